From an optimization exercise on the open Yosys and OpenROAD flow, aimed at small area, a short achievable clock period and few clock cycles per item; shortcuts taken in it are not production practice.
Function was checked by simulation only, so behaviour that the tests miss may differ from the original.
The runs stand in the order in which they began. Some may have run side by side, so a run need not build on the results above it, and the first need not be the original design.
Not every run is shown, and edits may drop behaviour that the tests do not exercise.
No activity file was given, so power comes from the tool's default toggle rates.

**flow/design.v**
```verilog
`timescale 1ns / 1ps
package gbs_pkg;
  localparam int COORD_W          = 12;
  localparam int AREA_W           = 2 * COORD_W;
  localparam int UNION_W          = AREA_W + 1;
  localparam int THR_W            = 9;
  localparam int TOTAL_W          = 7;
  localparam int MAX_ACCEPTED_DEF = 64;
  localparam logic [THR_W-1:0] THR_RESET = 9'd128;
  typedef struct packed {
    logic [COORD_W-1:0] left;
    logic [COORD_W-1:0] top;
    logic [COORD_W-1:0] width;
    logic [COORD_W-1:0] height;
  } box_t;
  localparam int BOX_W = 4 * COORD_W;
  typedef struct packed {
    logic               first_of_set;
    box_t               box;
    logic [AREA_W-1:0]  area;
  } item_t;
  typedef struct packed {
    logic busy;
    logic hit;
  } iou_status_t;
endpackage
`timescale 1ns / 1ps
module gbs_ram #(
  parameter int WIDTH = 48,
  parameter int DEPTH = 64
) (
  input  logic                                   clk,
  input  logic                                   we,
  input  logic [((DEPTH > 1) ? $clog2(DEPTH) : 1)-1:0] waddr,
  input  logic [WIDTH-1:0]                       wdata,
  input  logic                                   re,
  input  logic [((DEPTH > 1) ? $clog2(DEPTH) : 1)-1:0] raddr,
  output logic [WIDTH-1:0]                       rdata
);
  logic [WIDTH-1:0] mem [0:DEPTH-1];
  always_ff @(posedge clk) begin
    if (we) begin
      mem[waddr] <= wdata;
    end
  end
  always_ff @(posedge clk) begin
    if (re) begin
      rdata <= mem[raddr];
    end
  end
endmodule
`timescale 1ns / 1ps
import gbs_pkg::*;
module gbs_iou (
  input  logic                       clk,
  input  logic                       rst,
  input  logic                       rd_issue,
  input  gbs_pkg::box_t              stored,
  input  gbs_pkg::box_t              cand,
  input  logic [gbs_pkg::AREA_W-1:0] cand_area,
  input  logic [gbs_pkg::THR_W-1:0]  thr,
  output gbs_pkg::iou_status_t       status
);
  localparam int PROD_W = THR_W + UNION_W;
  logic v0, v1, v2, v3, v4;
  logic [COORD_W-1:0] ow1, oh1;
  logic [AREA_W-1:0]  area_s1;
  logic [AREA_W-1:0]  inter2, area_s2;
  logic [AREA_W-1:0]  inter3;
  logic [UNION_W-1:0] uni3;
  logic               hit4;
  logic [PROD_W-1:0]  prod;
  logic [PROD_W-1:0]  inter_sh;
  function automatic logic [COORD_W-1:0] span_overlap(
    input logic [COORD_W-1:0] a0,
    input logic [COORD_W-1:0] alen,
    input logic [COORD_W-1:0] b0,
    input logic [COORD_W-1:0] blen
  );
    logic [COORD_W:0] lo;
    logic [COORD_W:0] ae;
    logic [COORD_W:0] be;
    logic [COORD_W:0] hi;
    logic [COORD_W:0] diff;
    lo   = (a0 > b0) ? {1'b0, a0} : {1'b0, b0};
    ae   = {1'b0, a0} + {1'b0, alen};
    be   = {1'b0, b0} + {1'b0, blen};
    hi   = (ae < be) ? ae : be;
    diff = hi - lo;
    span_overlap = (hi > lo) ? diff[COORD_W-1:0] : '0;
  endfunction
  always_ff @(posedge clk) begin
    if (rst) begin
      v0 <= 1'b0;
      v1 <= 1'b0;
      v2 <= 1'b0;
      v3 <= 1'b0;
      v4 <= 1'b0;
    end else begin
      v0 <= rd_issue;
      v1 <= v0;
      v2 <= v1;
      v3 <= v2;
      v4 <= v3;
    end
  end
  always_ff @(posedge clk) begin
    ow1     <= span_overlap(stored.left, stored.width, cand.left, cand.width);
    oh1     <= span_overlap(stored.top, stored.height, cand.top, cand.height);
    area_s1 <= AREA_W'(stored.width) * AREA_W'(stored.height);
  end
  always_ff @(posedge clk) begin
    inter2  <= AREA_W'(ow1) * AREA_W'(oh1);
    area_s2 <= area_s1;
  end
  always_ff @(posedge clk) begin
    uni3   <= UNION_W'(area_s2) + UNION_W'(cand_area) - UNION_W'(inter2);
    inter3 <= inter2;
  end
  assign prod     = PROD_W'(thr) * PROD_W'(uni3);
  assign inter_sh = PROD_W'({inter3, 8'b0});
  always_ff @(posedge clk) begin
    if (rst) begin
      hit4 <= 1'b0;
    end else begin
      hit4 <= v3 && (uni3 != '0) && !(inter_sh < prod);
    end
  end
  assign status.busy = v0 | v1 | v2 | v3 | v4;
  assign status.hit  = v4 & hit4;
endmodule
`timescale 1ns / 1ps
import gbs_pkg::*;
module gbs_front (
  input  logic                        clk,
  input  logic                        rst,
  input  logic                        in_valid,
  output logic                        in_ready,
  input  logic                        first_of_set,
  input  logic [gbs_pkg::COORD_W-1:0] box_left,
  input  logic [gbs_pkg::COORD_W-1:0] box_top,
  input  logic [gbs_pkg::COORD_W-1:0] box_width,
  input  logic [gbs_pkg::COORD_W-1:0] box_height,
  output logic                        q_valid,
  input  logic                        q_pop,
  output gbs_pkg::item_t              q_item
);
  gbs_pkg::item_t       entry0;
  gbs_pkg::item_t       entry1;
  logic        wptr;
  logic        rptr;
  logic [1:0]  fill;
  gbs_pkg::item_t       item_in;
  logic        push;
  always_comb begin
    item_in.first_of_set = first_of_set;
    item_in.box.left     = box_left;
    item_in.box.top      = box_top;
    item_in.box.width    = box_width;
    item_in.box.height   = box_height;
    item_in.area         = AREA_W'(box_width) * AREA_W'(box_height);
  end
  assign in_ready = (fill != 2'd2);
  assign push     = in_valid && in_ready;
  assign q_valid  = (fill != 2'd0);
  assign q_item   = rptr ? entry1 : entry0;
  always_ff @(posedge clk) begin
    if (push && !wptr) begin
      entry0 <= item_in;
    end
    if (push && wptr) begin
      entry1 <= item_in;
    end
  end
  always_ff @(posedge clk) begin
    if (rst) begin
      wptr <= 1'b0;
      rptr <= 1'b0;
      fill <= 2'd0;
    end else begin
      if (push) begin
        wptr <= ~wptr;
      end
      if (q_pop) begin
        rptr <= ~rptr;
      end
      unique case ({push, q_pop})
        2'b10:   fill <= fill + 2'd1;
        2'b01:   fill <= fill - 2'd1;
        default: fill <= fill;
      endcase
    end
  end
endmodule
`timescale 1ns / 1ps
import gbs_pkg::*;
module gbs_back #(
  parameter int MAX_ACCEPTED = gbs_pkg::MAX_ACCEPTED_DEF
) (
  input  logic                        clk,
  input  logic                        rst,
  input  logic [gbs_pkg::THR_W-1:0]   thr,
  input  logic                        q_valid,
  output logic                        q_pop,
  input  gbs_pkg::item_t              q_item,
  output logic                        out_valid,
  input  logic                        out_ready,
  output logic                        accepted,
  output logic                        store_full,
  output logic [gbs_pkg::TOTAL_W-1:0] accepted_total
);
  localparam int CW = $clog2(MAX_ACCEPTED + 1);
  localparam int AW = (MAX_ACCEPTED > 1) ? $clog2(MAX_ACCEPTED) : 1;
  localparam logic [CW-1:0] COUNT_MAX = CW'(MAX_ACCEPTED);
  typedef enum logic [3:0] {
    ST_IDLE  = 4'b0001,
    ST_SCAN  = 4'b0010,
    ST_DRAIN = 4'b0100,
    ST_DONE  = 4'b1000
  } state_t;
  state_t      state, state_next;
  gbs_pkg::item_t       cand;
  logic [CW-1:0] count;
  logic [CW-1:0] idx;
  logic        sup;
  logic        rd_issue;
  logic        wr_en;
  logic        commit;
  logic        room;
  logic [BOX_W-1:0] rd_data;
  gbs_pkg::box_t        stored;
  gbs_pkg::iou_status_t status;
  assign room     = (count != COUNT_MAX);
  assign q_pop    = (state == ST_IDLE) && q_valid;
  assign rd_issue = (state == ST_SCAN) && (idx != count);
  assign commit   = (state == ST_DONE) && (!out_valid || out_ready);
  assign wr_en    = commit && !sup && room;
  assign stored   = gbs_pkg::box_t'(rd_data);
  gbs_ram #(
    .WIDTH (BOX_W),
    .DEPTH (MAX_ACCEPTED)
  ) u_store (
    .clk   (clk),
    .we    (wr_en),
    .waddr (count[AW-1:0]),
    .wdata (cand.box),
    .re    (rd_issue),
    .raddr (idx[AW-1:0]),
    .rdata (rd_data)
  );
  gbs_iou u_iou (
    .clk       (clk),
    .rst       (rst),
    .rd_issue  (rd_issue),
    .stored    (stored),
    .cand      (cand.box),
    .cand_area (cand.area),
    .thr       (thr),
    .status    (status)
  );
  always_comb begin
    state_next = state;
    unique case (state)
      ST_IDLE:  if (q_valid) state_next = ST_SCAN;
      ST_SCAN:  if (idx == count) state_next = ST_DRAIN;
      ST_DRAIN: if (!status.busy) state_next = ST_DONE;
      ST_DONE:  if (commit) state_next = ST_IDLE;
      default:  state_next = ST_IDLE;
    endcase
  end
  always_ff @(posedge clk) begin
    if (rst) begin
      state <= ST_IDLE;
      count <= '0;
      idx   <= '0;
      sup   <= 1'b0;
    end else begin
      state <= state_next;
      if (q_pop) begin
        idx <= '0;
        sup <= 1'b0;
        if (q_item.first_of_set) begin
          count <= '0;
        end
      end else begin
        if (rd_issue) begin
          idx <= idx + CW'(1);
        end
        if (status.hit) begin
          sup <= 1'b1;
        end
        if (wr_en) begin
          count <= count + CW'(1);
        end
      end
    end
  end
  always_ff @(posedge clk) begin
    if (q_pop) begin
      cand <= q_item;
    end
  end
  always_ff @(posedge clk) begin
    if (rst) begin
      out_valid <= 1'b0;
    end else if (commit) begin
      out_valid <= 1'b1;
    end else if (out_ready) begin
      out_valid <= 1'b0;
    end
  end
  always_ff @(posedge clk) begin
    if (commit) begin
      accepted       <= !sup;
      store_full     <= !sup && !room;
      accepted_total <= wr_en ? TOTAL_W'(count + CW'(1)) : TOTAL_W'(count);
    end
  end
endmodule
`timescale 1ns / 1ps
import gbs_pkg::*;
module greedy_box_suppression #(
  parameter int MAX_ACCEPTED = gbs_pkg::MAX_ACCEPTED_DEF
) (
  input  logic                        clk,
  input  logic                        rst,
  input  logic                        cfg_we,
  input  logic [gbs_pkg::THR_W-1:0]   cfg_wdata,
  input  logic                        in_valid,
  output logic                        in_ready,
  input  logic                        first_of_set,
  input  logic [gbs_pkg::COORD_W-1:0] box_left,
  input  logic [gbs_pkg::COORD_W-1:0] box_top,
  input  logic [gbs_pkg::COORD_W-1:0] box_width,
  input  logic [gbs_pkg::COORD_W-1:0] box_height,
  output logic                        out_valid,
  input  logic                        out_ready,
  output logic                        accepted,
  output logic                        store_full,
  output logic [gbs_pkg::TOTAL_W-1:0] accepted_total
);
  logic [THR_W-1:0] iou_threshold;
  logic             q_valid;
  logic             q_pop;
  gbs_pkg::item_t            q_item;
  always_ff @(posedge clk) begin
    if (rst) begin
      iou_threshold <= THR_RESET;
    end else if (cfg_we) begin
      iou_threshold <= cfg_wdata;
    end
  end
  gbs_front u_front (
    .clk          (clk),
    .rst          (rst),
    .in_valid     (in_valid),
    .in_ready     (in_ready),
    .first_of_set (first_of_set),
    .box_left     (box_left),
    .box_top      (box_top),
    .box_width    (box_width),
    .box_height   (box_height),
    .q_valid      (q_valid),
    .q_pop        (q_pop),
    .q_item       (q_item)
  );
  gbs_back #(
    .MAX_ACCEPTED (MAX_ACCEPTED)
  ) u_back (
    .clk            (clk),
    .rst            (rst),
    .thr            (iou_threshold),
    .q_valid        (q_valid),
    .q_pop          (q_pop),
    .q_item         (q_item),
    .out_valid      (out_valid),
    .out_ready      (out_ready),
    .accepted       (accepted),
    .store_full     (store_full),
    .accepted_total (accepted_total)
  );
endmodule
```
**flow/run.sh**
```bash
#!/bin/bash
# synth_recipe.tcl (not shown) runs the flow's synth.tcl, then flattens the netlist and writes it again
# the make line also repeats each setting of config.mk as NAME=value (left out here)
make -C /OpenROAD-flow-scripts/flow DESIGN_CONFIG=/design/flow/config.mk WORK_HOME=/design/flow/orfs CLKGATE_MAP_FILE= SYNTH_SCRIPT=/design/flow/synth_recipe.tcl finish
```
**flow/config.mk**
```make
export PLATFORM = sky130hd
export DESIGN_NAME = greedy_box_suppression
export DESIGN_NICKNAME = greedy_box_suppression
export VERILOG_FILES = /design/flow/design.v
export SDC_FILE = /design/flow/constraint.sdc
export NUM_CORES = 4
export LEC_CHECK = 0
export CAP_MARGIN = 20
export CORE_MARGIN = 2
export CORE_UTILIZATION = 40
export PLACE_DENSITY = 0.6
export SLEW_MARGIN = 20
```
**flow/constraint.sdc**
```tcl
create_clock -name core_clock -period 9.0 [get_ports {clk}]
set_input_delay 1.8000 -clock core_clock [delete_from_list [all_inputs] [get_ports {clk}]]
set_output_delay 1.8000 -clock core_clock [all_outputs]
set_load 0.01 [all_outputs]
```
==> impl_metrics.env, run 1 <==
export IMPL_timing_clock_skew_ns=0.09690
export IMPL_wirelength_um=436000
export IMPL_syn_area_per_cell_um2=18.54
export IMPL_muxShareOfSynthArea_pct=15.29
export IMPL_layout_cells_most_common_list="sky130_fd_sc_hd__edfxtp_1 (3347), sky130_fd_sc_hd__mux4_2 (1008), sky130_fd_sc_hd__inv_1 (733)"
export IMPL_report_final_hold_viol_count=0
export IMPL_crit_path_end_kind="flop"
export IMPL_max_vdd_ir_drop_mv=0.3124
export IMPL_maxCapViolCount=0
export IMPL_sort_of_element_at_the_start_of_the_critical_path="flop"
export IMPL_area_growth_syn_to_layout_pct=12.73
export IMPL_setup_worst_path_start="u_back.cand[61]$_DFFE_PP_"
export IMPL_cpMostUsedCell="sky130_fd_sc_hd__a21oi_1"
export IMPL_rsz_0062_raised_after_global_routing="no"
export IMPL_postLayoutCoreUtil_pct=45.29
export IMPL_synth_edf_count=3347
export IMPL_drt_drc_violations_left=0
export IMPL_share_of_cells_above_drive_strength_1_pct=20.93
export IMPL_dominant_combinational_cell_family_by_area_after_synthesis="multiplexers"
export IMPL_critical_path_slowest_cell="sky130_fd_sc_hd__edfxtp_1"
export IMPL_path_cells="fa_1 > a21o_1 > a21oi_1 > o21bai_1 > a21oi_1 > o21bai_1 > a21oi_1 > xnor2_1 > inv_1 > ha_1 > nand3_1 > o31a_1 > o21ai_1 > buf_4 > mux2i_1 > ha_1 > a21o_1 > a31o_2 > a21oi_1 > o21ai_0 > a211o_1 > or3_1 > a21oi_1 > nor2_1"
export IMPL_finalCritPeriodShare_pct=82.44
export IMPL_cts_hold_buf=0
export IMPL_placementRows=230
export IMPL_clock_sinks=3531
export IMPL_seq_area_frac_synth_pct=66.11
export IMPL_cp_buffers_inverters=2
export IMPL_insertion_delay_ns=0.97
export IMPL_synth_area_top_cells="sky130_fd_sc_hd__edfxtp_1 (64%), sky130_fd_sc_hd__mux4_2 (14%), sky130_fd_sc_hd__fa_1 (6.2%)"
export IMPL_global_route_overflow_total=0
export IMPL_nets=9734
export IMPL_wire_per_inst_um=30.51
export IMPL_ioPinCount=74
export IMPL_postSynthRegisterBits=3531
export IMPL_placedInstanceArea_um2=166200
export IMPL_worstSetupPathType="flop to flop"
export IMPL_die_x_um=631.7
export IMPL_place_worst_setup_slack_ns=1.085
export IMPL_clk_pin_slew_worst_setup_hold_paths_ns=0.06
export IMPL_cts_max_path_buffers=4
export IMPL_synth_async_sr_flop_share_pct=0
export IMPL_r2r_end="u_back.u_iou.ow1[7]$_SDFF_PP0_"
export IMPL_finalWorstPathRequiredPeriod_ns=7.420
export IMPL_synth_top_area_share_pct=63.77
export IMPL_synth_simple_gate_area_share_pct=3.495
export IMPL_postSynthNetCount=9469
export IMPL_worst_setup_path_endpoint="u_back.u_iou.ow1[7]$_SDFF_PP0_"
export IMPL_critical_path_depth=24
export IMPL_rr_worst_depth=24
export IMPL_timing_slew_headroom_pct=15.77
export IMPL_whs_path_depth=0
export IMPL_initialDrtViolationCount=10040
export IMPL_achievable_frequency_mhz=134.8
export IMPL_yosys_warnings=5
export IMPL_drt_antenna_violating_nets=0
export IMPL_totalPowerFinal_w=0.05250
export IMPL_worstPathArrival_ns=8.22
export IMPL_post_synth_inst_count=8501
export IMPL_firstDrtPassIters=5
export IMPL_design_core_area_um2=392200
export IMPL_worst_slew_pin_transition_ns=1.263
export IMPL_tritoncts_clock_tree="done"
export IMPL_detailed_route_via_count=81220
export IMPL_adder_and_majority_cell_fraction_of_the_synthesized_area_pct=9.529
export IMPL_stdcell_area_um2=177700
export IMPL_fin_ws_ns=1.580
export IMPL_regToRegSetupSlack_ns=1.58
export IMPL_floorplan_initialDensity_pct=40.18
export IMPL_slew_viol_final=0
export IMPL_layout_commonest_cell="sky130_fd_sc_hd__edfxtp_1"
export IMPL_cts_resized=0
export IMPL_grt_antenna_before_repair=29
export IMPL_run_status="complete, no violations"
export IMPL_grt_first_pass_wirelength_um=620200
export IMPL_gp_congestion=0.8523
export IMPL_synthesized_area_fraction_occupied_by_xor_and_xnor_cells_pct=1.006
export IMPL_chipHeight_um=631.7
export IMPL_cts_htree_levels=5
export IMPL_fin_setup_tns_ns=0
export IMPL_grtUsageTotal_pct=21.77
export IMPL_synth_top_cell_by_area="sky130_fd_sc_hd__edfxtp_1"
export IMPL_avgViaCountPerCell=5.683
export IMPL_cp_max_fo=21
export IMPL_synthFlopType="sky130_fd_sc_hd__edfxtp_1"
export IMPL_first_global_vias=83750
export IMPL_numPortBuffers=73
export IMPL_pin_count_of_the_biggest_net_entering_global_routing=133
export IMPL_die_area_um2=399000
export IMPL_ys_types=71
export IMPL_cts_buffers_inserted=366
export IMPL_critical_path_reg2reg_startpoint="u_back.cand[61]$_DFFE_PP_"
export IMPL_leakage_power_figure_nw=59.53
export IMPL_root_buffer="sky130_fd_sc_hd__clkbuf_16"
export IMPL_netlist_area_um2=157600
export IMPL_dp_hpwl_um=258300
export IMPL_finalSetupViolCount=0
export IMPL_timing_hold_worst_class="flop to flop"
export IMPL_number_of_setup_buffers_added_after_cts=0
export IMPL_cp_required_ns=9.80
export IMPL_synth_compound_gate_area_share_pct=1.869
export IMPL_cpLargestDelayFamily="compound AO/OA/AOI/OAI gates"
export IMPL_critPathMaxStageDelay_ns=0.79
export IMPL_powerDensity_nw_per_um2=295.5
[synth_stat cells (all sizes together), types with 13 or more instances]
library cell,number
edfxtp,3347
mux4,1008
inv,735
fa,492
nand2,486
ha,413
clkbuf,267
and2,259
nor2,213
dfxtp,184
a21oi,165
xnor2,119
buf,115
mux2,80
o21ai,75
a21o,73
xor2,62
mux2i,49
nor3,40
nand3,38
nor2b,29
o21bai,29
nand4,24
o21a,20
nand2b,18
a31oi,13
[worst min-delay path by stage]
stage	startpoint	slack, ns	to
global placement	u_back.u_iou.area_s1[14]$_DFF_P_	0.32	u_back.u_iou.area_s2[14]$_DFF_P_
CTS	u_back.u_iou.area_s1[16]$_DFF_P_	0.33	u_back.u_iou.area_s2[16]$_DFF_P_
detailed placement	u_back.u_iou.area_s1[14]$_DFF_P_	0.31	u_back.u_iou.area_s2[14]$_DFF_P_
global route	u_back.u_iou.area_s1[12]$_DFF_P_	0.33	u_back.u_iou.area_s2[12]$_DFF_P_
finish	u_back.u_iou.area_s1[16]$_DFF_P_	0.33	u_back.u_iou.area_s2[16]$_DFF_P_
floorplan	u_back.u_iou.area_s1[0]$_DFF_P_	0.31	u_back.u_iou.area_s2[0]$_DFF_P_
[registers in the layout, summed over array words and instances, names as in the netlist, 2 cells and up]
name	count
u_back.u_iou.uni3	25
u_back.accepted_total	7
u_back.u_store.rdata	48
u_back.cand	72
u_back.u_iou.area_s1	24
u_front.entry0	73
u_back.u_iou.ow1	12
u_back.count	7
u_back.u_store.mem	3072
u_back.u_iou.inter2	24
u_front.fill	2
u_front.entry1	73
u_back.u_iou.area_s2	24
u_back.state	4
u_back.u_iou.inter3	24
u_back.u_iou.oh1	12
u_back.idx	7
iou_threshold	9
[per-layer routing]
layer  track usage (%)  routed length [um]  vias to the layer above
met5                 0                  80                        -
met4             6.379               13530                       12
met3             3.224               34060                      625
met2             35.91              212000                     3590
met1             30.07              176400                    43770
li1                  -                   -                    33220
[kinds of logic after synthesis]
| kind of cell | Yosys count |
|---|---|
| XOR/XNOR | 181 |
| buffers and inverters | 1117 |
| multiplexers | 1137 |
| AND/OR/NAND/NOR | 1168 |
| flip-flops | 3531 |
| AO/OA/AOI/OAI | 462 |
| adder cells (fa/ha/maj) | 905 |
[metrics by stage]
stage | hold WS [ns] | cells
finish | 0.3274 | 14290
global route | 0.3342 | 14290
CTS | 0.3267 | 14280
detailed placement | 0.3135 | 13620
global placement | 0.3157 | 13620
floorplan | 0.3096 | 8501
[worst register-to-register path, delay by kind of cell, from the launching register on]
family | cells | cell delay (ns)
multiplexers | 1 | 0.31
AND/OR/NAND/NOR | 3 | 0.53
buffers and inverters | 2 | 0.40
XOR/XNOR | 1 | 0.23
flip-flops | 1 | 0.79
adder cells (fa/ha/maj) | 3 | 1.28
AO/OA/AOI/OAI | 14 | 3.74
[report_power, final]
part | internal [W] | switching, W | leakage (nW)
combinational | 0.00598 | 0.0104 | 22.3
clock | 0.00829 | 0.00634 | 5.57
sequential | 0.0207 | 0.000824 | 31.7
[area by class of cell]
class	instances	area [um^2]
diodes	16	40.04
clock buffers	456	9718
clock inverters	202	1712
fillers	33010	214600
inverters	735	2763
multi-input cells	3853	49640
flip-flops and latches	3531	104200
well taps	5220	6531
repair buffers	279	3030
Testbench counts, summed over its fixed seeds: cycles 300,498, items 7,850.
==> inputs of run 2 (changes only) <==
==> flow/design.v (replaced) <==
`timescale 1ns / 1ps
module greedy_box_suppression #(
  parameter int MAX_ACCEPTED = 64
) (
  input  logic        clk,
  input  logic        rst,
  input  logic        cfg_we,
  input  logic [8:0]  cfg_wdata,
  input  logic        in_valid,
  output logic        in_ready,
  input  logic        first_of_set,
  input  logic [11:0] box_left,
  input  logic [11:0] box_top,
  input  logic [11:0] box_width,
  input  logic [11:0] box_height,
  output logic        out_valid,
  input  logic        out_ready,
  output logic        accepted,
  output logic        store_full,
  output logic [6:0]  accepted_total
);
  localparam int N  = 64;
  localparam int OD = 16;   
  logic [8:0] thr;
  logic       thr_zero;    
  always_ff @(posedge clk) begin
    if (rst) begin
      thr      <= 9'd128;
      thr_zero <= 1'b0;
    end else if (cfg_we) begin
      thr      <= cfg_wdata;
      thr_zero <= (cfg_wdata == 9'd0);
    end
  end
  logic [48:0] fq0, fq1;
  logic        fwp, frp;
  logic [1:0]  fcnt;
  logic        fpush, fpop, fvalid;
  logic [48:0] fhead;
  assign in_ready = (fcnt != 2'd2);
  assign fpush    = in_valid && in_ready;
  assign fvalid   = (fcnt != 2'd0);
  assign fhead    = frp ? fq1 : fq0;
  always_ff @(posedge clk) begin
    if (fpush && !fwp) fq0 <= {first_of_set, box_left, box_top, box_width, box_height};
    if (fpush &&  fwp) fq1 <= {first_of_set, box_left, box_top, box_width, box_height};
  end
  always_ff @(posedge clk) begin
    if (rst) begin
      fwp  <= 1'b0;
      frp  <= 1'b0;
      fcnt <= 2'd0;
    end else begin
      if (fpush) fwp <= ~fwp;
      if (fpop)  frp <= ~frp;
      fcnt <= fcnt + {1'b0, fpush} - {1'b0, fpop};
    end
  end
  logic        qv, q_first;
  logic [11:0] q_l, q_t, q_w, q_h;
  logic [12:0] q_r, q_b;
  logic        pfire;
  assign fpop = fvalid && (!qv || pfire);
  always_ff @(posedge clk) begin
    if (rst)       qv <= 1'b0;
    else if (fpop) qv <= 1'b1;
    else if (pfire) qv <= 1'b0;
  end
  always_ff @(posedge clk) begin
    if (fpop) begin
      q_first <= fhead[48];
      q_l     <= fhead[47:36];
      q_t     <= fhead[35:24];
      q_w     <= fhead[23:12];
      q_h     <= fhead[11:0];
      q_r     <= {1'b0, fhead[47:36]} + {1'b0, fhead[23:12]};
      q_b     <= {1'b0, fhead[35:24]} + {1'b0, fhead[11:0]};
    end
  end
  logic [11:0] st_l [0:N-1];
  logic [11:0] st_t [0:N-1];
  logic [12:0] st_r [0:N-1];
  logic [12:0] st_b [0:N-1];
  logic [N-1:0] st_ep;      
  logic [N-1:0] valid;      
  logic [N-1:0] pend;       
  logic         cur_ep;
  logic [N-1:0] ovl;
  logic [N-1:0] alloc;      
  logic [N-1:0] pmask;
  genvar gi;
  generate
    for (gi = 0; gi < N; gi++) begin : g_slot
      assign ovl[gi] = ({1'b0, q_l} < st_r[gi]) && ({1'b0, st_l[gi]} < q_r) &&
                       ({1'b0, q_t} < st_b[gi]) && ({1'b0, st_t[gi]} < q_b);
      always_ff @(posedge clk) begin
        if (pfire && alloc[gi]) begin
          st_l[gi]  <= q_l;
          st_t[gi]  <= q_t;
          st_r[gi]  <= q_r;
          st_b[gi]  <= q_b;
          st_ep[gi] <= cur_ep ^ q_first;
        end
      end
    end
  endgenerate
  function automatic logic [N-1:0] lowest(input logic [N-1:0] x);
    logic [N-1:0] p;
    p = x;
    for (int d = 1; d < N; d = d * 2) p = p | (p << d);
    lowest = x & ~(p << 1);
  endfunction
  logic [6:0]  infl;        
  logic [4:0]  outst;       
  logic        has_free, first_clear, noslot, slot_ok, credit_ok;
  logic [N-1:0] free_vec;
  assign free_vec    = ~pend & ~valid;
  assign has_free    = |free_vec;
  assign first_clear = q_first && (infl == 7'd0);
  assign noslot      = !q_first && !has_free && (pend == '0);
  assign slot_ok     = has_free || first_clear || noslot;
  assign alloc       = (first_clear ? {{(N-1){1'b0}}, 1'b1} : lowest(free_vec)) &
                       {N{!noslot}};
  assign credit_ok   = (outst != 5'(OD));
  assign pmask       = (ovl | {N{thr_zero}}) & (valid | pend) & ~(st_ep ^ {N{cur_ep}}) & {N{!q_first}};
  logic         pmv, pm_first, pm_has;
  logic [N-1:0] pm_mask;
  logic [11:0]  pm_l, pm_t, pm_w, pm_h;
  logic [12:0]  pm_r, pm_b;
  logic [5:0]   pm_slot;
  logic         pm_take;
  function automatic logic [5:0] enc64(input logic [N-1:0] x);
    logic [5:0] e;
    e = '0;
    for (int i = 0; i < N; i++) if (x[i]) e = e | 6'(i);
    enc64 = e;
  endfunction
  assign pfire = qv && (!pmv || pm_take) && credit_ok && slot_ok;
  always_ff @(posedge clk) begin
    if (rst)          pmv <= 1'b0;
    else if (pfire)   pmv <= 1'b1;
    else if (pm_take) pmv <= 1'b0;
  end
  always_ff @(posedge clk) begin
    if (pfire) begin
      pm_first <= q_first;
      pm_has   <= !noslot;
      pm_mask  <= pmask;
      pm_l     <= q_l;
      pm_t     <= q_t;
      pm_w     <= q_w;
      pm_h     <= q_h;
      pm_r     <= q_r;
      pm_b     <= q_b;
      pm_slot  <= enc64(alloc);
    end
  end
  logic         iv, is_first, is_has;
  logic [N-1:0] is_s, is_m;
  logic [11:0]  is_l, is_t, is_w, is_h;
  logic [12:0]  is_r, is_b;
  logic [5:0]   is_slot;
  logic         is_last, issue_free;
  logic [N-1:0] pm_low, m_low;
  assign is_last    = (is_m == '0);
  assign issue_free = !iv || is_last;
  assign pm_take    = pmv && issue_free;
  assign pm_low     = lowest(pm_mask);
  assign m_low      = lowest(is_m);
  always_ff @(posedge clk) begin
    if (rst) begin
      iv <= 1'b0;
    end else if (pm_take) begin
      iv <= 1'b1;
    end else if (issue_free) begin
      iv <= 1'b0;
    end
  end
  always_ff @(posedge clk) begin
    if (pm_take) begin
      is_s     <= pm_low;
      is_m     <= pm_mask & ~pm_low;
      is_first <= pm_first;
      is_has   <= pm_has;
      is_l     <= pm_l;
      is_t     <= pm_t;
      is_w     <= pm_w;
      is_h     <= pm_h;
      is_r     <= pm_r;
      is_b     <= pm_b;
      is_slot  <= pm_slot;
    end else begin
      is_s <= m_low;
      is_m <= is_m & ~m_low;
    end
  end
  logic [49:0] rd_mux;
  always_comb begin
    rd_mux = '0;
    for (int i = 0; i < N; i++)
      if (is_s[i]) rd_mux = rd_mux | {st_l[i], st_t[i], st_r[i], st_b[i]};
  end
  logic        rv, r_tv, r_last, r_first, r_has;
  logic [5:0]  r_idx, r_slot;
  logic [11:0] rs_l, rs_t;
  logic [12:0] rs_r, rs_b;
  logic [11:0] rc_l, rc_t, rc_w, rc_h;
  logic [12:0] rc_r, rc_b;
  always_ff @(posedge clk) begin
    if (rst) rv <= 1'b0;
    else     rv <= iv;
  end
  always_ff @(posedge clk) begin
    r_tv    <= |is_s;
    r_last  <= is_last;
    r_first <= is_first;
    r_has   <= is_has;
    r_idx   <= enc64(is_s);
    r_slot  <= is_slot;
    {rs_l, rs_t, rs_r, rs_b} <= rd_mux;
    rc_l <= is_l;
    rc_t <= is_t;
    rc_w <= is_w;
    rc_h <= is_h;
    rc_r <= is_r;
    rc_b <= is_b;
  end
  logic        av, a_tv, a_last, a_first, a_has;
  logic [5:0]  a_idx, a_slot;
  logic [12:0] a_hx, a_hy;     
  logic [11:0] a_lx, a_ly;     
  logic [11:0] a_sw, a_sh, a_cw, a_ch;
  always_ff @(posedge clk) begin
    if (rst) av <= 1'b0;
    else     av <= rv;
  end
  always_ff @(posedge clk) begin
    a_tv    <= r_tv;
    a_last  <= r_last;
    a_first <= r_first;
    a_has   <= r_has;
    a_idx   <= r_idx;
    a_slot  <= r_slot;
    a_hx    <= (rs_r < rc_r) ? rs_r : rc_r;
    a_hy    <= (rs_b < rc_b) ? rs_b : rc_b;
    a_lx    <= (rs_l > rc_l) ? rs_l : rc_l;
    a_ly    <= (rs_t > rc_t) ? rs_t : rc_t;
    a_sw    <= 12'(rs_r - {1'b0, rs_l});
    a_sh    <= 12'(rs_b - {1'b0, rs_t});
    a_cw    <= rc_w;
    a_ch    <= rc_h;
  end
  logic        bv, b_tv, b_last, b_first, b_has;
  logic [5:0]  b_idx, b_slot;
  logic [11:0] b_ow, b_oh, b_sw, b_sh, b_cw, b_ch;
  logic [12:0] dx, dy;
  assign dx = a_hx - {1'b0, a_lx};
  assign dy = a_hy - {1'b0, a_ly};
  always_ff @(posedge clk) begin
    if (rst) bv <= 1'b0;
    else     bv <= av;
  end
  always_ff @(posedge clk) begin
    b_tv    <= a_tv;
    b_last  <= a_last;
    b_first <= a_first;
    b_has   <= a_has;
    b_idx   <= a_idx;
    b_slot  <= a_slot;
    b_ow    <= (a_hx > {1'b0, a_lx}) ? dx[11:0] : 12'd0;
    b_oh    <= (a_hy > {1'b0, a_ly}) ? dy[11:0] : 12'd0;
    b_sw    <= a_sw;
    b_sh    <= a_sh;
    b_cw    <= a_cw;
    b_ch    <= a_ch;
  end
  logic        cv, c_tv, c_last, c_first, c_has;
  logic [5:0]  c_idx, c_slot;
  logic [23:0] c_in, c_as, c_ac;
  always_ff @(posedge clk) begin
    if (rst) cv <= 1'b0;
    else     cv <= bv;
  end
  always_ff @(posedge clk) begin
    c_tv    <= b_tv;
    c_last  <= b_last;
    c_first <= b_first;
    c_has   <= b_has;
    c_idx   <= b_idx;
    c_slot  <= b_slot;
    c_in    <= 24'(b_ow) * 24'(b_oh);
    c_as    <= 24'(b_sw) * 24'(b_sh);
    c_ac    <= 24'(b_cw) * 24'(b_ch);
  end
  logic        dv, d_tv, d_last, d_first, d_has;
  logic [5:0]  d_idx, d_slot;
  logic [23:0] d_in;
  logic [24:0] d_un;
  always_ff @(posedge clk) begin
    if (rst) dv <= 1'b0;
    else     dv <= cv;
  end
  always_ff @(posedge clk) begin
    d_tv    <= c_tv;
    d_last  <= c_last;
    d_first <= c_first;
    d_has   <= c_has;
    d_idx   <= c_idx;
    d_slot  <= c_slot;
    d_in    <= c_in;
    d_un    <= 25'(c_as) + 25'(c_ac) - 25'(c_in);
  end
  logic        e1v, e1_tv, e1_last, e1_first, e1_has;
  logic [5:0]  e1_idx, e1_slot;
  logic [23:0] e1_in;
  logic        e1_nz;
  logic [29:0] e1_plo;
  logic [28:0] e1_phi;
  always_ff @(posedge clk) begin
    if (rst) e1v <= 1'b0;
    else     e1v <= dv;
  end
  always_ff @(posedge clk) begin
    e1_tv    <= d_tv;
    e1_last  <= d_last;
    e1_first <= d_first;
    e1_has   <= d_has;
    e1_idx   <= d_idx;
    e1_slot  <= d_slot;
    e1_in    <= d_in;
    e1_nz    <= (d_un != '0);
    e1_plo   <= 30'(d_un) * 30'(thr[4:0]);
    e1_phi   <= 29'(d_un) * 29'(thr[8:5]);
  end
  logic        e2v, e2_hit, e2_last, e2_first, e2_has;
  logic [5:0]  e2_idx, e2_slot;
  logic [33:0] prod;
  assign prod = 34'(e1_plo) + {e1_phi, 5'b0};
  always_ff @(posedge clk) begin
    if (rst) e2v <= 1'b0;
    else     e2v <= e1v;
  end
  always_ff @(posedge clk) begin
    e2_hit   <= e1_tv && e1_nz && !({2'b0, e1_in, 8'b0} < prod);
    e2_last  <= e1_last;
    e2_first <= e1_first;
    e2_has   <= e1_has;
    e2_idx   <= e1_idx;
    e2_slot  <= e1_slot;
  end
  logic       acc_sup;
  logic [6:0] count;
  logic       sup, decide, full, kept;
  logic [6:0] c0, total;
  logic [N-1:0] slot_dec;
  assign sup      = acc_sup || (e2_hit && valid[e2_idx]);
  assign decide   = e2v && e2_last;
  assign c0       = e2_first ? 7'd0 : count;
  assign full     = (c0 == 7'(MAX_ACCEPTED));
  assign kept     = !sup && !full && e2_has;
  assign total    = c0 + {6'd0, kept};
  assign slot_dec = {{(N-1){1'b0}}, 1'b1} << e2_slot;
  always_ff @(posedge clk) begin
    if (rst) begin
      acc_sup <= 1'b0;
      count   <= 7'd0;
      valid   <= '0;
      pend    <= '0;
      cur_ep  <= 1'b0;
      infl    <= 7'd0;
    end else begin
      if (e2v) acc_sup <= decide ? 1'b0 : sup;
      if (decide) count <= total;
      infl <= infl + {6'd0, pfire} - {6'd0, decide};
      if (pfire && q_first) cur_ep <= ~cur_ep;
      begin
        logic [N-1:0] vn;
        vn = valid;
        if (pfire && first_clear) vn = '0;
        if (decide && e2_first) vn = '0;
        if (decide && kept) vn = vn | slot_dec;
        valid <= vn;
      end
      begin
        logic [N-1:0] pn;
        pn = pend;
        if (decide && e2_has) pn = pn & ~slot_dec;
        if (pfire) pn = pn | alloc;
        pend <= pn;
      end
    end
  end
  logic [8:0] oq [0:OD-1];
  logic [3:0] owp, orp;
  logic [4:0] ocnt;
  logic       opop;
  assign out_valid = (ocnt != 5'd0);
  assign opop      = out_valid && out_ready;
  assign {accepted, store_full, accepted_total} = oq[orp];
  always_ff @(posedge clk) begin
    if (decide) oq[owp] <= {!sup, !sup && full, total};
  end
  always_ff @(posedge clk) begin
    if (rst) begin
      owp   <= 4'd0;
      orp   <= 4'd0;
      ocnt  <= 5'd0;
      outst <= 5'd0;
    end else begin
      if (decide) owp <= owp + 4'd1;
      if (opop)   orp <= orp + 4'd1;
      ocnt  <= ocnt + {4'd0, decide} - {4'd0, opop};
      outst <= outst + {4'd0, pfire} - {4'd0, opop};
    end
  end
endmodule
==> impl_metrics.env, run 2 <==
export IMPL_run_status="finished with violations"
export IMPL_violations="capacitance limit, slew limit"
export IMPL_seq_area_frac_synth_pct=51.85
export IMPL_avgViaCountPerCell=6.853
export IMPL_final_seq_area_um2=133200
export IMPL_ys_types=96
export IMPL_wire_per_inst_um=51.18
export IMPL_synthTopCellsByCount="sky130_fd_sc_hd__edfxtp_1 (3809), sky130_fd_sc_hd__ha_1 (3295), sky130_fd_sc_hd__inv_1 (2270), sky130_fd_sc_hd__a21oi_1 (1008), sky130_fd_sc_hd__o21ai_0 (943)"
export IMPL_finalWorstPathRequiredPeriod_ns=6.677
export IMPL_tritoncts_clock_tree="done"
export IMPL_synth_most_common_cell="sky130_fd_sc_hd__edfxtp_1"
export IMPL_pin_count_of_the_biggest_net_entering_global_routing=118
export IMPL_crit_path_end_kind="flop"
export IMPL_dp_hpwl_um=1177000
export IMPL_sort_of_element_at_the_start_of_the_critical_path="flop"
export IMPL_nets=25420
export IMPL_slew_viol_final=22
export IMPL_synth_async_sr_flop_share_pct=0
export IMPL_numPortBuffers=73
export IMPL_timing_clock_skew_ns=0.09648
export IMPL_grtUsageTotal_pct=47.50
export IMPL_yosys_warnings=5
export IMPL_clk_pin_slew_worst_setup_hold_paths_ns=0.07
export IMPL_postLayoutCoreUtil_pct=45.72
export IMPL_drt_drc_violations_left=0
export IMPL_gr_usage_met2_pct=64.34
export IMPL_cts_htree_levels=6
export IMPL_worst_slew_pin_transition_ns=1.672
export IMPL_global_route_overflow_total=0
export IMPL_maxCapViolCount=4
export IMPL_timing_slew_headroom_pct=-11.45
export IMPL_clock_sinks=4737
export IMPL_share_of_cells_above_drive_strength_1_pct=9.297
export IMPL_stdcell_area_um2=292500
export IMPL_cp_max_fo=65
export IMPL_initialDrtViolationCount=39790
export IMPL_placedInstanceArea_um2=272300
export IMPL_finalSetupViolCount=0
export IMPL_cp_required_ns=9.83
export IMPL_postSynthNetCount=24730
export IMPL_synthFlopType="sky130_fd_sc_hd__edfxtp_1"
export IMPL_post_place_cells=29460
export IMPL_cts_resized=0
export IMPL_floorplan_initialDensity_pct=40.09
export IMPL_worstSetupPathType="flop to flop"
export IMPL_achievable_frequency_mhz=149.8
export IMPL_global_route_usage_met3_pct=19.79
export IMPL_synth_top_cell_by_area="sky130_fd_sc_hd__edfxtp_1"
export IMPL_chipHeight_um=804.7
export IMPL_insertion_delay_ns=1.25
export IMPL_cts_max_path_buffers=4
export IMPL_number_of_setup_buffers_added_after_cts=0
export IMPL_report_final_hold_viol_count=0
export IMPL_layout_cells_most_common_list="sky130_fd_sc_hd__edfxtp_1 (3809), sky130_fd_sc_hd__ha_1 (3295), sky130_fd_sc_hd__inv_1 (2190)"
export IMPL_leakage_power_figure_nw=121.4
export IMPL_placementRows=294
export IMPL_first_global_vias=190500
export IMPL_synth_area_top_cells="sky130_fd_sc_hd__edfxtp_1 (45%), sky130_fd_sc_hd__ha_1 (16%), sky130_fd_sc_hd__dfxtp_1 (7.2%)"
export IMPL_powerDensity_nw_per_um2=408.4
export IMPL_timing_hold_worst_class="flop to flop"
export IMPL_synth_edf_count=3809
export IMPL_grt_antenna_before_repair=441
export IMPL_cts_hold_buf=0
export IMPL_multi_input_area_um2=113300
export IMPL_busiest_layer_in_global_routing="met2"
export IMPL_worstPathArrival_ns=7.51
export IMPL_max_vdd_ir_drop_mv=1.470
export IMPL_netlist_area_um2=256400
export IMPL_regToRegSetupSlack_ns=2.32
export IMPL_grt_first_pass_wirelength_um=1997000
export IMPL_ioPinCount=74
export IMPL_drt_antenna_violating_nets=0
export IMPL_rsz_0062_raised_after_global_routing="no"
export IMPL_timing_hold_ws_ns=0.3183
export IMPL_layout_commonest_cell="sky130_fd_sc_hd__edfxtp_1"
export IMPL_finalCritPeriodShare_pct=74.19
export IMPL_syn_area_per_cell_um2=12.25
export IMPL_fin_setup_tns_ns=0
export IMPL_firstDrtPassIters=7
export IMPL_wirelength_um=1586000
export IMPL_area_growth_syn_to_layout_pct=14.06
export IMPL_design_core_area_um2=639700
export IMPL_grt_use_met1_pct=56.97
export IMPL_die_area_um2=647500
export IMPL_layoutNonFillerInstCount=31000
export IMPL_die_x_um=804.7
export IMPL_root_buffer="sky130_fd_sc_hd__clkbuf_16"
export IMPL_postSynthRegisterBits=4737
export IMPL_cts_buffers_inserted=566
export IMPL_synth_top_area_share_pct=44.61
export IMPL_gp_congestion=1.180
export IMPL_detailed_route_via_count=212400
export IMPL_post_synth_inst_count=20930
export IMPL_reg_largest_list="st_b (832), st_r (832)"
export IMPL_filler_cell_count=58090
run 2: changes by cell type in the layout (fill, tap and decap cells not counted), moves of 504 or more:
cell and change:
sky130_fd_sc_hd__a21oi_1 +762, sky130_fd_sc_hd__a22o_1 +864, sky130_fd_sc_hd__inv_1 +1457, sky130_fd_sc_hd__dfxtp_1 +683, sky130_fd_sc_hd__nor2_1 +569, sky130_fd_sc_hd__a21o_1 +805
sky130_fd_sc_hd__buf_4 +504, sky130_fd_sc_hd__a221oi_1 +807, sky130_fd_sc_hd__o21ai_0 +828, sky130_fd_sc_hd__mux4_2 -942, sky130_fd_sc_hd__ha_1 +2882
run 2: metal layers:
layer | vias up | wire length [um]
met5 | - | 1576
met4 | 138 | 176900
met3 | 5631 | 222500
met2 | 19500 | 623700
met1 | 106700 | 561800
li1 | 80500 | -
run 2: logic make-up after synthesis:
| logic type | Yosys count | share of synthesized area [%] |
|---|---|---|
| DFF | 4737 | 51.85 |
| buffers and inverters | 2956 | 4.346 |
| xor gates and xnor gates | 266 | 0.9086 |
| muxes | 152 | 0.9500 |
| and+or+nand+nor | 3985 | 8.476 |
| adders and majority gates | 3744 | 19.58 |
| AOI/OAI and AO/OA | 5087 | 13.89 |
run 2: power breakdown:
part           switching (W)  internal (W)
Clock                 0.0105        0.0132
Combinational         0.0435        0.0209
Sequential           0.00310        0.0283
Total                 0.0571        0.0624
run 2: metrics by stage:
step / worst slack (ns) / total power [W]
after floorplan: 1.228 / 0.06503
after global placement: 2.448 / 0.09348
after detailed placement: 2.565 / 0.09329
after CTS: 2.518 / 0.1170
after global routing: 2.082 / 0.1242
final: 2.323 / 0.1195
run 2: worst max-delay path: stages, from the launching register on:
cell and delay, ns:
sky130_fd_sc_hd__edfxtp_1 0.44, sky130_fd_sc_hd__buf_12 0.19, sky130_fd_sc_hd__inv_2 0.74, sky130_fd_sc_hd__ha_1 0.35, sky130_fd_sc_hd__a21o_1 0.22, sky130_fd_sc_hd__a21o_1 0.23, sky130_fd_sc_hd__a21o_1 0.25, sky130_fd_sc_hd__a21oi_1 0.58
sky130_fd_sc_hd__nor2b_1 0.10, sky130_fd_sc_hd__o21ai_0 0.54, sky130_fd_sc_hd__a21oi_1 0.67, sky130_fd_sc_hd__or3_1 0.64, sky130_fd_sc_hd__o21ai_0 0.99
run 2: cell type report:
class                      instances  share of cell area, %
timing repair buffer             803                  2.409
inverter                        2272                  2.977
sequential                      4737                  45.54
clock inverter                   300                  1.088
tap                             8436                  3.609
clock buffer                     726                  5.222
multi-input combinational      13230                  38.73
antenna                          491                 0.4201
run 2: worst paths after layout:
check	from	endpoint	cells after the start
max	q_b[2]$_DFFE_PP_	pm_mask[25]$_DFFE_PP_	12
min reg2reg	r_last$_DFF_P_	a_last$_DFF_P_	0
min	r_last$_DFF_P_	a_last$_DFF_P_	0
max reg2reg	q_b[2]$_DFFE_PP_	pm_mask[25]$_DFFE_PP_	12
Testbench counts for the RTL of run 2, summed over its fixed seeds: cycles 13,582, items 7,850.
==> inputs of run 3 (changes only) <==
==> flow/design.v (replaced) <==
`timescale 1ns / 1ps
module gbs_le9v #(parameter int N = 64) (
  input  logic [8:0][N-1:0] a,
  input  logic [8:0][N-1:0] b,
  output logic [N-1:0]      le
);
  logic [8:0][N-1:0] g0, l0;
  logic [4:0][N-1:0] g1, l1;
  logic [2:0][N-1:0] g2, l2;
  logic [1:0][N-1:0] g3, l3;
  logic [N-1:0] g4;
  always_comb begin
    for (int k = 0; k < 9; k++) begin
      g0[k] = a[k] & ~b[k];
      l0[k] = ~a[k] & b[k];
    end
    for (int k = 0; k < 4; k++) begin
      g1[k] = g0[2*k+1] | (~l0[2*k+1] & g0[2*k]);
      l1[k] = l0[2*k+1] | (~g0[2*k+1] & l0[2*k]);
    end
    g1[4] = g0[8];
    l1[4] = l0[8];
    for (int k = 0; k < 2; k++) begin
      g2[k] = g1[2*k+1] | (~l1[2*k+1] & g1[2*k]);
      l2[k] = l1[2*k+1] | (~g1[2*k+1] & l1[2*k]);
    end
    g2[2] = g1[4];
    l2[2] = l1[4];
    g3[0] = g2[1] | (~l2[1] & g2[0]);
    l3[0] = l2[1] | (~g2[1] & l2[0]);
    g3[1] = g2[2];
    l3[1] = l2[2];
    g4 = g3[1] | (~l3[1] & g3[0]);
  end
  assign le = ~g4;
endmodule
module gbs_le13v #(parameter int N = 1) (
  input  logic [12:0][N-1:0] a,
  input  logic [12:0][N-1:0] b,
  output logic [N-1:0]       le
);
  logic [12:0][N-1:0] g0, l0;
  logic [6:0][N-1:0]  g1, l1;
  logic [3:0][N-1:0]  g2, l2;
  logic [1:0][N-1:0]  g3, l3;
  logic [N-1:0]       g4;
  always_comb begin
    for (int k = 0; k < 13; k++) begin
      g0[k] = a[k] & ~b[k];
      l0[k] = ~a[k] & b[k];
    end
    for (int k = 0; k < 6; k++) begin
      g1[k] = g0[2*k+1] | (~l0[2*k+1] & g0[2*k]);
      l1[k] = l0[2*k+1] | (~g0[2*k+1] & l0[2*k]);
    end
    g1[6] = g0[12];
    l1[6] = l0[12];
    for (int k = 0; k < 3; k++) begin
      g2[k] = g1[2*k+1] | (~l1[2*k+1] & g1[2*k]);
      l2[k] = l1[2*k+1] | (~g1[2*k+1] & l1[2*k]);
    end
    g2[3] = g1[6];
    l2[3] = l1[6];
    for (int k = 0; k < 2; k++) begin
      g3[k] = g2[2*k+1] | (~l2[2*k+1] & g2[2*k]);
      l3[k] = l2[2*k+1] | (~g2[2*k+1] & l2[2*k]);
    end
    g4 = g3[1] | (~l3[1] & g3[0]);
  end
  assign le = ~g4;
endmodule
module greedy_box_suppression #(
  parameter int MAX_ACCEPTED = 64
) (
  input  logic        clk,
  input  logic        rst,
  input  logic        cfg_we,
  input  logic [8:0]  cfg_wdata,
  input  logic        in_valid,
  output logic        in_ready,
  input  logic        first_of_set,
  input  logic [11:0] box_left,
  input  logic [11:0] box_top,
  input  logic [11:0] box_width,
  input  logic [11:0] box_height,
  output logic        out_valid,
  input  logic        out_ready,
  output logic        accepted,
  output logic        store_full,
  output logic [6:0]  accepted_total
);
  localparam int N  = 64;
  localparam int OD = 16;   
  function automatic logic [35:0] padd(input logic [35:0] a, input logic [35:0] b,
                                       input logic ci);
    logic [35:0] g, p, h;
    int j;
    h = a ^ b;
    g = a & b;
    p = h;
    g[0] = g[0] | (p[0] & ci);
    for (int l = 0; l < 6; l++) begin
      for (int i = 0; i < 36; i++) begin
        if (((i >> l) & 1) == 1) begin
          j = ((i >> l) << l) - 1;
          g[i] = g[i] | (p[i] & g[j]);
          p[i] = p[i] & p[j];
        end
      end
    end
    padd = h ^ {g[34:0], ci};
  endfunction
  function automatic logic [71:0] csa(input logic [35:0] a, input logic [35:0] b,
                                      input logic [35:0] c);
    logic [35:0] s, m;
    s = a ^ b ^ c;
    m = (a & b) | (a & c) | (b & c);
    csa = {m[34:0], 1'b0, s};
  endfunction
  function automatic logic [71:0] mul12(input logic [11:0] a, input logic [11:0] b);
    logic [35:0] r [0:11];
    logic [35:0] s1 [0:7];
    logic [35:0] s2 [0:5];
    logic [35:0] s3 [0:3];
    logic [35:0] s4 [0:2];
    logic [71:0] t;
    for (int i = 0; i < 12; i++) r[i] = b[i] ? (36'(a) << i) : 36'd0;
    t = csa(r[0], r[1], r[2]);   s1[0] = t[35:0]; s1[1] = t[71:36];
    t = csa(r[3], r[4], r[5]);   s1[2] = t[35:0]; s1[3] = t[71:36];
    t = csa(r[6], r[7], r[8]);   s1[4] = t[35:0]; s1[5] = t[71:36];
    t = csa(r[9], r[10], r[11]); s1[6] = t[35:0]; s1[7] = t[71:36];
    t = csa(s1[0], s1[1], s1[2]); s2[0] = t[35:0]; s2[1] = t[71:36];
    t = csa(s1[3], s1[4], s1[5]); s2[2] = t[35:0]; s2[3] = t[71:36];
    s2[4] = s1[6]; s2[5] = s1[7];
    t = csa(s2[0], s2[1], s2[2]); s3[0] = t[35:0]; s3[1] = t[71:36];
    t = csa(s2[3], s2[4], s2[5]); s3[2] = t[35:0]; s3[3] = t[71:36];
    t = csa(s3[0], s3[1], s3[2]); s4[0] = t[35:0]; s4[1] = t[71:36];
    s4[2] = s3[3];
    t = csa(s4[0], s4[1], s4[2]);
    mul12 = {10'd0, t[61:36], 10'd0, t[25:0]};    
  endfunction
  function automatic logic [N-1:0] lowest(input logic [N-1:0] x);
    logic [N-1:0] p;
    p = x;
    for (int d = 1; d < N; d = d * 2) p = p | (p << d);
    lowest = x & ~(p << 1);
  endfunction
  function automatic logic [5:0] enc64(input logic [N-1:0] x);
    logic [5:0] e;
    e = '0;
    for (int i = 0; i < N; i++) if (x[i]) e = e | 6'(i);
    enc64 = e;
  endfunction
  logic [8:0] thr;
  logic       thr_zero;    
  always_ff @(posedge clk) begin
    if (rst) begin
      thr      <= 9'd128;
      thr_zero <= 1'b0;
    end else if (cfg_we) begin
      thr      <= cfg_wdata;
      thr_zero <= (cfg_wdata == 9'd0);
    end
  end
  logic [48:0] fq0, fq1;
  logic        fwp, frp;
  logic [1:0]  fcnt;
  logic        fpush, fpop, fvalid;
  logic [48:0] fhead;
  assign in_ready = (fcnt != 2'd2);
  assign fpush    = in_valid && in_ready;
  assign fvalid   = (fcnt != 2'd0);
  assign fhead    = frp ? fq1 : fq0;
  always_ff @(posedge clk) begin
    if (fpush && !fwp) fq0 <= {first_of_set, box_left, box_top, box_width, box_height};
    if (fpush &&  fwp) fq1 <= {first_of_set, box_left, box_top, box_width, box_height};
  end
  always_ff @(posedge clk) begin
    if (rst) begin
      fwp  <= 1'b0;
      frp  <= 1'b0;
      fcnt <= 2'd0;
    end else begin
      if (fpush) fwp <= ~fwp;
      if (fpop)  frp <= ~frp;
      fcnt <= fcnt + {1'b0, fpush} - {1'b0, fpop};
    end
  end
  logic        gv, g_first;
  logic [11:0] g_l, g_t, g_w, g_h;
  logic [12:0] g_r, g_b;
  logic [16:0] g_px, g_py;
  logic        g_adv;
  logic [35:0] fr_sum, fb_sum;
  assign fr_sum = padd(36'(fhead[47:36]), 36'(fhead[23:12]), 1'b0);
  assign fb_sum = padd(36'(fhead[35:24]), 36'(fhead[11:0]), 1'b0);
  always_ff @(posedge clk) begin
    if (rst)        gv <= 1'b0;
    else if (fpop)  gv <= 1'b1;
    else if (g_adv) gv <= 1'b0;
  end
  always_ff @(posedge clk) begin
    if (fpop) begin
      g_first <= fhead[48];
      g_l     <= fhead[47:36];
      g_t     <= fhead[35:24];
      g_w     <= fhead[23:12];
      g_h     <= fhead[11:0];
      g_r     <= fr_sum[12:0];
      g_b     <= fb_sum[12:0];
      g_px    <= 17'(fhead[23:12]) * 17'(thr[8:4]);
      g_py    <= 17'(fhead[11:0]) * 17'(thr[8:4]);
    end
  end
  localparam int K = 4;
  logic        qv, q_first, q_never;
  logic [11:0] q_l, q_t, q_w, q_h;
  logic [12:0] q_r, q_b;
  logic [12-K:0] q_xa, q_ya;    
  logic [11-K:0] q_xb, q_yb;    
  logic        pfire;
  logic [12:0] ddx, ddy;
  logic [35:0] sxa, sya, sxb, syb;
  assign fpop  = fvalid && (!gv || g_adv);
  assign g_adv = gv && (!qv || pfire);
  assign ddx = (g_px[16:4] == 13'd0) ? 13'd1 : g_px[16:4];
  assign ddy = (g_py[16:4] == 13'd0) ? 13'd1 : g_py[16:4];
  assign sxa = padd(36'(g_l), 36'(ddx), 1'b0);
  assign sya = padd(36'(g_t), 36'(ddy), 1'b0);
  assign sxb = padd(36'(g_r), ~(36'(ddx)), 1'b1);
  assign syb = padd(36'(g_b), ~(36'(ddy)), 1'b1);
  always_ff @(posedge clk) begin
    if (rst)        qv <= 1'b0;
    else if (g_adv) qv <= 1'b1;
    else if (pfire) qv <= 1'b0;
  end
  always_ff @(posedge clk) begin
    if (g_adv) begin
      q_first <= g_first;
      q_l     <= g_l;
      q_t     <= g_t;
      q_w     <= g_w;
      q_h     <= g_h;
      q_r     <= g_r;
      q_b     <= g_b;
      q_xa    <= sxa[12:K];
      q_ya    <= sya[12:K];
      q_xb    <= (sxb[13:12] != 2'b00) ? '1 : sxb[11:K];
      q_yb    <= (syb[13:12] != 2'b00) ? '1 : syb[11:K];
      q_never <= sxa[13] || sya[13] || sxb[35] || syb[35];
    end
  end
  localparam int L0 = 0, T0 = 12, R0 = 24, B0 = 37;
  logic [49:0][N-1:0] stT;
  logic [N-1:0] st_ep;      
  logic [N-1:0] valid;      
  logic [N-1:0] pend;       
  logic         cur_ep;
  logic         wb_v;
  logic [N-1:0] wb_sel;
  logic [11:0]  wb_l, wb_t;
  logic [12:0]  wb_r, wb_b;
  logic [49:0]  wb_box;
  logic [N-1:0] ovl;
  logic         ovl_wb;
  logic [N-1:0] alloc;      
  logic [N-1:0] pmask;
  logic [8:0][N-1:0] bc_xa, bc_xb, bc_ya, bc_yb;
  always_comb begin
    for (int k = 0; k < 9; k++) begin
      bc_xa[k] = {N{q_xa[k]}};
      bc_ya[k] = {N{q_ya[k]}};
      bc_xb[k] = (k < 8) ? {N{q_xb[k]}} : {N{1'b0}};
      bc_yb[k] = (k < 8) ? {N{q_yb[k]}} : {N{1'b0}};
    end
  end
  logic [N-1:0] ok_xa, ok_xb, ok_ya, ok_yb;
  gbs_le9v #(.N(N)) u_xa (.a(bc_xa),             .b(stT[R0+12:R0+K]),      .le(ok_xa));
  gbs_le9v #(.N(N)) u_xb (.a({{N{1'b0}}, stT[L0+11:L0+K]}), .b(bc_xb),      .le(ok_xb));
  gbs_le9v #(.N(N)) u_ya (.a(bc_ya),             .b(stT[B0+12:B0+K]),      .le(ok_ya));
  gbs_le9v #(.N(N)) u_yb (.a({{N{1'b0}}, stT[T0+11:T0+K]}), .b(bc_yb),      .le(ok_yb));
  assign ovl = ok_xa & ok_xb & ok_ya & ok_yb;
  always_ff @(posedge clk) begin
    for (int k = 0; k < 50; k++)
      for (int i = 0; i < N; i++)
        if (wb_v && wb_sel[i]) stT[k][i] <= wb_box[k];
  end
  always_ff @(posedge clk) begin
    for (int i = 0; i < N; i++)
      if (pfire && alloc[i]) st_ep[i] <= cur_ep ^ q_first;
  end
  assign wb_box = {wb_b, wb_r, wb_t, wb_l};
  logic wok_xa, wok_xb, wok_ya, wok_yb;
  gbs_le9v #(.N(1)) u_wxa (.a(q_xa),              .b(wb_r[12:K]), .le(wok_xa));
  gbs_le9v #(.N(1)) u_wxb (.a({1'b0, wb_l[11:K]}), .b(q_xb),       .le(wok_xb));
  gbs_le9v #(.N(1)) u_wya (.a(q_ya),              .b(wb_b[12:K]), .le(wok_ya));
  gbs_le9v #(.N(1)) u_wyb (.a({1'b0, wb_t[11:K]}), .b(q_yb),       .le(wok_yb));
  assign ovl_wb = wok_xa && wok_xb && wok_ya && wok_yb;
  logic [6:0]  infl;        
  logic [4:0]  outst;       
  logic        has_free, first_clear, noslot, slot_ok, credit_ok;
  logic [N-1:0] free_vec, wb_cur, cand_vec;
  assign free_vec    = ~pend & ~valid;
  assign has_free    = |free_vec;
  assign first_clear = q_first && (infl == 7'd0);
  assign noslot      = !q_first && !has_free && (pend == '0);
  assign slot_ok     = has_free || first_clear || noslot;
  assign alloc       = (first_clear ? {{(N-1){1'b0}}, 1'b1} : lowest(free_vec)) &
                       {N{!noslot}};
  assign credit_ok   = (outst != 5'(OD));
  assign wb_cur      = wb_sel & {N{wb_v}};
  assign cand_vec    = (((ovl & ~wb_cur) | (wb_cur & {N{ovl_wb}})) & {N{!q_never}}) |
                       {N{thr_zero}};
  assign pmask       = cand_vec & (valid | pend) & ~(st_ep ^ {N{cur_ep}}) & {N{!q_first}};
  always_ff @(posedge clk) begin
    if (rst) wb_v <= 1'b0;
    else     wb_v <= pfire && !noslot;
  end
  always_ff @(posedge clk) begin
    if (pfire) begin
      wb_sel <= alloc;
      wb_l   <= q_l;
      wb_t   <= q_t;
      wb_r   <= q_r;
      wb_b   <= q_b;
    end
  end
  logic         pmv, pm_first, pm_has;
  logic [N-1:0] pm_mask;
  logic [11:0]  pm_l, pm_t, pm_w, pm_h;
  logic [12:0]  pm_r, pm_b;
  logic [5:0]   pm_slot;
  logic         pm_take;
  assign pfire = qv && (!pmv || pm_take) && credit_ok && slot_ok;
  always_ff @(posedge clk) begin
    if (rst)          pmv <= 1'b0;
    else if (pfire)   pmv <= 1'b1;
    else if (pm_take) pmv <= 1'b0;
  end
  always_ff @(posedge clk) begin
    if (pfire) begin
      pm_first <= q_first;
      pm_has   <= !noslot;
      pm_mask  <= pmask;
      pm_l     <= q_l;
      pm_t     <= q_t;
      pm_w     <= q_w;
      pm_h     <= q_h;
      pm_r     <= q_r;
      pm_b     <= q_b;
      pm_slot  <= enc64(alloc);
    end
  end
  logic         iv, is_first, is_has, is_last;
  logic [N-1:0] is_s, is_m;
  logic [11:0]  is_l, is_t, is_w, is_h;
  logic [12:0]  is_r, is_b;
  logic [5:0]   is_slot;
  logic         issue_free;
  logic [N-1:0] pm_low, m_low, pm_rest, m_rest;
  assign issue_free = !iv || is_last;
  assign pm_take    = pmv && issue_free;
  assign pm_low     = lowest(pm_mask);
  assign m_low      = lowest(is_m);
  assign pm_rest    = pm_mask & ~pm_low;
  assign m_rest     = is_m & ~m_low;
  always_ff @(posedge clk) begin
    if (rst) begin
      iv <= 1'b0;
    end else if (pm_take) begin
      iv <= 1'b1;
    end else if (issue_free) begin
      iv <= 1'b0;
    end
  end
  always_ff @(posedge clk) begin
    if (pm_take) begin
      is_s     <= pm_low;
      is_m     <= pm_rest;
      is_last  <= (pm_rest == '0);
      is_first <= pm_first;
      is_has   <= pm_has;
      is_l     <= pm_l;
      is_t     <= pm_t;
      is_w     <= pm_w;
      is_h     <= pm_h;
      is_r     <= pm_r;
      is_b     <= pm_b;
      is_slot  <= pm_slot;
    end else begin
      is_s     <= m_low;
      is_m     <= m_rest;
      is_last  <= (m_rest == '0);
    end
  end
  logic [49:0] rd_mux;
  always_comb begin
    for (int k = 0; k < 50; k++) rd_mux[k] = |(stT[k] & is_s);
  end
  logic        rv, r_tv, r_last, r_first, r_has;
  logic [5:0]  r_idx, r_slot;
  logic [11:0] rs_l, rs_t;
  logic [12:0] rs_r, rs_b;
  logic [11:0] rc_l, rc_t, rc_w, rc_h;
  logic [12:0] rc_r, rc_b;
  always_ff @(posedge clk) begin
    if (rst) rv <= 1'b0;
    else     rv <= iv;
  end
  always_ff @(posedge clk) begin
    r_tv    <= |is_s;
    r_last  <= is_last;
    r_first <= is_first;
    r_has   <= is_has;
    r_idx   <= enc64(is_s);
    r_slot  <= is_slot;
    {rs_b, rs_r, rs_t, rs_l} <= rd_mux;
    rc_l <= is_l;
    rc_t <= is_t;
    rc_w <= is_w;
    rc_h <= is_h;
    rc_r <= is_r;
    rc_b <= is_b;
  end
  logic        av, a_tv, a_last, a_first, a_has;
  logic [5:0]  a_idx, a_slot;
  logic [12:0] a_hx, a_hy;     
  logic [11:0] a_lx, a_ly;     
  logic [11:0] a_sw, a_sh, a_cw, a_ch;
  logic [35:0] sw_d, sh_d;
  logic hx_s, hy_s, lx_s, ly_s;    
  gbs_le13v #(.N(1)) u_hx (.a(rs_r),         .b(rc_r),         .le(hx_s));
  gbs_le13v #(.N(1)) u_hy (.a(rs_b),         .b(rc_b),         .le(hy_s));
  gbs_le13v #(.N(1)) u_lx (.a({1'b0, rc_l}), .b({1'b0, rs_l}), .le(lx_s));
  gbs_le13v #(.N(1)) u_ly (.a({1'b0, rc_t}), .b({1'b0, rs_t}), .le(ly_s));
  assign sw_d = padd(36'(rs_r), ~(36'(rs_l)), 1'b1);
  assign sh_d = padd(36'(rs_b), ~(36'(rs_t)), 1'b1);
  always_ff @(posedge clk) begin
    if (rst) av <= 1'b0;
    else     av <= rv;
  end
  always_ff @(posedge clk) begin
    a_tv    <= r_tv;
    a_last  <= r_last;
    a_first <= r_first;
    a_has   <= r_has;
    a_idx   <= r_idx;
    a_slot  <= r_slot;
    a_hx    <= hx_s ? rs_r : rc_r;
    a_hy    <= hy_s ? rs_b : rc_b;
    a_lx    <= lx_s ? rs_l : rc_l;
    a_ly    <= ly_s ? rs_t : rc_t;
    a_sw    <= sw_d[11:0];
    a_sh    <= sh_d[11:0];
    a_cw    <= rc_w;
    a_ch    <= rc_h;
  end
  logic        bv, b_tv, b_last, b_first, b_has;
  logic [5:0]  b_idx, b_slot;
  logic [11:0] b_ow, b_oh, b_sw, b_sh, b_cw, b_ch;
  logic [35:0] dx, dy;
  assign dx = padd(36'(a_hx), ~(36'(a_lx)), 1'b1);
  assign dy = padd(36'(a_hy), ~(36'(a_ly)), 1'b1);
  always_ff @(posedge clk) begin
    if (rst) bv <= 1'b0;
    else     bv <= av;
  end
  always_ff @(posedge clk) begin
    b_tv    <= a_tv;
    b_last  <= a_last;
    b_first <= a_first;
    b_has   <= a_has;
    b_idx   <= a_idx;
    b_slot  <= a_slot;
    b_ow    <= dx[35] ? 12'd0 : dx[11:0];
    b_oh    <= dy[35] ? 12'd0 : dy[11:0];
    b_sw    <= a_sw;
    b_sh    <= a_sh;
    b_cw    <= a_cw;
    b_ch    <= a_ch;
  end
  logic        c1v, c1_tv, c1_last, c1_first, c1_has, c1_zu;
  logic [5:0]  c1_idx, c1_slot;
  logic [71:0] c1_in, c1_as, c1_ac;
  always_ff @(posedge clk) begin
    if (rst) c1v <= 1'b0;
    else     c1v <= bv;
  end
  always_ff @(posedge clk) begin
    c1_tv    <= b_tv;
    c1_last  <= b_last;
    c1_first <= b_first;
    c1_has   <= b_has;
    c1_idx   <= b_idx;
    c1_slot  <= b_slot;
    c1_zu    <= ((b_sw == 12'd0) || (b_sh == 12'd0)) && ((b_cw == 12'd0) || (b_ch == 12'd0));
    c1_in    <= mul12(b_ow, b_oh);
    c1_as    <= mul12(b_sw, b_sh);
    c1_ac    <= mul12(b_cw, b_ch);
  end
  logic        c2v, c2_tv, c2_last, c2_first, c2_has, c2_zu;
  logic [5:0]  c2_idx, c2_slot;
  logic [23:0] c2_in;
  logic [24:0] c2_un;
  logic [35:0] in_sum, un_sum;
  logic [71:0] u1, u2, u3, u4;
  assign in_sum = padd({10'd0, c1_in[25:0]}, {10'd0, c1_in[61:36]}, 1'b0);
  assign u1 = csa({10'd0, c1_as[25:0]}, {10'd0, c1_as[61:36]}, {10'd0, c1_ac[25:0]});
  assign u2 = csa({10'd0, c1_ac[61:36]}, ~{10'd0, c1_in[25:0]}, ~{10'd0, c1_in[61:36]});
  assign u3 = csa(u1[35:0], u1[71:36] | 36'd1, u2[35:0]);
  assign u4 = csa(u3[35:0], u3[71:36], u2[71:36]);
  assign un_sum = padd(u4[35:0], u4[71:36], 1'b1);
  always_ff @(posedge clk) begin
    if (rst) c2v <= 1'b0;
    else     c2v <= c1v;
  end
  always_ff @(posedge clk) begin
    c2_tv    <= c1_tv;
    c2_last  <= c1_last;
    c2_first <= c1_first;
    c2_has   <= c1_has;
    c2_zu    <= c1_zu;
    c2_idx   <= c1_idx;
    c2_slot  <= c1_slot;
    c2_in    <= in_sum[23:0];
    c2_un    <= un_sum[24:0];
  end
  logic        d1v, d1_tv, d1_last, d1_first, d1_has, d1_zu;
  logic [5:0]  d1_idx, d1_slot;
  logic [71:0] d1_rows;
  logic [35:0] tr [0:8];
  logic [71:0] w1, w2, w3, w4, w5, w6, w7, w8;
  always_comb begin
    for (int k = 0; k < 9; k++) tr[k] = ~(thr[k] ? (36'(c2_un) << k) : 36'd0);
  end
  assign w1 = csa({4'd0, c2_in, 8'd0}, tr[0], tr[1]);
  assign w2 = csa(tr[2], tr[3], tr[4]);
  assign w3 = csa(tr[5], tr[6], tr[7]);
  assign w4 = csa(w1[35:0], w1[71:36], w2[35:0]);
  assign w5 = csa(w2[71:36], w3[35:0], w3[71:36]);
  assign w6 = csa(tr[8], 36'd9, w4[35:0]);
  assign w7 = csa(w4[71:36], w5[35:0], w5[71:36]);
  assign w8 = csa(w6[35:0], w6[71:36], w7[35:0]);
  always_ff @(posedge clk) begin
    if (rst) d1v <= 1'b0;
    else     d1v <= c2v;
  end
  always_ff @(posedge clk) begin
    d1_tv    <= c2_tv;
    d1_last  <= c2_last;
    d1_first <= c2_first;
    d1_has   <= c2_has;
    d1_zu    <= c2_zu;
    d1_idx   <= c2_idx;
    d1_slot  <= c2_slot;
    d1_rows  <= csa(w8[35:0], w8[71:36], w7[71:36]);
  end
  logic        d2v, d2_hit, d2_last, d2_first, d2_has, d2_vold, d2_same;
  logic [5:0]  d2_idx, d2_slot;
  logic [35:0] diff;
  assign diff = padd(d1_rows[35:0], d1_rows[71:36], 1'b0);
  always_ff @(posedge clk) begin
    if (rst) d2v <= 1'b0;
    else     d2v <= d1v;
  end
  always_ff @(posedge clk) begin
    d2_hit   <= d1_tv && !d1_zu && !diff[35];
    d2_last  <= d1_last;
    d2_first <= d1_first;
    d2_has   <= d1_has;
    d2_idx   <= d1_idx;
    d2_slot  <= d1_slot;
    d2_vold  <= valid[d1_idx];
    d2_same  <= (d1_idx == d2_slot);
  end
  logic       acc_sup;
  logic [6:0] count;
  logic       cnt64;        
  logic       pk, pf;       
  logic       sup, decide, full, kept, v_eff;
  logic [6:0] c0, total;
  logic [N-1:0] slot_dec;
  assign v_eff    = (d2_vold && !pf) || (pk && d2_same);
  assign sup      = acc_sup || (d2_hit && v_eff);
  assign decide   = d2v && d2_last;
  assign c0       = d2_first ? 7'd0 : count;
  assign full     = !d2_first && cnt64;
  assign kept     = !sup && !full && d2_has;
  assign total    = c0 + {6'd0, kept};
  assign slot_dec = {{(N-1){1'b0}}, 1'b1} << d2_slot;
  always_ff @(posedge clk) begin
    if (rst) begin
      acc_sup <= 1'b0;
      count   <= 7'd0;
      cnt64   <= 1'b0;
      pk      <= 1'b0;
      pf      <= 1'b0;
      valid   <= '0;
      pend    <= '0;
      cur_ep  <= 1'b0;
      infl    <= 7'd0;
    end else begin
      if (d2v) acc_sup <= decide ? 1'b0 : sup;
      if (decide) begin
        count <= total;
        cnt64 <= (total == 7'(MAX_ACCEPTED));
      end
      pk   <= decide && kept;
      pf   <= decide && d2_first;
      infl <= infl + {6'd0, pfire} - {6'd0, decide};
      if (pfire && q_first) cur_ep <= ~cur_ep;
      begin
        logic [N-1:0] vn;
        vn = valid;
        if (pfire && first_clear) vn = '0;
        if (decide && d2_first) vn = '0;
        if (decide && kept) vn = vn | slot_dec;
        valid <= vn;
      end
      begin
        logic [N-1:0] pn;
        pn = pend;
        if (decide && d2_has) pn = pn & ~slot_dec;
        if (pfire) pn = pn | alloc;
        pend <= pn;
      end
    end
  end
  logic [8:0] oq [0:OD-1];
  logic [3:0] owp, orp;
  logic [4:0] ocnt;
  logic       opop, oload;
  assign opop  = out_valid && out_ready;
  assign oload = (ocnt != 5'd0) && (!out_valid || out_ready);
  always_ff @(posedge clk) begin
    if (decide) oq[owp] <= {!sup, !sup && full, total};
  end
  always_ff @(posedge clk) begin
    if (oload) {accepted, store_full, accepted_total} <= oq[orp];
  end
  always_ff @(posedge clk) begin
    if (rst) begin
      owp       <= 4'd0;
      orp       <= 4'd0;
      ocnt      <= 5'd0;
      outst     <= 5'd0;
      out_valid <= 1'b0;
    end else begin
      if (decide) owp <= owp + 4'd1;
      if (oload)  orp <= orp + 4'd1;
      ocnt  <= ocnt + {4'd0, decide} - {4'd0, oload};
      outst <= outst + {4'd0, pfire} - {4'd0, opop};
      if (oload)     out_valid <= 1'b1;
      else if (opop) out_valid <= 1'b0;
    end
  end
endmodule
==> flow/config.mk (replaced) <==
export PLATFORM = sky130hd
export DESIGN_NAME = greedy_box_suppression
export DESIGN_NICKNAME = greedy_box_suppression
export VERILOG_FILES = /design/flow/design.v
export SDC_FILE = /design/flow/constraint.sdc
export NUM_CORES = 4
export LEC_CHECK = 0
export ABC_CLOCK_PERIOD_IN_PS = 4800
export CAP_MARGIN = 40
export CORE_MARGIN = 2
export CORE_UTILIZATION = 22
export PLACE_DENSITY = 0.4
export SETUP_SLACK_MARGIN = 4.2
export SLEW_MARGIN = 40
==> impl_metrics.env, run 3 <==
export IMPL_nets=18440
export IMPL_timing_hold_worst_class="flop to flop"
export IMPL_finalSetupViolCount=0
export IMPL_run_status="complete, no violations"
export IMPL_timing_clock_skew_ns=0.1804
export IMPL_placedInstanceArea_um2=251000
export IMPL_post_place_cells=30350
export IMPL_maxCapViolCount=0
export IMPL_cts_hold_buf=0
export IMPL_die_area_um2=1052000
export IMPL_place_worst_setup_slack_ns=3.374
export IMPL_drt_antenna_violating_nets=0
export IMPL_design_core_area_um2=1042000
export IMPL_synth_edf_count=4018
export IMPL_cp_required_ns=9.94
export IMPL_global_route_overflow_total=0
export IMPL_clk_pin_slew_worst_setup_hold_paths_ns=0.06
export IMPL_numPortBuffers=73
export IMPL_layout_commonest_cell="sky130_fd_sc_hd__edfxtp_1"
export IMPL_gp_congestion=1.128
export IMPL_seq_area_frac_synth_pct=60.93
export IMPL_syn_area_per_cell_um2=13.62
export IMPL_stdcell_area_um2=271900
export IMPL_synth_area_top_cells="sky130_fd_sc_hd__edfxtp_1 (53%), sky130_fd_sc_hd__dfxtp_1 (8.4%), sky130_fd_sc_hd__fa_1 (5.9%)"
export IMPL_worstSetupPathType="flop to flop"
export IMPL_pin_count_of_the_biggest_net_entering_global_routing=128
export IMPL_root_buffer="sky130_fd_sc_hd__clkbuf_16"
export IMPL_wire_per_inst_um=43.08
export IMPL_synth_most_common_cell="sky130_fd_sc_hd__edfxtp_1"
export IMPL_first_global_vias=161600
export IMPL_floorplan_initialDensity_pct=22.06
export IMPL_initialDrtViolationCount=29770
export IMPL_synthTopCellsByCount="sky130_fd_sc_hd__edfxtp_1 (4018), sky130_fd_sc_hd__maj3_1 (1353), sky130_fd_sc_hd__inv_1 (1174), sky130_fd_sc_hd__dfxtp_1 (965), sky130_fd_sc_hd__a22o_1 (875)"
export IMPL_drt_drc_violations_left=0
export IMPL_cp_max_fo=41
export IMPL_worst_slew_pin_transition_ns=1.154
export IMPL_layoutNonFillerInstCount=31680
export IMPL_timing_slew_headroom_pct=22.67
export IMPL_yosys_warnings=22
export IMPL_sort_of_element_at_the_start_of_the_critical_path="flop"
export IMPL_post_synth_inst_count=16870
export IMPL_ys_types=90
export IMPL_slew_viol_final=0
export IMPL_max_ffs_per_register=3200
export IMPL_filler_cell_count=107500
export IMPL_synth_top_area_share_pct=52.52
export IMPL_detailed_route_via_count=174900
export IMPL_reg_largest_list="stT (3200), oq (144), d1_rows (65)"
export IMPL_grtUsageTotal_pct=25.01
export IMPL_synth_top_cell_by_area="sky130_fd_sc_hd__edfxtp_1"
export IMPL_layout_cells_most_common_list="sky130_fd_sc_hd__edfxtp_1 (4018), sky130_fd_sc_hd__maj3_1 (1352), sky130_fd_sc_hd__inv_1 (1142)"
export IMPL_worstPathArrival_ns=6.02
export IMPL_fin_setup_tns_ns=0
export IMPL_leakage_power_figure_nw=92.06
export IMPL_finalCritPeriodShare_pct=56.48
export IMPL_share_of_cells_above_drive_strength_1_pct=12.05
export IMPL_max_flop_register="stT"
export IMPL_totalPowerFinal_w=0.1019
export IMPL_rsz_0062_raised_after_global_routing="yes"
export IMPL_achievable_frequency_mhz=196.7
export IMPL_max_vdd_ir_drop_mv=0.6736
export IMPL_ioPinCount=74
export IMPL_synth_async_sr_flop_share_pct=0
export IMPL_cts_max_path_buffers=5
export IMPL_tritoncts_clock_tree="done"
export IMPL_netlist_area_um2=229700
export IMPL_avgViaCountPerCell=5.520
export IMPL_crit_path_end_kind="flop"
export IMPL_grt_first_pass_wirelength_um=1728000
export IMPL_firstDrtPassIters=8
export IMPL_dp_hpwl_um=951400
export IMPL_wirelength_um=1365000
export IMPL_report_final_hold_viol_count=0
export IMPL_grt_antenna_before_repair=275
export IMPL_synthFlopType="sky130_fd_sc_hd__edfxtp_1"
export IMPL_chipHeight_um=1026
export IMPL_cts_htree_levels=6
export IMPL_finalWorstPathRequiredPeriod_ns=5.083
export IMPL_placementRows=375
export IMPL_insertion_delay_ns=1.17
export IMPL_area_growth_syn_to_layout_pct=18.37
export IMPL_fin_ws_ns=3.917
export IMPL_die_x_um=1026
export IMPL_cts_buffers_inserted=614
export IMPL_clock_sinks=4983
export IMPL_powerDensity_nw_per_um2=374.8
export IMPL_postSynthNetCount=18060
export IMPL_postSynthRegisterBits=4983
==> run 3: cell count changes after synthesis, sizes merged, moves of 229 or more <==
| cell | delta |
|---|---|
| and2 | +380 |
| a21o | -836 |
| ha | -2854 |
| o21ai | -561 |
| inv | -1089 |
| clkbuf | +261 |
| fa | +229 |
| a21oi | -647 |
| maj3 | +1353 |
==> run 3: what timing repair did <==
action | 4_1_cts | 5_1_grt
pin swaps | 7 | 13
setup endpoints to repair | 76 | 56
setup buffers | 23 | 11
resized for setup | 50 | 54
cloned | 1 | 0
==> run 3: metrics by stage <==
step                      util (%)  hold slack (ns)
after floorplan                  -           0.3096
after global placement       23.93           0.3099
after detailed placement     24.09           0.3120
after CTS                    25.98           0.2837
after global routing         26.07           0.2928
final                        26.11           0.2794
==> run 3: critical path, stage by stage, from the launching register on <==
cell	delay, ns
sky130_fd_sc_hd__dfxtp_2	0.32
sky130_fd_sc_hd__buf_6	0.41
sky130_fd_sc_hd__inv_1	0.24
sky130_fd_sc_hd__a21o_1	0.49
sky130_fd_sc_hd__buf_4	0.44
sky130_fd_sc_hd__nor3_2	0.27
sky130_fd_sc_hd__buf_4	0.35
sky130_fd_sc_hd__nand4_1	0.40
sky130_fd_sc_hd__nor2_1	0.20
sky130_fd_sc_hd__nand3_1	0.49
sky130_fd_sc_hd__a21oi_1	0.80
sky130_fd_sc_hd__a22oi_1	0.13
sky130_fd_sc_hd__o21ai_0	0.13
==> run 3: path summary, 6_finish.rpt <==
kind	from	to	slack, ns	depth (start not counted)
max reg2reg	thr_zero$_SDFFE_PP0P_	pm_mask[43]$_DFFE_PP_	3.92	12
min	is_w[11]$_DFFE_PP_	rc_w[11]$_DFF_P_	0.28	0
max	thr_zero$_SDFFE_PP0P_	pm_mask[43]$_DFFE_PP_	3.92	12
min reg2reg	is_w[11]$_DFFE_PP_	rc_w[11]$_DFF_P_	0.28	0
==> run 3: cell families after synthesis <==
kind of cell | after synthesis | synth area share [%]
multiplexers | 170 | 1.144
flip-flops | 4983 | 60.93
buffers and inverters | 2168 | 3.550
XOR/XNOR | 192 | 0.7320
adder cells (fa/ha/maj) | 2472 | 14.20
AND/OR/NAND/NOR | 3553 | 8.300
AO/OA/AOI/OAI | 3335 | 11.14
==> run 3: metal layers <==
| metal | wire (um) | global-route usage (%) | up-vias |
|---|---|---|---|
| met2 | 566800 | 36.04 | 12880 |
| met4 | 89730 | 13.78 | 106 |
| met1 | 541800 | 31.73 | 93350 |
| met3 | 164700 | 9.993 | 3328 |
| met5 | 1766 | 1.730 | - |
| li1 | - | - | 65190 |
==> run 3: cell type report <==
cell class | count | area [um^2] | area share, %
inverters | 1183 | 4499 | 1.655
clock inverters | 245 | 2282 | 0.8392
multi-input cells | 9722 | 83240 | 30.61
clock buffers | 817 | 16890 | 6.210
diodes | 213 | 533.0 | 0.1960
well taps | 13760 | 17220 | 6.331
repair buffers | 753 | 7029 | 2.585
flip-flops and latches | 4983 | 140300 | 51.58
==> run 3: report_power, final <==
group          switching (W)  internal (W)  total, W
clock network         0.0105        0.0142    0.0248
logic                 0.0303        0.0137    0.0440
registers            0.00365        0.0295    0.0332
Testbench counts for the RTL of run 3, summed over its fixed seeds: cycles 11,403, items 7,850.
==> inputs of run 4 (changes only) <==
--- a/flow/design.v
+++ b/flow/design.v
@@ -300,7 +300,11 @@
   logic [4:0]  outst;       
   logic        has_free, first_clear, noslot, slot_ok, credit_ok;
   logic [N-1:0] free_vec, wb_cur, cand_vec;
-  assign free_vec    = ~pend & ~valid;
+  logic reuse_old, reuse_any;
+  assign reuse_old   = (!pmv || (pm_ep == cur_ep)) && (!iv || (is_ep == cur_ep));
+  assign reuse_any   = !pmv && !iv;
+  assign free_vec    = ~pend & (~valid |
+                       (q_first ? {N{reuse_any}} : ({N{reuse_old}} & (st_ep ^ {N{cur_ep}}))));
   assign has_free    = |free_vec;
   assign first_clear = q_first && (infl == 7'd0);
   assign noslot      = !q_first && !has_free && (pend == '0);
@@ -325,7 +329,7 @@
       wb_b   <= q_b;
     end
   end
-  logic         pmv, pm_first, pm_has;
+  logic         pmv, pm_first, pm_has, pm_ep;
   logic [N-1:0] pm_mask;
   logic [11:0]  pm_l, pm_t, pm_w, pm_h;
   logic [12:0]  pm_r, pm_b;
@@ -340,6 +344,7 @@
   always_ff @(posedge clk) begin
     if (pfire) begin
       pm_first <= q_first;
+      pm_ep    <= cur_ep ^ q_first;
       pm_has   <= !noslot;
       pm_mask  <= pmask;
       pm_l     <= q_l;
@@ -351,7 +356,7 @@
       pm_slot  <= enc64(alloc);
     end
   end
-  logic         iv, is_first, is_has, is_last;
+  logic         iv, is_first, is_has, is_last, is_ep;
   logic [N-1:0] is_s, is_m;
   logic [11:0]  is_l, is_t, is_w, is_h;
   logic [12:0]  is_r, is_b;
@@ -379,6 +384,7 @@
       is_m     <= pm_rest;
       is_last  <= (pm_rest == '0);
       is_first <= pm_first;
+      is_ep    <= pm_ep;
       is_has   <= pm_has;
       is_l     <= pm_l;
       is_t     <= pm_t;
--- a/flow/config.mk
+++ b/flow/config.mk
@@ -8,7 +8,7 @@
 export ABC_CLOCK_PERIOD_IN_PS = 4800
 export CAP_MARGIN = 40
 export CORE_MARGIN = 2
-export CORE_UTILIZATION = 22
-export PLACE_DENSITY = 0.4
+export CORE_UTILIZATION = 30
+export PLACE_DENSITY = 0.45
 export SETUP_SLACK_MARGIN = 4.2
 export SLEW_MARGIN = 40
==> impl_metrics.env, run 4 <==
export IMPL_synth_area_top_cells="sky130_fd_sc_hd__edfxtp_1 (52%), sky130_fd_sc_hd__dfxtp_1 (8.4%), sky130_fd_sc_hd__fa_1 (5.9%)"
export IMPL_r2r_end="pm_mask[3]$_DFFE_PP_"
export IMPL_layout_cells_most_common_list="sky130_fd_sc_hd__edfxtp_1 (4020), sky130_fd_sc_hd__maj3_1 (1251), sky130_fd_sc_hd__inv_1 (1196)"
export IMPL_critical_path_depth=11
export IMPL_report_final_hold_viol_count=0
export IMPL_reg_largest_list="stT (3200), oq (144), d1_rows (65)"
export IMPL_area_growth_syn_to_layout_pct=17.23
export IMPL_finalCritPeriodShare_pct=56.37
export IMPL_rsz_0062_raised_after_global_routing="yes"
export IMPL_grt_antenna_before_repair=275
export IMPL_cp_max_fo=66
export IMPL_cp_required_ns=9.97
export IMPL_post_synth_inst_count=17160
export IMPL_numPortBuffers=73
export IMPL_synthTopCellsByCount="sky130_fd_sc_hd__edfxtp_1 (4020), sky130_fd_sc_hd__maj3_1 (1256), sky130_fd_sc_hd__inv_1 (1233), sky130_fd_sc_hd__dfxtp_1 (965), sky130_fd_sc_hd__clkbuf_1 (879)"
export IMPL_netlist_area_um2=230700
export IMPL_cts_buffers_inserted=588
export IMPL_dominant_combinational_cell_family_by_area_after_synthesis="adder cells"
export IMPL_cpLargestDelayFamily="simple AND/OR/NAND/NOR gates"
export IMPL_seq_area_frac_synth_pct=60.71
export IMPL_timing_hold_ws_ns=0.2770
export IMPL_yosys_warnings=22
export IMPL_firstDrtPassIters=10
export IMPL_wire_per_inst_um=49.21
export IMPL_synth_top_cell_by_area="sky130_fd_sc_hd__edfxtp_1"
export IMPL_synth_edf_count=4020
export IMPL_wirelength_um=1404000
export IMPL_tritoncts_clock_tree="done"
export IMPL_regToRegSetupSlack_ns=3.93
export IMPL_drt_antenna_violating_nets=1
export IMPL_rr_worst_depth=11
export IMPL_synthFlopType="sky130_fd_sc_hd__edfxtp_1"
export IMPL_cts_max_path_buffers=4
export IMPL_initialDrtViolationCount=30940
export IMPL_detailed_route_via_count=177500
export IMPL_synth_compound_gate_area_share_pct=11.65
export IMPL_synth_top_area_share_pct=52.33
export IMPL_adder_and_majority_cell_fraction_of_the_synthesized_area_pct=13.73
export IMPL_synth_most_common_cell="sky130_fd_sc_hd__edfxtp_1"
export IMPL_worst_hold_startpoint="a_idx[5]$_DFF_P_"
export IMPL_die_area_um2=775900
export IMPL_drt_drc_violations_left=0
export IMPL_ioPinCount=74
export IMPL_synthesized_area_fraction_occupied_by_xor_and_xnor_cells_pct=0.7290
export IMPL_fin_setup_tns_ns=0
export IMPL_placementRows=322
export IMPL_insertion_delay_ns=1.23
export IMPL_worst_slew_pin_transition_ns=1.121
export IMPL_sort_of_element_at_the_start_of_the_critical_path="flop"
export IMPL_ys_types=97
export IMPL_achievable_frequency_mhz=197.1
export IMPL_synth_simple_gate_area_share_pct=8.381
export IMPL_totalPowerFinal_w=0.1018
export IMPL_worstSetupPathType="flop to flop"
export IMPL_first_global_vias=163100
export IMPL_dp_hpwl_um=987900
export IMPL_worstPathArrival_ns=6.04
export IMPL_maxCapViolCount=0
export IMPL_grtUsageTotal_pct=34.90
export IMPL_critPathMaxStageDelay_ns=0.84
export IMPL_timing_hold_worst_class="flop to flop"
export IMPL_gp_congestion=1.104
export IMPL_filler_cell_count=74440
export IMPL_muxShareOfSynthArea_pct=1.107
export IMPL_fin_ws_ns=3.926
export IMPL_critical_path_reg2reg_startpoint="q_yb[7]$_SDFFCE_PP1P_"
export IMPL_global_route_overflow_total=0
export IMPL_whs_path_depth=0
export IMPL_share_of_cells_above_drive_strength_1_pct=12.62
export IMPL_crit_path_end_kind="flop"
export IMPL_timing_clock_skew_ns=0.1182
export IMPL_slew_viol_final=0
export IMPL_cts_htree_levels=6
export IMPL_syn_area_per_cell_um2=13.44
export IMPL_finalWorstPathRequiredPeriod_ns=5.074
export IMPL_critical_path_slowest_cell="sky130_fd_sc_hd__nor2_1"
export IMPL_chipHeight_um=880.9
export IMPL_cp_buffers_inverters=3
export IMPL_place_worst_setup_slack_ns=2.695
export IMPL_powerDensity_nw_per_um2=376.4
export IMPL_floorplan_initialDensity_pct=30.06
export IMPL_max_ffs_per_register=3200
export IMPL_finalSetupViolCount=0
export IMPL_avgViaCountPerCell=6.220
export IMPL_leakage_power_figure_nw=92.97
export IMPL_clock_sinks=4985
export IMPL_max_flop_register="stT"
export IMPL_die_x_um=880.9
export IMPL_violations="antenna rules"
export IMPL_synth_async_sr_flop_share_pct=0
export IMPL_postSynthNetCount=18350
export IMPL_design_core_area_um2=767500
export IMPL_clk_pin_slew_worst_setup_hold_paths_ns=0.06
export IMPL_layout_commonest_cell="sky130_fd_sc_hd__edfxtp_1"
export IMPL_cts_hold_buf=0
export IMPL_path_cells="buf_4 > clkinv_2 > buf_12 > nor2_1 > nor2_1 > nand3_1 > o21ai_0 > or4_1 > a211oi_1 > nand4_1 > o21ai_0"
export IMPL_root_buffer="sky130_fd_sc_hd__clkbuf_16"
export IMPL_grt_first_pass_wirelength_um=1767000
export IMPL_capture_endpoint_of_the_worst_hold_path="b_idx[5]$_DFF_P_"
export IMPL_pin_count_of_the_biggest_net_entering_global_routing=102
export IMPL_nets=18730
export IMPL_postSynthRegisterBits=4985
export IMPL_timing_slew_headroom_pct=25.26
export IMPL_max_vdd_ir_drop_mv=0.5760
export IMPL_run_status="finished with violations"
==> run 4: how the worst max path moves through the flow <==
stage / startpoint / endpoint / slack (ns)
2_1_floorplan: q_first$_DFFE_PP_ / fcnt[0]$_SDFF_PP0_ / 3.99
3_3_place_gp: cur_ep$_SDFFE_PP0P_ / st_ep[45]$_DFFE_PP_ / 2.27
3_5_place_dp: cur_ep$_SDFFE_PP0P_ / st_ep[63]$_DFFE_PP_ / 2.69
4_1_cts: frp$_SDFFE_PP0P_ / g_py[16]$_DFFE_PP_ / 4.16
5_1_grt: g_py[12]$_DFFE_PP_ / q_yb[0]$_SDFFCE_PP1P_ / 3.97
6_report: q_yb[7]$_SDFFCE_PP1P_ / pm_mask[3]$_DFFE_PP_ / 3.93
==> run 4: per-layer routing <==
layer  up-vias  GRT usage, %  part of all wire (%)
met1     93730         44.03                    38
li1      66330             -                     -
met2     13730         50.53                    42
met4        98         23.46                   8.4
met3      3619         11.86                    12
met5         -        0.8859                 0.061
==> run 4: timing repair <==
item                       4_1_cts  5_1_grt
cloned                           4        5
setup buffers                   22       38
gates resized for setup        126       88
pin swaps                       18       33
setup endpoints to repair      646       83
==> run 4: cell type report <==
class | instances | area [um^2] | area share (%)
clock buffers | 794 | 16180 | 5.982
clock inverters | 282 | 3342 | 1.236
diodes | 301 | 753.2 | 0.2785
repair buffers | 804 | 7949 | 2.939
inverters | 1246 | 4752 | 1.757
well taps | 10210 | 12770 | 4.722
flip-flops and latches | 4985 | 140300 | 51.89
repair inverters | 1 | 8.758 | 0.003239
multi-input cells | 9917 | 84340 | 31.19
==> run 4: cell families (layout without fill, tap and decap cells) <==
kind of cell | count (synthesis) | count (layout)
compound gates | 3558 | 3558
simple gates | 3627 | 3627
other cells | 0 | 301
mux | 164 | 164
xor+xnor | 192 | 192
buf+inv | 2262 | 3127
fa+ha+maj | 2376 | 2376
flops | 4985 | 4985
==> run 4: stage by stage <==
stage                     cells  area, um^2  util [%]
final                     28540      270400     35.23
after detailed placement  27070      248000     32.31
after floorplan           17160      231000         -
after global placement    27020      246200     32.08
after CTS                 28170      268400     34.97
after global routing      28350      269900     35.17
==> run 4: report_power, final <==
part	internal [W]	leakage (nW)	total [W]	switching (W)
combinational	0.0137	38.9	0.0437	0.0300
sequential	0.0295	44.6	0.0334	0.00382
clock	0.0139	9.49	0.0248	0.0109
Testbench counts for the RTL of run 4, summed over its fixed seeds: cycles 11,267, items 7,850.
==> inputs of run 5 (changes only) <==
--- a/flow/design.v
+++ b/flow/design.v
@@ -189,7 +189,22 @@
   logic        gv, g_first;
   logic [11:0] g_l, g_t, g_w, g_h;
   logic [12:0] g_r, g_b;
-  logic [16:0] g_px, g_py;
+  logic [16:0] g_pxs, g_pxc, g_pys, g_pyc;    
+  logic [71:0] px1, px2, px3, py1, py2, py3;
+  logic [35:0] rx [0:4];
+  logic [35:0] ry [0:4];
+  always_comb begin
+    for (int i = 0; i < 5; i++) begin
+      rx[i] = thr[4+i] ? (36'(fhead[23:12]) << i) : 36'd0;
+      ry[i] = thr[4+i] ? (36'(fhead[11:0]) << i) : 36'd0;
+    end
+  end
+  assign px1 = csa(rx[0], rx[1], rx[2]);
+  assign px2 = csa(px1[35:0], px1[71:36], rx[3]);
+  assign px3 = csa(px2[35:0], px2[71:36], rx[4]);
+  assign py1 = csa(ry[0], ry[1], ry[2]);
+  assign py2 = csa(py1[35:0], py1[71:36], ry[3]);
+  assign py3 = csa(py2[35:0], py2[71:36], ry[4]);
   logic        g_adv;
   logic [35:0] fr_sum, fb_sum;
   assign fr_sum = padd(36'(fhead[47:36]), 36'(fhead[23:12]), 1'b0);
@@ -208,8 +223,10 @@
       g_h     <= fhead[11:0];
       g_r     <= fr_sum[12:0];
       g_b     <= fb_sum[12:0];
-      g_px    <= 17'(fhead[23:12]) * 17'(thr[8:4]);
-      g_py    <= 17'(fhead[11:0]) * 17'(thr[8:4]);
+      g_pxs   <= px3[16:0];
+      g_pxc   <= px3[52:36];
+      g_pys   <= py3[16:0];
+      g_pyc   <= py3[52:36];
     end
   end
   localparam int K = 4;
@@ -219,16 +236,21 @@
   logic [12-K:0] q_xa, q_ya;    
   logic [11-K:0] q_xb, q_yb;    
   logic        pfire;
-  logic [12:0] ddx, ddy;
+  logic        zx, zy;
+  logic [71:0] cxa, cya, cxb, cyb;
   logic [35:0] sxa, sya, sxb, syb;
   assign fpop  = fvalid && (!gv || g_adv);
   assign g_adv = gv && (!qv || pfire);
-  assign ddx = (g_px[16:4] == 13'd0) ? 13'd1 : g_px[16:4];
-  assign ddy = (g_py[16:4] == 13'd0) ? 13'd1 : g_py[16:4];
-  assign sxa = padd(36'(g_l), 36'(ddx), 1'b0);
-  assign sya = padd(36'(g_t), 36'(ddy), 1'b0);
-  assign sxb = padd(36'(g_r), ~(36'(ddx)), 1'b1);
-  assign syb = padd(36'(g_b), ~(36'(ddy)), 1'b1);
+  assign zx  = (g_pxs[16:4] == 13'd0) && (g_pxc[16:4] == 13'd0);
+  assign zy  = (g_pys[16:4] == 13'd0) && (g_pyc[16:4] == 13'd0);
+  assign cxa = csa(36'(g_l), 36'(g_pxs[16:4]), 36'(g_pxc[16:4]));
+  assign cya = csa(36'(g_t), 36'(g_pys[16:4]), 36'(g_pyc[16:4]));
+  assign sxa = padd(cxa[35:0], cxa[71:36] | 36'(zx), 1'b0);
+  assign sya = padd(cya[35:0], cya[71:36] | 36'(zy), 1'b0);
+  assign cxb = csa(36'(g_r), ~(36'(g_pxs[16:4])), ~(36'(g_pxc[16:4])));
+  assign cyb = csa(36'(g_b), ~(36'(g_pys[16:4])), ~(36'(g_pyc[16:4])));
+  assign sxb = padd(cxb[35:0], cxb[71:36] | 36'd1, !zx);
+  assign syb = padd(cyb[35:0], cyb[71:36] | 36'd1, !zy);
   always_ff @(posedge clk) begin
     if (rst)        qv <= 1'b0;
     else if (g_adv) qv <= 1'b1;
--- a/flow/config.mk
+++ b/flow/config.mk
@@ -5,10 +5,11 @@
 export SDC_FILE = /design/flow/constraint.sdc
 export NUM_CORES = 4
 export LEC_CHECK = 0
-export ABC_CLOCK_PERIOD_IN_PS = 4800
+export ABC_CLOCK_PERIOD_IN_PS = 4700
 export CAP_MARGIN = 40
 export CORE_MARGIN = 2
 export CORE_UTILIZATION = 30
+export CTS_BUF_LIST = sky130_fd_sc_hd__clkbuf_8
 export PLACE_DENSITY = 0.45
-export SETUP_SLACK_MARGIN = 4.2
+export SETUP_SLACK_MARGIN = 4.3
 export SLEW_MARGIN = 40
==> impl_metrics.env, run 5 <==
export IMPL_p_clk_share_pct=20.5
export IMPL_path_cells="inv_8 > buf_12 > maj3_1 > maj3_1 > maj3_1 > o21ai_0 > a21boi_0 > o311ai_1 > a21oi_2 > nand2_1 > o21ai_1"
export IMPL_powerDensity_nw_per_um2=381.2
export IMPL_finalCritPeriodShare_pct=55.64
export IMPL_layoutNonFillerInstCount=28810
export IMPL_share_of_cells_above_drive_strength_1_pct=13.53
export IMPL_maxCapViolCount=0
export IMPL_drt_antenna_violating_nets=0
export IMPL_drt_drc_violations_left=0
export IMPL_wirelength_um=1281000
export IMPL_reg_largest_list="stT (3200), oq (144), d1_rows (65)"
export IMPL_global_route_overflow_total=0
export IMPL_pwr_share_seq_pct=33.0
export IMPL_ys_types=117
export IMPL_cts_max_path_buffers=4
export IMPL_syn_area_per_cell_um2=13.72
export IMPL_grt_antenna_before_repair=231
export IMPL_postSynthRegisterBits=5007
export IMPL_timing_hold_worst_class="flop to flop"
export IMPL_dp_hpwl_um=881200
export IMPL_cpMostUsedCell="sky130_fd_sc_hd__maj3_1"
export IMPL_seq_area_frac_synth_pct=60.62
export IMPL_cp_required_ns=10.16
export IMPL_insertion_delay_ns=1.55
export IMPL_critical_path_slowest_cell="sky130_fd_sc_hd__a21boi_0"
export IMPL_whs_path_depth=0
export IMPL_cts_htree_levels=6
export IMPL_filler_cell_count=75550
export IMPL_wire_per_inst_um=44.48
export IMPL_pin_count_of_the_biggest_net_entering_global_routing=132
export IMPL_synth_top_cell_by_area="sky130_fd_sc_hd__edfxtp_1"
export IMPL_synth_async_sr_flop_share_pct=0
export IMPL_synth_edf_count=4042
export IMPL_clock_sinks=5007
export IMPL_finalSetupViolCount=0
export IMPL_fin_setup_tns_ns=0
export IMPL_layout_commonest_cell="sky130_fd_sc_hd__edfxtp_1"
export IMPL_synth_area_top_cells="sky130_fd_sc_hd__edfxtp_1 (52%), sky130_fd_sc_hd__dfxtp_1 (8.3%), sky130_fd_sc_hd__fa_1 (6.3%)"
export IMPL_detailed_route_via_count=174900
export IMPL_die_area_um2=780600
export IMPL_rr_worst_depth=11
export IMPL_tritoncts_clock_tree="done"
export IMPL_gp_congestion=1.090
export IMPL_placedInstanceArea_um2=247900
export IMPL_rsz_0062_raised_after_global_routing="yes"
export IMPL_cell_internal_pwr_w=0.05558
export IMPL_die_x_um=883.5
export IMPL_floorplan_initialDensity_pct=30.05
export IMPL_first_global_vias=163400
export IMPL_avgViaCountPerCell=6.072
export IMPL_achievable_frequency_mhz=199.7
export IMPL_run_status="complete, no violations"
export IMPL_post_synth_inst_count=16910
export IMPL_synthTopCellsByCount="sky130_fd_sc_hd__edfxtp_1 (4042), sky130_fd_sc_hd__maj3_1 (1457), sky130_fd_sc_hd__inv_1 (1231), sky130_fd_sc_hd__dfxtp_1 (965), sky130_fd_sc_hd__a22o_1 (856)"
export IMPL_ioPinCount=74
export IMPL_worstPathArrival_ns=6.16
export IMPL_switching_power_w=0.04655
export IMPL_timing_clock_skew_ns=0.2602
export IMPL_grt_first_pass_wirelength_um=1639000
export IMPL_slew_viol_final=0
export IMPL_finalWorstPathRequiredPeriod_ns=5.007
export IMPL_place_worst_setup_slack_ns=2.530
export IMPL_cp_max_fo=40
export IMPL_timing_slew_headroom_pct=22.81
export IMPL_post_place_cells=26830
export IMPL_placementRows=323
export IMPL_firstDrtPassIters=9
export IMPL_initialDrtViolationCount=29040
export IMPL_cts_buffers_inserted=877
export IMPL_grtUsageTotal_pct=31.43
export IMPL_layout_cells_most_common_list="sky130_fd_sc_hd__edfxtp_1 (4042), sky130_fd_sc_hd__inv_1 (1543), sky130_fd_sc_hd__maj3_1 (1420)"
export IMPL_report_final_hold_viol_count=0
export IMPL_synth_top_area_share_pct=52.30
export IMPL_worst_slew_pin_transition_ns=1.158
export IMPL_postLayoutCoreUtil_pct=34.69
export IMPL_max_flop_register="stT"
export IMPL_leakage_power_figure_nw=93.10
export IMPL_root_buffer="sky130_fd_sc_hd__clkbuf_8"
export IMPL_netlist_area_um2=232100
export IMPL_chipHeight_um=883.5
export IMPL_stdcell_area_um2=267900
export IMPL_p_sw_share_pct=45.58
export IMPL_clk_pin_slew_worst_setup_hold_paths_ns=0.06
export IMPL_synth_most_common_cell="sky130_fd_sc_hd__edfxtp_1"
export IMPL_sort_of_element_at_the_start_of_the_critical_path="flop"
export IMPL_power_share_combinational_pct=46.5
export IMPL_crit_path_end_kind="flop"
export IMPL_postSynthNetCount=18100
export IMPL_max_ffs_per_register=3200
export IMPL_critPathMaxStageDelay_ns=0.75
export IMPL_max_vdd_ir_drop_mv=0.6038
export IMPL_synthFlopType="sky130_fd_sc_hd__edfxtp_1"
export IMPL_numPortBuffers=73
export IMPL_fin_ws_ns=3.993
export IMPL_area_growth_syn_to_layout_pct=15.44
export IMPL_nets=18790
export IMPL_worstSetupPathType="flop to flop"
export IMPL_design_core_area_um2=772300
export IMPL_yosys_warnings=24
## run 5: power groups by stage
stage	Combinational (W)	Sequential, W	Clock [W]
6_report	0.0475	0.0337	0.0210
5_1_grt	0.0502	0.0338	0.0221
4_1_cts	0.0460	0.0335	0.0212
3_5_place_dp	0.0450	0.0340	0
3_3_place_gp	0.0446	0.0341	0
2_1_floorplan	0.0242	0.0318	0
## run 5: repair_timing
item                                    in CTS  in global routing
cloned                                      12                 10
hold buffers                                 0                  0
setup buffers                               33                 45
pin swaps                                   33                 51
gates resized for setup                    141                102
endpoints found under the setup margin     708                134
## run 5: layer usage
metal  wire length (um)  up-vias  global-route usage, %  part of all wire (%)
li1                   -    66090                      -                     -
met1             492500    92020                  40.09                    38
met2             545300    13460                  46.27                    43
met3             157000     3289                  11.17                    12
met4              85790       82                  17.59                   6.7
met5                824        -                 0.7147                 0.064
## run 5: through the flow
stage	hold slack (ns)	total power [W]
after floorplan	0.3096	0.05601
after global placement	0.3095	0.07869
after detailed placement	0.3121	0.07904
after CTS	0.2622	0.1006
after global routing	0.2765	0.1061
final	0.2760	0.1021
## run 5: path summary, 6_finish.rpt
check                           slack [ns]                     to                  start
worst min-delay path                  0.28       d2_first$_DFF_P_       d1_first$_DFF_P_
worst max-delay path                  3.99  pm_mask[54]$_DFFE_PP_  q_xb[1]$_SDFFCE_PP1P_
worst min register to register        0.28       d2_first$_DFF_P_       d1_first$_DFF_P_
worst max register to register        3.99  pm_mask[54]$_DFFE_PP_  q_xb[1]$_SDFFCE_PP1P_
## run 5: layout make-up
class / instances / area [um^2] / share of cell area [%]
clock inverters: 668 / 3702 / 1.382
repair inverters: 4 / 35.03 / 0.01308
well taps: 10240 / 12810 / 4.781
inverters: 1242 / 4785 / 1.786
multi-input cells: 9694 / 84330 / 31.48
clock buffers: 960 / 13210 / 4.932
flip-flops and latches: 5007 / 141000 / 52.62
diodes: 229 / 573.1 / 0.2139
repair buffers: 767 / 7475 / 2.790
## run 5: critical path, delay by kind of cell, from the launching register on
family / cells / cell delay [ns]
buffers and inverters: 2 / 0.36
DFF: 1 / 0.50
adders and majority gates: 3 / 1.36
and+or+nand+nor: 1 / 0.26
AOI/OAI and AO/OA: 5 / 2.13
## run 5: kinds of logic (layout without fill, tap and decap cells)
group,Yosys count,after routing,share of synthesized area [%]
AO/OA/AOI/OAI,3383,3385,11.16
XOR/XNOR,184,184,0.6944
adder cells (fa/ha/maj),2591,2591,14.76
buffers and inverters,2213,3641,3.709
flip-flops,5007,5007,60.62
multiplexers,158,158,1.072
other,0,229,0
AND/OR/NAND/NOR,3376,3376,7.978
Testbench counts for the RTL of run 5, summed over its fixed seeds: cycles 11,267, items 7,850.

==> port drivers added, routing unchanged <==
No port has a modelled driver above. Below, the same layouts with a new extraction and two added sets of constraints.
Step 1 assumes that a clkbuf_16 drives the clock port and a buf_2 every other input.
Step 2, shift: input delay + t, output delay - t, t = (earliest + latest rising clock arrival at the registers) / 2. This alone moves slack from input paths to output paths.
Three values: ideal, step 1, step 2; two values: the first two.
| run | shift t [ns] | setup WS [ns] | worst setup path at the end | latest minus earliest clock arrival (ns) | worst slew at a driven data input, ns |
|---|---|---|---|---|---|
| run 1 | 1.032 | 1.580 / 1.580 / 0.930 | input to register | 0.103 / 0.104 | 0.16 |
| run 2 | 1.371 | 2.323 / 2.323 / 2.323 | register to register | 0.098 / 0.098 | 0.08 |
| run 3 | 1.247 | 3.917 / 3.917 / 3.917 | register to register | 0.191 / 0.191 | 0.22 |
| run 4 | 1.310 | 3.926 / 3.926 / 3.926 | register to register | 0.131 / 0.131 | 0.25 |
| run 5 | 1.574 | 3.993 / 3.993 / 3.993 | register to register | 0.286 / 0.285 | 0.19 |
For run 1, which loses most, drivers alone change the setup slack by 0.000 ns; drivers and shift together by -0.650 ns.
